This is an optimization exercise on Yosys and OpenROAD, whose aim is small area, not a production implementation.
In this exercise RTL edits were held to simulation tests only and were not proved equivalent to the original.
The runs stand in the order in which they began. Some may have run side by side, so a run need not build on the results above it, and the first need not be the original design.
Not every run is shown, and edits may drop behaviour that the tests do not exercise.
Power is estimated from default activity; no workload was simulated.

==> design/flow/design.v <==
module register_file_mp #(
  parameter int unsigned DATA_W   = 32,
  parameter int unsigned ADDR_W   = 5,
  parameter int unsigned NUM_RD   = 2,
  parameter int unsigned ZERO_REG = 1,
  parameter int unsigned BYPASS   = 1
) (
  input  logic                       clk,
  input  logic                       rst_n,
  input  logic [NUM_RD*ADDR_W-1:0]   raddr,
  output logic [NUM_RD*DATA_W-1:0]   rdata,
  output logic [NUM_RD-1:0]          rbusy,
  input  logic                       wren0,
  input  logic [ADDR_W-1:0]          waddr0,
  input  logic [DATA_W-1:0]          wdata0,
  input  logic                       wren1,
  input  logic [ADDR_W-1:0]          waddr1,
  input  logic [DATA_W-1:0]          wdata1,
  input  logic                       claim_en,
  input  logic [ADDR_W-1:0]          claim_addr
);
  localparam int unsigned DEPTH = 1 << ADDR_W;
  logic [DEPTH-1:0][DATA_W-1:0] mem_q;
  logic [DEPTH-1:0]              busy_q;
  function automatic logic is_zero(input logic [ADDR_W-1:0] a);
    is_zero = (ZERO_REG != 0) && (a == '0);
  endfunction
  logic wr0_ok, wr1_ok, claim_ok;
  assign wr0_ok   = wren0    && !is_zero(waddr0);
  assign wr1_ok   = wren1    && !is_zero(waddr1);
  assign claim_ok = claim_en && !is_zero(claim_addr);
  for (genvar gr = 0; gr < int'(DEPTH); gr++) begin : g_reg
    logic we0, we1, cl;
    assign we0 = wr0_ok   && (waddr0     == ADDR_W'(gr));
    assign we1 = wr1_ok   && (waddr1     == ADDR_W'(gr));
    assign cl  = claim_ok && (claim_addr == ADDR_W'(gr));
    always_ff @(posedge clk or negedge rst_n) begin
      if (!rst_n) begin
        mem_q[gr]  <= '0;
        busy_q[gr] <= 1'b0;
      end else begin
        if (we1)      mem_q[gr] <= wdata1;
        else if (we0) mem_q[gr] <= wdata0;
        if (cl)       busy_q[gr] <= 1'b1;
        else if (we1) busy_q[gr] <= 1'b0;
      end
    end
  end
  logic byp_en;
  assign byp_en = (BYPASS != 0) && rst_n;
  for (genvar gi = 0; gi < int'(NUM_RD); gi++) begin : g_rd
    logic [ADDR_W-1:0] ra;
    logic              hit0, hit1, zr;
    logic [DATA_W-1:0] rd_c;
    logic              rb_c;
    assign ra   = raddr[gi*ADDR_W +: ADDR_W];
    assign zr   = is_zero(ra);
    assign hit1 = byp_en && wren1 && (waddr1 == ra);
    assign hit0 = byp_en && wren0 && (waddr0 == ra);
    always_comb begin
      rd_c = mem_q[ra];
      rb_c = busy_q[ra];
      if (hit1)      rd_c = wdata1;
      else if (hit0) rd_c = wdata0;
      if (hit1) rb_c = 1'b0;
      if (zr) begin
        rd_c = '0;
        rb_c = 1'b0;
      end
    end
    assign rdata[gi*DATA_W +: DATA_W] = rd_c;
    assign rbusy[gi]                  = rb_c;
  end
endmodule
==> design/flow/run.sh <==
#!/bin/bash
# synth_recipe.tcl (not shown) runs the flow's synth.tcl, then flattens the netlist and writes it again
# the make line also repeats each setting of config.mk as NAME=value (left out here)
make -C /OpenROAD-flow-scripts/flow DESIGN_CONFIG=/design/flow/config.mk WORK_HOME=/design/flow/orfs CLKGATE_MAP_FILE= SYNTH_SCRIPT=/design/flow/synth_recipe.tcl finish
==> design/flow/config.mk <==
export PLATFORM = sky130hd
export DESIGN_NAME = register_file_mp
export DESIGN_NICKNAME = register_file_mp
export VERILOG_FILES = /design/flow/design.v
export SDC_FILE = /design/flow/constraint.sdc
export NUM_CORES = 4
export LEC_CHECK = 0
export CAP_MARGIN = 20
export CORE_MARGIN = 2
export CORE_UTILIZATION = 40
export PLACE_DENSITY = 0.6
export SLEW_MARGIN = 20
==> design/flow/constraint.sdc <==
create_clock -name core_clock -period 8.0 [get_ports {clk}]
set_input_delay 1.6000 -clock core_clock [delete_from_list [all_inputs] [get_ports {clk}]]
set_output_delay 1.6000 -clock core_clock [all_outputs]
set_load 0.01 [all_outputs]
==> out/qor.csv, run 1 <==
stage,metric,value,unit
setup_path,setup.reg_to_reg.worst_slack,7230,ps
power,power_report.internal_total,12.37,mW
power,irDropWorstVdd,0.2114,mV
layout,final_nets,6254,
setup_path,critPathArrivalTime,5680,ps
clock_tree,insertion_delay_to_the_later_sink_of_the_worst_skew_pair,760,ps
layout,layout.cell_area.non_filler,74090,sq um
logic_synthesis,yosysTopAreaCell,dfrtp_1,
logic_synthesis,synth_enable_flop_cells,0,
logic_synthesis,syn_avg_cell_area,10.25,sq um
run_status,run_status,"complete, no violations",
routing,dr.first_iter.drc_count,8527,
floorplan,io_pins,160,
setup_path,crit_required,6400,ps
sta,max_freq,137.4,MHz
clock_tree,cts_hold_repair.buffers,0,
clock_tree,count_of_h_tree_levels_built_during_cts,3,
power,static_leakage_power,32.48,nW
global_route,grt_max_degree,138,
sta,setup_ws,723.7,ps
clock_tree,worst_case_clock_buffer_depth,3,
worst_hold_path,hold_path.class,reg2reg,
placement,place_ws,827.9,ps
logic_synthesis,ys_async_sr_fraction,100.0,%
routing,wl_per_cell,34.25,um
floorplan,die_area,169800,sq um
floorplan,row_count,149,
global_route,grt_pass1_vias,54660,
sta,final_max_slew_viol_count,0,
sta,final-hold-violation-count,0,
setup_path,crit_path_top_delay_cell,clkdlybuf4s50_1,
layout,drive_above_1_share,15.29,%
logic_synthesis,ys_seq_elements,1056,
logic_synthesis,synth.top_cell.area_share,39.68,%
clock_tree,total_setup_buffers_inserted_after_cts,0,
power,power.share.combinational,26.3,%
placement,placed_cell_area,70060,sq um
floorplan,die_w,412.0,um
clock_tree,clock-sinks,1056,
placement,place_congestion,0.9032,
logic_synthesis,netlist_area_before_placement,66600,sq um
clock_tree,post_cts_resized,0,
logic_synthesis,ys_warn_count,1,
sta,setup_violations,0,
setup_path,cp_capture_type,primary output,
clock_tree,cts_tree,built,
setup_path,critical_path.most_common_cell,clkdlybuf4s50_1,
placement,post-place-cells,8230,
setup_path,timing.critical_path.slowest_cell_delay,1000,ps
sta,max-slew-margin-rel,17.44,%
clock_tree,clockRootBuffer,clkbuf_16,
sta,fin_crit_period,7276,ps
setup_path,timing.critical_path.cells,clkdlybuf4s50_1 > xor2_1 > or3_1 > or2_2 > buf_4 > nand3_1 > a31oi_1 > clkdlybuf4s50_1,
power,share_seq_of_total_power,42.7,%
run,cap_violations,0,
placement,hpwl,167200,um
clock_tree,numCtsBuffers,117,
clock_tree,clk_pin_slew,60,ps
routing,postRouteAntennaNets,0,
sta,grt_setup_unrepaired,false,
logic_synthesis,ys_dominant_reg_cell,dfrtp_1,
sta,tightestPinTransition,1235,ps
power,proportion_of_power_drawn_by_the_clock_network,31.0,%
routing,postRouteWirelength,289500,um
power,post-layout-total-power,18.56,mW
layout,area.growth.synth_to_final,11.26,%
sta,final.hold.worst_slack,398.6,ps
floorplan,start_util,40.32,%
global_route,grt_antenna_before_repair,14,
global_route,globalRoute.totalOverflow,0,
routing,detail_route.vias_per_cell,6.697,
sta,final_skew,0,ps
logic_synthesis,synth_area_leaders,"dfrtp_1 40%, mux2i_1 19%, mux4_2 13%",
floorplan,fp.coreArea,165200,sq um
logic_synthesis,syn_inst,6499,
setup_path,crit_fanout,11,
routing,drtPass1Iterations,6,
power,switching_share,33.33,%
routing,detail_route.drc_violations,0,
logic_synthesis,synth_sequential_area_ratio,39.68,%
layout,post_layout_nonfiller_instances,8452,
logic_synthesis,synth_fp_nets,6593,
placement,buffer_ports.inserted,159,
setup_path,criticalPathCategory,in2out,
power,power_switching,6.184,mW
floorplan,chipHeight,412.0,um
global_route,track_usage,33.58,%
setup_path,worst_setup_path_start_kind,input pin,
global_route,grt_pass1_wl,412000,um
layout,utilization,44.86,%
power,power_density_over_the_cells,250.4,nW/um^2
sta,timing.setup.tns,0,ps
logic_synthesis,post_synth_num_cell_types,66,
routing,dr_total_vias,56600,
sta,period_share,90.95,%
==> path summary, 6_finish.rpt <==
check	cells past startpoint	endpoint	start
worst max-delay path	8	rdata[57]	raddr[9]
worst min-delay path	0	mem_q[4]$_DFFE_PN0P_	mem_q[4]$_DFFE_PN0P_
worst max register to register	2	mem_q[782]$_DFFE_PN0P_	mem_q[782]$_DFFE_PN0P_
worst min register to register	0	mem_q[4]$_DFFE_PN0P_	mem_q[4]$_DFFE_PN0P_
max in group asynchronous	5	mem_q[881]$_DFFE_PN0P_	rst_n
min in group asynchronous	1	mem_q[412]$_DFFE_PN0P_	rst_n
==> critical path: cells and delay by family <==
kind,cells,cell delay [ps]
xor gates and xnor gates,1,190
and+or+nand+nor,3,980
AOI/OAI and AO/OA,1,670
buffers and inverters,3,2160
==> cells by family after synthesis <==
family / Yosys count / synth area share [%]
compound gates: 1515 / 13.59
xor+xnor: 20 / 0.2630
mux: 1656 / 32.38
buf+inv: 864 / 5.435
flops: 1056 / 39.68
simple gates: 1388 / 8.656
==> final cells by class <==
| class | count | area (sq um) |
|---|---|---|
| Tap cell | 2189 | 2739 |
| Clock buffer | 162 | 3337 |
| Timing Repair Buffer | 391 | 3607 |
| Antenna cell | 3 | 7.507 |
| Sequential cell | 1056 | 26430 |
| Multi-Input combinational cell | 4579 | 37250 |
| Clock inverter | 57 | 668.1 |
| Inverter | 15 | 56.30 |
| Fill cell | 15480 | 91080 |
==> power by group through the flow <==
stage	registers (mW)	logic, mW	clock network [mW]
after floorplan	7.57	3.43	0
after CTS	7.89	4.79	5.76
final	7.93	4.88	5.75
after global placement	7.90	4.68	0
after detailed placement	7.97	4.78	0
after global routing	8.10	5.25	5.97
==> flip-flops by register name, summed over array words and instances (netlist names) <==
register / count
mem_q: 1024
busy_q: 32
==> metal layers <==
layer	part of all wire, %	global-route usage (%)
met5	0.062	0
met2	43	49.91
met4	8.2	22.21
met3	12	8.686
met1	37	43.21
==> synthesized netlist by cell type, types with 19 or more instances <==
library cell  count
mux2i_1        1243
dfrtp_1        1056
nor2_1          872
a21oi_1         857
clkbuf_1        517
mux4_2          397
nand2_1         279
o21ai_0         210
buf_2           166
buf_1           129
a22o_1          112
a22oi_1          74
nand3_1          72
o221ai_1         59
a211o_1          36
a31oi_1          31
buf_4            29
nor3_1           25
nand4_1          24
a221o_1          23
nand2b_1         22
nor4_1           21
nor2b_1          19
o22ai_1          19
==> layout by cell type, fill, tap and decap left out, drive strengths merged, types with 22 or more instances in the layout <==
cell	n
nand2	279
nand3	72
a221o	23
a22o	112
buf	246
a31oi	31
nor4	22
clkdlybuf4s50	144
a21oi	857
mux2i	1243
clkinv	34
mux4	397
clkbuf	163
nor3	28
o21ai	217
a22oi	74
a211o	36
nand4	24
dfrtp	1056
nand2b	22
nor2	872
o221ai	59
==> run 2, diff against run 1 <==
==> design/flow/design.v (replaced) <==
module rf_aoi222 (
  input  logic a0, b0, a1, b1, a2, b2,
  output logic y
);
  assign y = !((a0 && b0) || (a1 && b1) || (a2 && b2));
endmodule
module rf_nand4 (
  input  logic a, b, c, d,
  output logic y
);
  assign y = !(a && b && c && d);
endmodule
module rf_nand3 (
  input  logic a, b, c,
  output logic y
);
  assign y = !(a && b && c);
endmodule
module rf_or3 (
  input  logic a, b, c,
  output logic y
);
  assign y = a || b || c;
endmodule
module rf_xor2 (
  input  logic a, b,
  output logic y
);
  assign y = a ^ b;
endmodule
module register_file_mp #(
  parameter int unsigned DATA_W   = 32,
  parameter int unsigned ADDR_W   = 5,
  parameter int unsigned NUM_RD   = 2,
  parameter int unsigned ZERO_REG = 1,
  parameter int unsigned BYPASS   = 1
) (
  input  logic                       clk,
  input  logic                       rst_n,
  input  logic [NUM_RD*ADDR_W-1:0]   raddr,
  output logic [NUM_RD*DATA_W-1:0]   rdata,
  output logic [NUM_RD-1:0]          rbusy,
  input  logic                       wren0,
  input  logic [ADDR_W-1:0]          waddr0,
  input  logic [DATA_W-1:0]          wdata0,
  input  logic                       wren1,
  input  logic [ADDR_W-1:0]          waddr1,
  input  logic [DATA_W-1:0]          wdata1,
  input  logic                       claim_en,
  input  logic [ADDR_W-1:0]          claim_addr
);
  localparam int unsigned DEPTH = 1 << ADDR_W;
  localparam int unsigned FIRST = (ZERO_REG != 0) ? 1 : 0;
  localparam int unsigned NREG  = DEPTH - FIRST;
  localparam int unsigned NTERM = NREG + 2;
  localparam int unsigned NGRP  = (NTERM + 2) / 3;
  logic                          tog_q;
  logic [DEPTH-1:0][DATA_W-1:0]  mem_q;    
  logic [DEPTH-1:0]              vld_q;
  logic [DEPTH-1:0]              busy_q;
  logic [DEPTH-1:0]              sel1, sel0, hold;
  logic [DATA_W-1:0]             wx1, wx0;  
  logic [NGRP*3-1:0][DATA_W-1:0] tdat;      
  logic [NUM_RD-1:0][NGRP*3-1:0] tsel;      
  logic [NUM_RD*DATA_W*NGRP-1:0] tyn;       
  always_ff @(posedge clk or negedge rst_n) begin
    if (!rst_n) tog_q <= 1'b0;
    else        tog_q <= !tog_q;
  end
  assign wx1 = wdata1 ^ {DATA_W{tog_q}};
  assign wx0 = wdata0 ^ {DATA_W{tog_q}};
  always_comb begin
    tdat = '0;
    for (int k = 0; k < int'(NREG); k++) tdat[k] = mem_q[FIRST + k];
    tdat[NREG]     = wx1;
    tdat[NREG + 1] = wx0;
  end
  for (genvar gr = 0; gr < int'(DEPTH); gr++) begin : g_reg
    if (gr < int'(FIRST)) begin : g_zero
      assign mem_q[gr]  = '0;
      assign vld_q[gr]  = 1'b0;
      assign busy_q[gr] = 1'b0;
      assign sel1[gr]   = 1'b0;
      assign sel0[gr]   = 1'b0;
      assign hold[gr]   = 1'b1;
    end else begin : g_st
      logic              cl;
      logic [DATA_W-1:0] nx;
      assign sel1[gr] = wren1 && (waddr1 == ADDR_W'(gr));
      assign sel0[gr] = wren0 && (waddr0 == ADDR_W'(gr)) && !sel1[gr];
      assign hold[gr] = !(sel1[gr] || sel0[gr]);
      assign cl       = claim_en && (claim_addr == ADDR_W'(gr));
      for (genvar gb = 0; gb < int'(DATA_W); gb++) begin : g_bit
        rf_aoi222 u_nx (
          .a0(sel1[gr]), .b0(wx1[gb]),
          .a1(sel0[gr]), .b1(wx0[gb]),
          .a2(hold[gr]), .b2(mem_q[gr][gb]),
          .y (nx[gb])
        );
      end
      always_ff @(posedge clk) begin
        mem_q[gr] <= nx;
      end
      always_ff @(posedge clk or negedge rst_n) begin
        if (!rst_n) begin
          vld_q[gr]  <= 1'b0;
          busy_q[gr] <= 1'b0;
        end else begin
          vld_q[gr]  <= vld_q[gr] || !hold[gr];
          busy_q[gr] <= cl || (busy_q[gr] && !sel1[gr]);
        end
      end
    end
  end
  for (genvar gi = 0; gi < int'(NUM_RD); gi++) begin : g_rd
    logic [ADDR_W-1:0] ra;
    logic              nz, hit1, hit0, nbyp, tx, rb_c;
    assign ra   = raddr[gi*ADDR_W +: ADDR_W];
    assign nz   = (ZERO_REG == 0) || (ra != '0);
    assign hit1 = (BYPASS != 0) && rst_n && nz && wren1 && (waddr1 == ra);
    assign hit0 = (BYPASS != 0) && rst_n && nz && wren0 && (waddr0 == ra) && !hit1;
    assign nbyp = !(hit1 || hit0);
    always_comb begin
      tsel[gi] = '0;
      rb_c     = 1'b0;
      for (int k = 0; k < int'(NREG); k++) begin
        tsel[gi][k] = (ra == ADDR_W'(FIRST + k)) && vld_q[FIRST + k] && nbyp;
        rb_c        = rb_c || ((ra == ADDR_W'(FIRST + k)) && busy_q[FIRST + k]);
      end
      tsel[gi][NREG]     = hit1;
      tsel[gi][NREG + 1] = hit0;
    end
    assign tx        = (|tsel[gi]) && tog_q;
    assign rbusy[gi] = rb_c && !hit1;
    for (genvar gb = 0; gb < int'(DATA_W); gb++) begin : g_bit
      logic [NGRP-1:0] yb;
      logic [2:0]      zb;
      logic            ob;
      assign yb = tyn[(gi*DATA_W + gb)*NGRP +: NGRP];
      for (genvar gg = 0; gg < int'(NGRP); gg++) begin : g_grp
        rf_aoi222 u_t (
          .a0(tsel[gi][3*gg]),     .b0(tdat[3*gg][gb]),
          .a1(tsel[gi][3*gg + 1]), .b1(tdat[3*gg + 1][gb]),
          .a2(tsel[gi][3*gg + 2]), .b2(tdat[3*gg + 2][gb]),
          .y (tyn[(gi*DATA_W + gb)*NGRP + gg])
        );
      end
      rf_nand4 u_o0 (.a(yb[0]), .b(yb[1]), .c(yb[2]),  .d(yb[3]), .y(zb[0]));
      rf_nand4 u_o1 (.a(yb[4]), .b(yb[5]), .c(yb[6]),  .d(yb[7]), .y(zb[1]));
      rf_nand3 u_o2 (.a(yb[8]), .b(yb[9]), .c(yb[10]),            .y(zb[2]));
      rf_or3   u_o3 (.a(zb[0]), .b(zb[1]), .c(zb[2]), .y(ob));
      rf_xor2  u_o4 (.a(ob), .b(tx), .y(rdata[gi*DATA_W + gb]));
    end
  end
endmodule
==> design/flow/flow/run.sh (new file) <==
#!/bin/bash
# Layout flow: the standard ORFS flow (standard.sh, unchanged synthesis)
# with two changes:
#  * port buffers use the smallest buffer cell (buf_1);
#  * clock tree synthesis inserts no dummy balancing loads and clusters up
#    to 14 flip-flops per clkbuf_8 leaf buffer.
# ORFS keeps each step's log under orfs/logs; make's output goes to
# standard.log.
set -e
export BUFFER_PORTS_ARGS="-buffer_cell sky130_fd_sc_hd__buf_1"
export CTS_ARGS="-sink_clustering_enable -repair_clock_nets -dont_use_dummy_load -buf_list sky130_fd_sc_hd__clkbuf_8 -sink_clustering_size 14 -sink_clustering_max_diameter 90"
bash standard.sh > standard.log 2>&1
==> design/flow/standard.sh (new file) <==
#!/bin/bash
# synth_recipe.tcl (not shown) runs the flow's synth.tcl, then flattens the netlist and writes it again
# the make line also repeats each setting of config.mk as NAME=value (left out here)
make -C /OpenROAD-flow-scripts/flow DESIGN_CONFIG=/design/flow/config.mk WORK_HOME=/design/flow/orfs CLKGATE_MAP_FILE= SYNTH_SCRIPT=/design/flow/synth_recipe.tcl "${@:-finish}"
--- a/design/flow/config.mk
+++ b/design/flow/config.mk
@@ -7,6 +7,8 @@
 export LEC_CHECK = 0
 export CAP_MARGIN = 20
 export CORE_MARGIN = 2
-export CORE_UTILIZATION = 40
+export CORE_UTILIZATION = 45
 export PLACE_DENSITY = 0.6
 export SLEW_MARGIN = 20
+export SYNTH_HIERARCHICAL = 1
+export SYNTH_MINIMUM_KEEP_SIZE = 0
removed: design/flow/run.sh
==> run 2 against run 1 <==
Net effect: non-clock buffer count down 25; die area down 40%; total power down 23%; global-route usage increased by 12 points; critical path depth increased by 5; worst setup slack lost 600 ps; combinational power decreased by 35%; highest routed layer unchanged.
==> out/qor.csv, run 2 <==
stage,metric,value,unit,change
run_status,run_status,"complete, no violations",,
sta,fin_crit_period,7873,ps,+596.9 ps
power,static_leakage_power,17.31,nW,-47%
layout,layout.filler_cells,9006,,-42%
sta,setup_violations,0,,unchanged
routing,drtPass1Iterations,22,,+16
global_route,grt_antenna_before_repair,7,,-7
global_route,globalRoute.totalOverflow,0,,unchanged
routing,wl_per_cell,45.10,um,+32%
logic_synthesis,synth.top_cell.area_share,44.21,%,+4.5 points
logic_synthesis,synth_area_leaders,"dfxtp_1 44%, a222oi_1 38%, dfrtp_1 3.5%",,
layout,area.growth.synth_to_final,13.83,%,
layout,drive_above_1_share,13.04,%,-2.3 points
sta,period_share,98.42,%,+7.5 points
power,post-layout-total-power,14.22,mW,-23%
setup_path,worst_setup_path_start_kind,input pin,,
setup_path,rr_startpoint,tog_q$_DFF_PN0_,,
logic_synthesis,netlist_area_before_placement,44920,sq um,-33%
clock_tree,count_of_h_tree_levels_built_during_cts,3,,unchanged
clock_tree,clock-sinks,1055,,-0.095%
routing,detail_route.vias_per_cell,9.482,,+42%
floorplan,die_area,102400,sq um,-40%
sta,timing.setup.tns,0,ps,unchanged
logic_synthesis,ys_async_sr_fraction,5.972,%,-94 points
floorplan,io_pins,160,,unchanged
power,power_density_over_the_cells,278.0,nW/um^2,+11%
global_route,grt_pass1_wl,346600,um,-16%
placement,hpwl,145500,um,-13%
global_route,grt_util_met3,14.65,%,+6.0 points
setup_path,criticalPathCategory,in2out,,
sta,max_freq,127.0,MHz,-7.6%
routing,postRouteWirelength,246100,um,-15%
setup_path,reg2regPathDepth,4,,+2
logic_synthesis,post_synth_num_cell_types,68,,+3.0%
routing,dr.first_iter.drc_count,18560,,+120%
logic_synthesis,synth_fp_nets,3869,,-41%
placement,buffer_ports.inserted,159,,unchanged
layout,layout.cells.most_common,a222oi_1,,
logic_synthesis,yosysTopAreaCell,dfxtp_1,,
placement,place_congestion,1.067,,+18%
setup_path,crit_path_end,rdata[43],,
setup_path,crit_required,6400,ps,about the same
setup_path,critical_path.startpoint,raddr[6],,
floorplan,chipHeight,320.0,um,-22%
layout,multi_input_comb_area,24420,sq um,-34%
layout,regMostFlops,mem_q,,
floorplan,fp.coreArea,98710,sq um,-40%
clock_tree,post_cts_resized,0,,unchanged
sta,final-hold-violation-count,0,,unchanged
logic_synthesis,ys_dominant_reg_cell,dfxtp_1,,
sta,max-slew-margin-rel,14.44,%,-3.0 points
logic_synthesis,synthMostInstantiatedCell,a222oi_1,,
logic_synthesis,synth_enable_flop_cells,0,,unchanged
layout,final_nets,4261,,-32%
sta,grt_setup_unrepaired,false,,
routing,dr_total_vias,51730,,-8.6%
global_route,grt_max_degree,39,,-72%
layout,largestRegisters,"mem_q: 992 flops, busy_q: 31 flops, vld_q: 31 flops",,
layout,layout.cells.most_common_list,"1697 x a222oi_1, 992 x dfxtp_1, 191 x buf_4",,
clock_tree,cts_hold_repair.buffers,0,,unchanged
run,cap_violations,0,,unchanged
setup_path,cp_capture_type,primary output,,
clock_tree,total_setup_buffers_inserted_after_cts,0,,unchanged
logic_synthesis,ys_warn_count,7,,+6
routing,postRouteAntennaNets,0,,unchanged
worst_hold_path,hold_path.class,reg2reg,,
setup_path,critPathArrivalTime,6270,ps,+590 ps
setup_path,setup.reg_to_reg.worst_slack,4560,ps,-2670 ps
global_route,met1_usage,58.51,%,+15 points
global_route,globalRouteMet2Util,63.91,%,+14 points
clock_tree,cts_tree,built,,
routing,detail_route.drc_violations,0,,unchanged
clock_tree,clk_pin_slew,90,ps,+30 ps
floorplan,row_count,115,,-23%
global_route,track_usage,45.36,%,+12 points
logic_synthesis,syn_inst,3775,,-42%
sta,tightestPinTransition,1283,ps,+48.31 ps
logic_synthesis,synth_sequential_area_ratio,47.71,%,+8.0 points
sta,final_max_slew_viol_count,0,,unchanged
layout,largest_reg_flops,992,,-3.1%
floorplan,die_w,320.0,um,-22%
logic_synthesis,yosys-top-cells-count,"1697 x a222oi_1, 992 x dfxtp_1, 140 x nand4_1",,
clock_tree,numCtsBuffers,85,,-27%
clock_tree,worst_case_clock_buffer_depth,3,,unchanged
logic_synthesis,syn_avg_cell_area,11.90,sq um,+16%
sta,final_skew,97.68,ps,+97.68 ps
power,irDropWorstVdd,0.1583,mV,-25%
clock_tree,clockRootBuffer,clkbuf_8,,
layout,seq_area,21440,sq um,-19%
setup_path,regToRegEndpoint,mem_q[978]$_DFF_P_,,
global_route,grt_pass1_vias,47990,,-12%
global_route,global_route.peak_usage_layer,met2,,
floorplan,start_util,45.51,%,+5.2 points
setup_path,crit_fanout,32,,+21
clock_tree,insertion_delay_to_the_later_sink_of_the_worst_skew_pair,830,ps,+70 ps
logic_synthesis,ys_seq_elements,1055,,-0.095%
==> run 2: kinds of logic after synthesis <==
logic type / Yosys count / share of synthesized area [%]
multiplexers: 28 / 0.7297
AND/OR/NAND/NOR: 649 / 8.350
AO/OA/AOI/OAI: 1812 / 39.49
buffers and inverters: 83 / 0.8300
XOR/XNOR: 148 / 2.885
flip-flops: 1055 / 47.71
==> run 2: critical path, cell delays in order <==
cell and delay, ps:
buf_1 100, buf_4 360, xnor2_1 110, nand4_1 130
nor4_4 40, buf_4 190, nor4b_1 1050, and3_2 1160
a222oi_1 230, nand4_1 420, or3_1 330, xor2_1 290
buf_1 210
==> run 2: Yosys stat by module, one instance, submodules excluded <==
module / area (sq um) / cells
rf_xor2: 8.758 / 1
register_file_mp: 25870 / 1759
rf_or3: 6.256 / 1
rf_aoi222: 10.01 / 1
rf_nand4: 6.256 / 1
rf_nand3: 5.005 / 1
==> run 2: layer usage <==
metal	vias up	routed length, um	part of all wire, %
li1	19730	-	-
met2	5628	98110	40
met3	1138	42100	17
met5	-	67	0.027
met1	25230	84140	34
met4	4	21660	8.8
==> run 2: worst min path at each step <==
stage / from / to / slack (ps) / cells past startpoint
2_1_floorplan: mem_q[1000]$_DFF_P_ / mem_q[1000]$_DFF_P_ / 460 / 1
3_3_place_gp: mem_q[818]$_DFF_P_ / mem_q[818]$_DFF_P_ / 460 / 1
3_5_place_dp: mem_q[518]$_DFF_P_ / mem_q[518]$_DFF_P_ / 470 / 1
4_1_cts: mem_q[465]$_DFF_P_ / mem_q[465]$_DFF_P_ / 490 / 1
5_1_grt: mem_q[749]$_DFF_P_ / mem_q[749]$_DFF_P_ / 500 / 1
6_report: mem_q[640]$_DFF_P_ / mem_q[640]$_DFF_P_ / 490 / 1
==> run 2: through the flow <==
stage	util, %	std cells	hold WS, ps	cell area (sq um)	worst slack, ps
2_1_floorplan	-	3775	455.8	44920	714.6
3_3_place_gp	50.23	5353	463.3	49580	742.7
3_5_place_dp	50.43	5361	472.9	49780	676.7
4_1_cts	51.62	5446	486.6	50950	678.9
5_1_grt	51.80	5454	497.9	51130	333.4
6_report	51.81	5456	488.5	51140	126.7
==> run 2: final cells by class <==
cell class              count  share of cell area, %
well taps                1287                  3.149
flip-flops and latches   1055                  41.92
diodes                      4                0.01957
inverters                  22                 0.1615
multi-input cells        2637                  47.76
repair buffers            366                  4.703
clock buffers              85                  2.288
==> run 2: where the power goes <==
group	switching, mW	total [mW]	internal, mW	leakage, nW
logic	1.71	3.16	1.45	7.60
clock network	1.82	2.77	0.950	0.611
registers	1.37	8.28	6.91	9.10
total	4.90	14.2	9.31	17.3
==> run 3, diff against run 2 <==
==> design/flow/flow/run.sh (replaced) <==
#!/bin/bash
# Layout flow: the standard ORFS flow (standard.sh, unchanged synthesis)
# with three changes:
#  * port buffers use the smallest buffer cell (buf_1);
#  * clock tree synthesis inserts no dummy balancing loads and clusters up
#    to 14 flip-flops per clkbuf_8 leaf buffer;
#  * global routing offers less met1/met2 capacity (flow/fastroute.tcl), to
#    ease detailed routing of the dense AOI read multiplexers.
# ORFS keeps each step's log under orfs/logs; make's output goes to
# standard.log.
set -e
export BUFFER_PORTS_ARGS="-buffer_cell sky130_fd_sc_hd__buf_1"
export CTS_ARGS="-sink_clustering_enable -repair_clock_nets -dont_use_dummy_load -buf_list sky130_fd_sc_hd__clkbuf_8 -sink_clustering_size 14 -sink_clustering_max_diameter 90"
export FASTROUTE_TCL="$PWD/flow/fastroute.tcl"
bash standard.sh > standard.log 2>&1
==> design/flow/flow/fastroute.tcl (new file) <==
# Global routing layers: as the platform's fastroute.tcl, but with less of
# met1 and met2 offered to signal wiring, so that global routing moves
# long wires up to the lightly used met3/met4 and leaves met1 for pin access.
set_global_routing_layer_adjustment $::env(MIN_ROUTING_LAYER)-$::env(MAX_ROUTING_LAYER) 0.2
set_global_routing_layer_adjustment met1 0.5
set_global_routing_layer_adjustment met2 0.35

set_routing_layers -clock $::env(MIN_CLK_ROUTING_LAYER)-$::env(MAX_ROUTING_LAYER)
set_routing_layers -signal $::env(MIN_ROUTING_LAYER)-$::env(MAX_ROUTING_LAYER)
==> run 3 against run 2 <==
Net effect: via count shrank 0.61%; critical path depth is the same; critical path type unchanged; largest cell class unchanged; total power grew 0.48%; register-to-register slack is essentially flat; die area is the same; still clean on timing, DRC and antenna; sequential share of layout area shrank 0.10 points; critical endpoint is now rdata[21]; sequential power is essentially flat.
==> out/qor.csv, run 3 <==
stage,metric,value,unit,change
run_status,run_status,"complete, no violations",,
sta,max-slew-margin-rel,15.90,%,+1.5 points
worst_hold_path,timing.hold.worst.start,mem_q[262]$_DFF_P_,,
placement,buffer_ports.inserted,159,,unchanged
clock_tree,numCtsBuffers,86,,+1.2%
setup_path,critPathArrivalTime,6330,ps,+60 ps
floorplan,fp.coreArea,98710,sq um,unchanged
power,power.share.combinational,22.3,%,about the same
floorplan,die_area,102400,sq um,unchanged
layout,layout.filler_cells,8934,,-0.80%
logic_synthesis,netlist_area_before_placement,44920,sq um,unchanged
logic_synthesis,synth_sequential_area_ratio,47.71,%,unchanged
floorplan,chipHeight,320.0,um,unchanged
logic_synthesis,synth_fp_nets,3869,,unchanged
logic_synthesis,synth_area_leaders,"dfxtp_1 44%, a222oi_1 38%, dfrtp_1 3.5%",,
global_route,track_usage,57.07,%,+12 points
routing,postRouteWirelength,249000,um,+1.2%
worst_hold_path,hold_path.class,reg2reg,,
layout,area.growth.synth_to_final,14.11,%,
routing,wl_met3,48540,um,+15%
layout,final_nets,4265,,+0.094%
logic_synthesis,ys_warn_count,7,,unchanged
sta,grt_setup_unrepaired,false,,
clock_tree,clockRootBuffer,clkbuf_8,,
routing,wl_per_cell,45.59,um,+1.1%
global_route,grt_max_degree,37,,-5.1%
layout,layout.cell_area.non_filler,51260,sq um,+0.24%
clock_tree,cts_tree,built,,
layout,largestRegisters,"mem_q: 992 flops, busy_q: 31 flops, vld_q: 31 flops",,
power,share_seq_of_total_power,58.1,%,-0.2 points
sta,tightestPinTransition,1262,ps,-21.90 ps
placement,place_congestion,1.097,,+2.8%
layout,multi_input_comb_area,24460,sq um,+0.17%
clock_tree,total_setup_buffers_inserted_after_cts,0,,unchanged
setup_path,crit_fanout,21,,-34%
power,switching_share,34.71,%,+0.23 points
setup_path,criticalPathCategory,in2out,,
power,power_switching,4.958,mW,+1.1%
power,irDropWorstVdd,0.1765,mV,+11%
layout,drive_above_1_share,13.17,%,+0.13 points
clock_tree,clk_pin_slew,90,ps,about the same
clock_tree,count_of_h_tree_levels_built_during_cts,3,,unchanged
floorplan,start_util,45.51,%,unchanged
power,proportion_of_power_drawn_by_the_clock_network,19.6,%,about the same
routing,wl_met2,94630,um,-3.6%
sta,final-hold-violation-count,0,,unchanged
sta,period_share,99.16,%,+0.75 points
placement,placed_cell_area,49740,sq um,about the same
routing,postRouteAntennaNets,0,,unchanged
logic_synthesis,post_synth_num_cell_types,68,,unchanged
logic_synthesis,syn_avg_cell_area,11.90,sq um,unchanged
routing,dr_total_vias,51420,,-0.61%
sta,fin_crit_period,7933,ps,+59.63 ps
logic_synthesis,synth.top_cell.area_share,44.21,%,unchanged
layout,regMostFlops,mem_q,,
global_route,globalRoute.totalOverflow,0,,unchanged
layout,utilization,51.93,%,+0.13 points
logic_synthesis,yosysTopAreaCell,dfxtp_1,,
setup_path,crit_required,6400,ps,about the same
setup_path,cp_capture_type,primary output,,
floorplan,die_w,320.0,um,unchanged
sta,setup_violations,0,,unchanged
layout,seq_area,21440,sq um,unchanged
logic_synthesis,ys_async_sr_fraction,5.972,%,unchanged
setup_path,worst_setup_path_start_kind,input pin,,
layout,largest_reg_flops,992,,unchanged
layout,layout.cells.most_common_list,"1697 x a222oi_1, 992 x dfxtp_1, 190 x buf_4",,
logic_synthesis,ys_seq_elements,1055,,unchanged
routing,detail_route.vias_per_cell,9.411,,-0.74%
routing,dr.first_iter.drc_count,12650,,-32%
global_route,grt_antenna_before_repair,10,,+3
power,power_report.internal_total,9.325,mW,+0.13%
floorplan,io_pins,160,,unchanged
sta,max_freq,126.1,MHz,-0.75%
clock_tree,insertion_delay_to_the_later_sink_of_the_worst_skew_pair,830,ps,about the same
run,cap_violations,0,,unchanged
clock_tree,clock-sinks,1055,,unchanged
global_route,grt_pass1_wl,356100,um,+2.8%
logic_synthesis,synthMostInstantiatedCell,a222oi_1,,
clock_tree,worst_case_clock_buffer_depth,3,,unchanged
placement,place_ws,492.8,ps,-183.9 ps
routing,drtPass1Iterations,19,,-14%
sta,setup_ws,67.11,ps,-59.63 ps
power,static_leakage_power,17.35,nW,+0.24%
routing,top_layer,met5,,
sta,final_skew,65.64,ps,-32.04 ps
routing,route.layer.met1.wl,79630,um,-5.4%
setup_path,rr_startpoint,tog_q$_DFF_PN0_,,
setup_path,critical_path.startpoint,raddr[0],,
logic_synthesis,synth_enable_flop_cells,0,,unchanged
global_route,grt_pass1_vias,52230,,+8.8%
floorplan,row_count,115,,unchanged
routing,detail_route.drc_violations,0,,unchanged
placement,hpwl,145800,um,+0.24%
layout,layout.cells.most_common,a222oi_1,,
logic_synthesis,syn_inst,3775,,unchanged
clock_tree,cts_hold_repair.buffers,0,,unchanged
logic_synthesis,yosys-top-cells-count,"1697 x a222oi_1, 992 x dfxtp_1, 140 x nand4_1",,
sta,timing.setup.tns,0,ps,unchanged
sta,final_max_slew_viol_count,0,,unchanged
power,power_density_over_the_cells,278.6,nW/um^2,+0.23%
clock_tree,post_cts_resized,0,,unchanged
logic_synthesis,ys_dominant_reg_cell,dfxtp_1,,
-- run 3: cell counts after synthesis --
Identical to the previous run, type by type.
-- run 3: power by group through the flow --
stage / sequential (mW) / combinational, mW / clock [mW]
2_1_floorplan: 7.89 / 2.03 / 0
3_3_place_gp: 8.29 / 2.95 / 0
3_5_place_dp: 8.31 / 3.02 / 0
4_1_cts: 8.20 / 3.02 / 2.78
5_1_grt: 8.46 / 3.36 / 2.98
6_report: 8.30 / 3.19 / 2.80
-- run 3: per-stage QoR --
| step | instances | hold slack (ps) | total power [mW] |
|---|---|---|---|
| 3_5_place_dp | 5360 | 471.2 | 11.33 |
| 3_3_place_gp | 5352 | 462.9 | 11.23 |
| 5_1_grt | 5459 | 496.5 | 14.79 |
| 6_report | 5463 | 487.3 | 14.28 |
| 2_1_floorplan | 3775 | 455.8 | 9.926 |
| 4_1_cts | 5446 | 485.9 | 14.01 |
-- run 3: path summary, 6_finish.rpt --
kind                                       endpoint  slack (ps)  depth (start not counted)
worst max-delay path                      rdata[21]          70                         13
worst min-delay path             mem_q[262]$_DFF_P_         490                          1
worst max register to register   mem_q[975]$_DFF_P_        4550                          4
worst min register to register   mem_q[262]$_DFF_P_         490                          1
max in group asynchronous           tog_q$_DFF_PN0_        6450                          2
min in group asynchronous       vld_q[28]$_DFF_PN0_         700                          1
-- run 3: worst max-delay path, stage by stage --
cell	delay, ps
buf_1	200
nor2_1	410
and3_2	320
nor4_4	60
buf_4	210
nor4b_1	720
and3_2	880
buf_4	300
a222oi_1	120
nand4_1	400
or3_1	250
xor2_2	620
buf_1	220
-- run 3: cell families after synthesis --
family	after synthesis	synth area share, %
xor+xnor	148	2.885
compound gates	1812	39.49
mux	28	0.7297
flops	1055	47.71
buf+inv	83	0.8300
simple gates	649	8.350
-- run 3: final cells by class --
cell class	instances	share of cell area, %
Antenna cell	7	0.03417
Inverter	22	0.1611
Sequential cell	1055	41.82
Timing Repair Buffer	369	4.813
Multi-Input combinational cell	2637	47.72
Tap cell	1287	3.141
Clock buffer	86	2.309
-- run 3: modules after synthesis (local to each module, per instance) --
module | cells | times used | flops+latches
register_file_mp | 1759 | 1 | 1055
rf_nand3 | 1 | 64 | 0
rf_aoi222 | 1 | 1696 | 0
rf_nand4 | 1 | 128 | 0
rf_or3 | 1 | 64 | 0
rf_xor2 | 1 | 64 | 0
-- run 3: metal layers --
layer  track usage, %  vias to the layer above
met2            73.22                     5442
met3            39.34                     1458
met5            3.735                        -
met1            72.16                    24760
met4            45.76                       14
li1                 -                    19750
==> run 4, diff against run 3 <==
--- a/design/flow/design.v
+++ b/design/flow/design.v
@@ -67,6 +67,17 @@
     if (!rst_n) tog_q <= 1'b0;
     else        tog_q <= !tog_q;
   end
+  function automatic logic [DEPTH-1:0] dec_addr(input logic en, input logic [ADDR_W-1:0] a);
+    logic [3:0] lo;
+    logic [(DEPTH/4)-1:0] hi;
+    for (int j = 0; j < 4; j++) lo[j] = en && (a[1:0] == 2'(j));
+    for (int j = 0; j < int'(DEPTH/4); j++) hi[j] = (a[ADDR_W-1:2] == (ADDR_W-2)'(j));
+    for (int r = 0; r < int'(DEPTH); r++) dec_addr[r] = lo[r % 4] && hi[r / 4];
+  endfunction
+  logic [DEPTH-1:0] wd1, wd0, cd;
+  assign wd1 = dec_addr(wren1, waddr1);
+  assign wd0 = dec_addr(wren0, waddr0);
+  assign cd  = dec_addr(claim_en, claim_addr);
   assign wx1 = wdata1 ^ {DATA_W{tog_q}};
   assign wx0 = wdata0 ^ {DATA_W{tog_q}};
   always_comb begin
@@ -86,10 +97,10 @@
     end else begin : g_st
       logic              cl;
       logic [DATA_W-1:0] nx;
-      assign sel1[gr] = wren1 && (waddr1 == ADDR_W'(gr));
-      assign sel0[gr] = wren0 && (waddr0 == ADDR_W'(gr)) && !sel1[gr];
-      assign hold[gr] = !(sel1[gr] || sel0[gr]);
-      assign cl       = claim_en && (claim_addr == ADDR_W'(gr));
+      assign sel1[gr] = wd1[gr];
+      assign sel0[gr] = wd0[gr] && !wd1[gr];
+      assign hold[gr] = !(wd1[gr] || wd0[gr]);
+      assign cl       = cd[gr];
       for (genvar gb = 0; gb < int'(DATA_W); gb++) begin : g_bit
         rf_aoi222 u_nx (
           .a0(sel1[gr]), .b0(wx1[gb]),
@@ -115,17 +126,20 @@
   for (genvar gi = 0; gi < int'(NUM_RD); gi++) begin : g_rd
     logic [ADDR_W-1:0] ra;
     logic              nz, hit1, hit0, nbyp, tx, rb_c;
+    logic [DEPTH-1:0]  eq, eqb;
     assign ra   = raddr[gi*ADDR_W +: ADDR_W];
     assign nz   = (ZERO_REG == 0) || (ra != '0);
     assign hit1 = (BYPASS != 0) && rst_n && nz && wren1 && (waddr1 == ra);
     assign hit0 = (BYPASS != 0) && rst_n && nz && wren0 && (waddr0 == ra) && !hit1;
     assign nbyp = !(hit1 || hit0);
+    assign eq  = dec_addr(1'b1, ra);
+    assign eqb = dec_addr(nbyp, ra);
     always_comb begin
       tsel[gi] = '0;
       rb_c     = 1'b0;
       for (int k = 0; k < int'(NREG); k++) begin
-        tsel[gi][k] = (ra == ADDR_W'(FIRST + k)) && vld_q[FIRST + k] && nbyp;
-        rb_c        = rb_c || ((ra == ADDR_W'(FIRST + k)) && busy_q[FIRST + k]);
+        tsel[gi][k] = eqb[FIRST + k] && vld_q[FIRST + k];
+        rb_c        = rb_c || (eq[FIRST + k] && busy_q[FIRST + k]);
       end
       tsel[gi][NREG]     = hit1;
       tsel[gi][NREG + 1] = hit0;
--- a/design/flow/config.mk
+++ b/design/flow/config.mk
@@ -6,6 +6,8 @@
 export NUM_CORES = 4
 export LEC_CHECK = 0
 export CAP_MARGIN = 20
+export CELL_PAD_IN_SITES_DETAIL_PLACEMENT = 1
+export CELL_PAD_IN_SITES_GLOBAL_PLACEMENT = 1
 export CORE_MARGIN = 2
 export CORE_UTILIZATION = 45
 export PLACE_DENSITY = 0.6
==> run 4 against run 3 <==
Net effect: now fails the layout checks on setup timing; clock power about the same; synthesized cell count down 1.2%; routed wire length up 11%; first-iteration DRC count down 0.38%; sequential share of layout area down 0.27 points; sequential power about the same; worst hold slack about the same; clock-buffer cell count unchanged; global-route usage up 6.5 points; largest cell class unchanged; largest power group unchanged.
==> out/qor.csv, run 4 <==
stage,metric,value,unit,change
run_status,run_status,failed layout checks,,
run_status,so.violations,setup timing,,
layout,drive_above_1_share,13.79,%,+0.63 points
layout,post_layout_nonfiller_instances,5457,,-0.11%
routing,postRouteAntennaNets,0,,unchanged
placement,post-place-cells,5340,,-0.37%
worst_hold_path,hold_path.class,reg2reg,,
sta,final-hold-violation-count,0,,unchanged
routing,dr.first_iter.drc_count,12600,,-0.38%
routing,postRouteWirelength,275400,um,+11%
routing,drtPass1Iterations,17,,-2
global_route,grt_pass1_wl,390800,um,+9.7%
sta,max-slew-margin-rel,14.98,%,-0.91 points
layout,seq_area,21440,sq um,unchanged
routing,dr_total_vias,52930,,+2.9%
placement,place_ws,417.4,ps,-75.41 ps
sta,grt_setup_unrepaired,false,,
sta,final_max_slew_viol_count,0,,unchanged
run,cap_violations,0,,unchanged
floorplan,chipHeight,319.2,um,-0.25%
layout,layout.cell_area.non_filler,51600,sq um,+0.65%
clock_tree,numCtsBuffers,86,,unchanged
logic_synthesis,post_synth_num_cell_types,63,,-7.4%
sta,tightestPinTransition,1275,ps,+13.69 ps
logic_synthesis,yosys-top-cells-count,"1696 x a222oi_1, 992 x dfxtp_1, 133 x xor2_1",,
setup_path,crit_fanout,18,,-14%
global_route,globalRoute.totalOverflow,0,,unchanged
logic_synthesis,yosysTopAreaCell,dfxtp_1,,
clock_tree,cts_tree,built,,
logic_synthesis,synth_sequential_area_ratio,47.96,%,+0.24 points
routing,detail_route.drc_violations,0,,unchanged
clock_tree,clk_pin_slew,40,ps,-50 ps
routing,wl_per_cell,50.46,um,+11%
setup_path,criticalPathCategory,in2out,,
setup_path,cp_capture_type,primary output,,
floorplan,row_count,115,,unchanged
clock_tree,post_cts_resized,0,,unchanged
logic_synthesis,compound_gate_fraction_of_synth_area,39.41,%,-0.075 points
setup_path,worst_setup_path_start_kind,input pin,,
global_route,track_usage,63.61,%,+6.5 points
logic_synthesis,synth_fp_nets,3824,,-1.2%
sta,setup_violations,1,,+1
logic_synthesis,synth_enable_flop_cells,0,,unchanged
global_route,grt_antenna_before_repair,28,,+18
sta,final_skew,83.28,ps,+17.63 ps
power,static_leakage_power,17.47,nW,+0.67%
logic_synthesis,syn_avg_cell_area,11.98,sq um,+0.70%
sta,max_freq,123.9,MHz,-1.7%
logic_synthesis,ys_dominant_reg_cell,dfxtp_1,,
layout,largest_reg_flops,992,,unchanged
logic_synthesis,synth_comb_area_leader,compound AO/OA/AOI/OAI gates,,
floorplan,fp.coreArea,98420,sq um,-0.29%
logic_synthesis,synth-adder-area-share,0,%,unchanged
floorplan,start_util,45.42,%,-0.096 points
placement,buffer_ports.inserted,159,,unchanged
layout,layout.cells.most_common_list,"1696 x a222oi_1, 992 x dfxtp_1, 198 x buf_4",,
clock_tree,clockRootBuffer,clkbuf_8,,
clock_tree,cts_hold_repair.buffers,0,,unchanged
logic_synthesis,synth.top_cell.area_share,44.43,%,+0.22 points
floorplan,io_pins,160,,unchanged
layout,multi_input_comb_area,24360,sq um,-0.43%
clock_tree,insertion_delay_to_the_later_sink_of_the_worst_skew_pair,850,ps,+20 ps
placement,placed_cell_area,49860,sq um,+0.22%
layout,largestRegisters,"mem_q: 992 flops, busy_q: 31 flops, vld_q: 31 flops",,
logic_synthesis,synth_area_leaders,"dfxtp_1 44%, a222oi_1 38%, dfrtp_1 3.5%",,
layout,layout.cells.most_common,a222oi_1,,
power,irDropWorstVdd,0.1766,mV,about the same
sta,period_share,100.9,%,+1.7 points
clock_tree,worst_case_clock_buffer_depth,3,,unchanged
floorplan,die_area,101900,sq um,-0.49%
sta,fin_crit_period,8072,ps,+139.2 ps
layout,regMostFlops,mem_q,,
floorplan,die_w,319.2,um,-0.25%
logic_synthesis,yosys.area_share.xor_xnor,2.900,%,+0.015 points
clock_tree,clock-sinks,1055,,unchanged
logic_synthesis,synthSimpleGateAreaFrac,8.020,%,-0.33 points
logic_synthesis,syn_inst,3730,,-1.2%
logic_synthesis,ys_seq_elements,1055,,unchanged
placement,place_congestion,1.052,,-4.1%
logic_synthesis,ys_async_sr_fraction,5.972,%,unchanged
logic_synthesis,ys_warn_count,7,,unchanged
setup_path,crit_required,6400,ps,about the same
power,power_density_over_the_cells,278.9,nW/um^2,about the same
placement,hpwl,160900,um,+10%
global_route,grt_max_degree,51,,+38%
setup_path,critPathArrivalTime,6470,ps,+140 ps
global_route,grt_pass1_vias,57590,,+10%
sta,setup_ws,-72.08,ps,-139.2 ps
logic_synthesis,netlist_area_before_placement,44700,sq um,-0.50%
layout,area.growth.synth_to_final,15.43,%,
clock_tree,total_setup_buffers_inserted_after_cts,0,,unchanged
logic_synthesis,yosys-mux-area-fraction,1.041,%,+0.31 points
layout,layout.filler_cells,10200,,+14%
clock_tree,count_of_h_tree_levels_built_during_cts,3,,unchanged
layout,final_nets,4250,,-0.35%
routing,detail_route.vias_per_cell,9.700,,+3.1%
logic_synthesis,synthMostInstantiatedCell,a222oi_1,,
power,post-layout-total-power,14.39,mW,+0.74%
## run 4: cell types whose count changed after synthesis, moves of 13 or more
cell      before  now
nand2_1       35   52
inv_1         21    4
nor2b_1       22    3
nand3_1       87   74
nand3b_1       7   20
o21ai_0       43   58
nand2b_1      14    1
## run 4: logic make-up after synthesis
group | count (synthesis)
AND/OR/NAND/NOR | 632
buffers and inverters | 62
AO/OA/AOI/OAI | 1802
multiplexers | 31
flip-flops | 1055
XOR/XNOR | 148
## run 4: where the power goes
group          total [mW]  switching, mW  internal, mW  leakage, nW
logic                3.25           1.80          1.45         7.74
registers            8.33           1.42          6.91         9.11
clock network        2.80           1.84         0.960        0.618
## run 4: Yosys stat by module (local to each module, per instance)
module | copies in the design | flip-flops and latches
rf_aoi222 | 1696 | 0
rf_nand4 | 128 | 0
register_file_mp | 1 | 1055
rf_or3 | 64 | 0
rf_xor2 | 64 | 0
rf_nand3 | 64 | 0
## run 4: area by class of cell
type | instances | share of cell area [%]
multi-input combinational | 2613 | 47.20
antenna | 16 | 0.07760
sequential | 1055 | 41.55
inverter | 6 | 0.04365
tap | 1287 | 3.121
clock buffer | 86 | 2.294
timing repair buffer | 394 | 5.708
## run 4: metrics by stage
stage | util, % | hold slack, ps | setup TNS [ps]
2_1_floorplan | - | 455.8 | 0
3_3_place_gp | 50.24 | 462.9 | 0
3_5_place_dp | 50.66 | 477.3 | 0
4_1_cts | 51.86 | 488.8 | 0
5_1_grt | 52.42 | 503.6 | 0
6_report | 52.43 | 487.0 | -72.08
## run 4: path summary, 6_finish.rpt
| check | endpoint | slack (ps) | cells past startpoint | startpoint |
|---|---|---|---|---|
| worst min-delay path | mem_q[669]$_DFF_P_ | 490 | 1 | mem_q[669]$_DFF_P_ |
| max in group asynchronous | tog_q$_DFF_PN0_ | 6290 | 2 | rst_n |
| worst max-delay path | rdata[43] | -70 | 13 | waddr1[4] |
| min in group asynchronous | busy_q[20]$_DFF_PN0_ | 660 | 1 | rst_n |
| worst min register to register | mem_q[669]$_DFF_P_ | 490 | 1 | mem_q[669]$_DFF_P_ |
| worst max register to register | mem_q[788]$_DFF_P_ | 4640 | 4 | tog_q$_DFF_PN0_ |
## run 4: worst max-delay path, cell delays in order
cell and delay [ps]:
buf_1 510, xnor2_1 190, nand4_1 160, nor4b_4 390, nand2b_2 300, nor3b_2 170
and3_2 500, buf_4 360, a222oi_1 480, nand4_1 770, or3_1 670, xor2_1 160
buf_1 170
## run 4: layer usage
layer	share of wire, %	track usage [%]
met1	30	73.06
met2	38	80.63
met3	20	48.61
met4	11	55.60
met5	0.29	9.456
==> run 5, diff against run 4 <==
--- a/design/flow/design.v
+++ b/design/flow/design.v
@@ -123,22 +123,22 @@
       end
     end
   end
+  logic [DEPTH-1:0] rdok;
+  assign rdok = vld_q & hold;
   for (genvar gi = 0; gi < int'(NUM_RD); gi++) begin : g_rd
     logic [ADDR_W-1:0] ra;
-    logic              nz, hit1, hit0, nbyp, tx, rb_c;
-    logic [DEPTH-1:0]  eq, eqb;
+    logic              nz, hit1, hit0, tx, rb_c;
+    logic [DEPTH-1:0]  eq;
     assign ra   = raddr[gi*ADDR_W +: ADDR_W];
     assign nz   = (ZERO_REG == 0) || (ra != '0);
     assign hit1 = (BYPASS != 0) && rst_n && nz && wren1 && (waddr1 == ra);
     assign hit0 = (BYPASS != 0) && rst_n && nz && wren0 && (waddr0 == ra) && !hit1;
-    assign nbyp = !(hit1 || hit0);
-    assign eq  = dec_addr(1'b1, ra);
-    assign eqb = dec_addr(nbyp, ra);
+    assign eq = dec_addr(1'b1, ra);
     always_comb begin
       tsel[gi] = '0;
       rb_c     = 1'b0;
       for (int k = 0; k < int'(NREG); k++) begin
-        tsel[gi][k] = eqb[FIRST + k] && vld_q[FIRST + k];
+        tsel[gi][k] = eq[FIRST + k] && rdok[FIRST + k];
         rb_c        = rb_c || (eq[FIRST + k] && busy_q[FIRST + k]);
       end
       tsel[gi][NREG]     = hit1;
--- a/design/flow/config.mk
+++ b/design/flow/config.mk
@@ -6,8 +6,6 @@
 export NUM_CORES = 4
 export LEC_CHECK = 0
 export CAP_MARGIN = 20
-export CELL_PAD_IN_SITES_DETAIL_PLACEMENT = 1
-export CELL_PAD_IN_SITES_GLOBAL_PLACEMENT = 1
 export CORE_MARGIN = 2
 export CORE_UTILIZATION = 45
 export PLACE_DENSITY = 0.6
==> run 5 against run 4 <==
Net effect: now clean on timing, DRC and antenna; final cell count shrank 0.92%; design area shrank 1.1%; die area is essentially flat; total power shrank 1.7%; maximum frequency grew 3.3%; clock-buffer cell count is the same; area after synthesis is essentially flat; clock skew shrank 9.4 ps; synthesized cell count shrank 1.1%; critical endpoint is now rdata[62]; register-to-register slack gained 120 ps.
==> out/qor.csv, run 5 <==
stage,metric,value,unit,change
logic_synthesis,ys_async_sr_fraction,5.972,%,unchanged
layout,regMostFlops,mem_q,,
layout,layout.cell_area.non_filler,51010,sq um,-1.1%
setup_path,worst_setup_path_start_kind,input pin,,
placement,placed_cell_area,49380,sq um,-0.96%
clock_tree,count_of_h_tree_levels_built_during_cts,3,,unchanged
floorplan,chipHeight,319.2,um,about the same
sta,final-hold-violation-count,0,,unchanged
run,cap_violations,0,,unchanged
layout,largest_reg_flops,992,,unchanged
logic_synthesis,yosys-top-cells-count,"1696 x a222oi_1, 992 x dfxtp_1, 136 x xor2_1",,
power,power_density_over_the_cells,277.1,nW/um^2,-0.62%
logic_synthesis,synth.top_cell.area_share,44.43,%,about the same
logic_synthesis,syn_avg_cell_area,12.12,sq um,+1.1%
routing,drtPass1Iterations,20,,+3
routing,postRouteAntennaNets,0,,unchanged
clock_tree,clockRootBuffer,clkbuf_8,,
clock_tree,insertion_delay_to_the_later_sink_of_the_worst_skew_pair,850,ps,about the same
global_route,globalRoute.totalOverflow,0,,unchanged
layout,largestRegisters,"mem_q: 992 flops, busy_q: 31 flops, vld_q: 31 flops",,
logic_synthesis,ys_warn_count,7,,unchanged
global_route,grt_max_degree,65,,+27%
routing,postRouteWirelength,246300,um,-11%
logic_synthesis,post_synth_num_cell_types,63,,unchanged
layout,utilization,51.83,%,-0.60 points
floorplan,fp.coreArea,98420,sq um,unchanged
run_status,run_status,"complete, no violations",,
clock_tree,numCtsBuffers,86,,unchanged
clock_tree,worst_case_clock_buffer_depth,3,,unchanged
placement,buffer_ports.inserted,159,,unchanged
floorplan,die_w,319.2,um,about the same
sta,final_skew,73.93,ps,-9.352 ps
setup_path,crit_required,6400,ps,about the same
global_route,track_usage,56.71,%,-6.9 points
setup_path,cp_capture_type,primary output,,
routing,dr.first_iter.drc_count,12440,,-1.3%
clock_tree,post_cts_resized,0,,unchanged
setup_path,critPathArrivalTime,6220,ps,-250 ps
logic_synthesis,ys_dominant_reg_cell,dfxtp_1,,
layout,layout.cells.most_common,a222oi_1,,
worst_hold_path,hold_path.class,reg2reg,,
logic_synthesis,syn_inst,3688,,-1.1%
sta,max-slew-margin-rel,18.23,%,+3.3 points
sta,fin_crit_period,7815,ps,-256.8 ps
floorplan,die_area,101900,sq um,about the same
sta,period_share,97.69,%,-3.2 points
power,switching_share,34.08,%,-1.1 points
logic_synthesis,netlist_area_before_placement,44700,sq um,about the same
sta,final_max_slew_viol_count,0,,unchanged
routing,detail_route.drc_violations,0,,unchanged
setup_path,crit_fanout,33,,+15
placement,hpwl,142800,um,-11%
sta,setup_violations,0,,-1
power,power_switching,4.818,mW,-4.9%
logic_synthesis,synth_sequential_area_ratio,47.95,%,about the same
global_route,grt_pass1_wl,349900,um,-10%
logic_synthesis,synth_area_leaders,"dfxtp_1 44%, a222oi_1 38%, dfrtp_1 3.5%",,
global_route,grt_antenna_before_repair,22,,-21%
clock_tree,total_setup_buffers_inserted_after_cts,0,,unchanged
floorplan,start_util,45.42,%,about the same
power,irDropWorstVdd,0.1336,mV,-24%
routing,dr_total_vias,50450,,-4.7%
clock_tree,clock-sinks,1055,,unchanged
sta,grt_setup_unrepaired,false,,
power,power_report.internal_total,9.319,mW,about the same
power,share_seq_of_total_power,57.9,%,about the same
logic_synthesis,yosysTopAreaCell,dfxtp_1,,
setup_path,criticalPathCategory,in2out,,
clock_tree,cts_hold_repair.buffers,0,,unchanged
floorplan,io_pins,160,,unchanged
routing,detail_route.vias_per_cell,9.331,,-3.8%
routing,wl_per_cell,45.55,um,-9.7%
power,static_leakage_power,17.16,nW,-1.8%
layout,area.growth.synth_to_final,14.11,%,
power,power.share.combinational,22.4,%,-0.2 points
power,proportion_of_power_drawn_by_the_clock_network,19.7,%,+0.2 points
sta,max_freq,128.0,MHz,+3.3%
global_route,grt_pass1_vias,51640,,-10%
logic_synthesis,ys_seq_elements,1055,,unchanged
clock_tree,clk_pin_slew,70,ps,+30 ps
sta,tightestPinTransition,1227,ps,-48.75 ps
layout,drive_above_1_share,13.35,%,-0.45 points
floorplan,row_count,115,,unchanged
layout,final_nets,4202,,-1.1%
sta,timing.setup.tns,0,ps,+72.08 ps
placement,place_congestion,1.066,,+1.4%
logic_synthesis,synthMostInstantiatedCell,a222oi_1,,
layout,layout.cells.most_common_list,"1696 x a222oi_1, 992 x dfxtp_1, 200 x buf_4",,
logic_synthesis,synth_fp_nets,3782,,-1.1%
logic_synthesis,synth_enable_flop_cells,0,,unchanged
clock_tree,cts_tree,built,,
[run 5: cell types whose count changed in the layout (fill, tap and decap cells not counted), sizes merged, moves of 10 or more]
| cell | before | now |
|---|---|---|
| nor4 | 6 | 17 |
| and4 | 0 | 60 |
| nor3 | 43 | 7 |
| or3 | 98 | 65 |
| buf | 393 | 382 |
| nand2b | 3 | 35 |
| a22oi | 6 | 36 |
| nor2b | 3 | 13 |
| nand3b | 20 | 6 |
| mux2i | 15 | 4 |
| and3 | 65 | 12 |
| nand2 | 52 | 70 |
| nor2 | 105 | 70 |
[run 5: power by group through the flow]
stage	clock network (mW)	logic (mW)	registers, mW
2_1_floorplan	0	2.03	7.88
3_3_place_gp	0	2.93	8.17
3_5_place_dp	0	3.01	8.21
4_1_cts	2.77	3.01	8.10
5_1_grt	2.96	3.35	8.35
6_report	2.78	3.17	8.19
[run 5: path summary, 6_finish.rpt]
check | end | slack (ps) | start | cells after the start
worst max-delay path | rdata[62] | 180 | wren1 | 10
min in group asynchronous | vld_q[15]$_DFF_PN0_ | 1010 | rst_n | 2
worst min register to register | vld_q[14]$_DFF_PN0_ | 450 | vld_q[14]$_DFF_PN0_ | 2
worst min-delay path | vld_q[14]$_DFF_PN0_ | 450 | vld_q[14]$_DFF_PN0_ | 2
worst max register to register | mem_q[827]$_DFF_P_ | 4760 | tog_q$_DFF_PN0_ | 4
max in group asynchronous | tog_q$_DFF_PN0_ | 6290 | rst_n | 2
[run 5: cell type report]
class                           count  area, sq um
Timing Repair Buffer              382         2611
Sequential cell                  1055        21440
Multi-Input combinational cell   2573        24090
Antenna cell                       14        35.03
Tap cell                         1287         1610
Fill cell                        8910        47410
Clock buffer                       86         1184
Inverter                           10        37.54
[run 5: worst max-delay path: stages]
cell	delay, ps
buf_1	340
buf_4	250
nor4b_2	510
a22oi_2	340
and4_2	720
nor4_2	770
nand4_1	160
o31a_2	530
xor2_1	770
buf_1	220
[run 5: per-stage QoR]
step / instances / total power [mW] / hold slack (ps) / setup slack, ps
global placement: 5285 / 11.10 / 424.7 / 712.7
floorplan: 3688 / 9.912 / 413.5 / 428.6
finish: 5407 / 14.14 / 451.9 / 184.7
detailed placement: 5292 / 11.22 / 437.2 / 594.8
global route: 5396 / 14.66 / 470.6 / 95.29
CTS: 5378 / 13.88 / 454.9 / 597.0
[run 5: logic make-up after synthesis]
kind of cell | after synthesis | synth area share (%)
AO/OA/AOI/OAI | 1816 | 39.97
AND/OR/NAND/NOR | 600 | 8.100
buffers and inverters | 60 | 0.7529
multiplexers | 11 | 0.3667
flip-flops | 1055 | 47.95
XOR/XNOR | 146 | 2.861
[run 5: routing by layer]
layer / share of wire (%) / GRT usage, %
met2: 38 / 71.52
met1: 32 / 70.63
met5: 0.12 / 5.437
met3: 20 / 41.58
met4: 10 / 44.85
[run 5: Yosys stat by module (local to each module, per instance)]
module            cells  copies in the design
rf_nand3              1                    64
rf_nand4              1                   128
rf_or3                1                    64
rf_xor2               1                    64
rf_aoi222             1                  1696
register_file_mp   1672                     1
==> run 6, diff against run 5 <==
==> design/flow/flow/run.sh (replaced) <==
#!/bin/bash
# Layout flow: the standard ORFS flow (standard.sh, unchanged synthesis)
# with three changes:
#  * port buffers use the smallest buffer cell (buf_1);
#  * clock tree synthesis inserts no dummy balancing loads and clusters up
#    to 16 flip-flops per clkbuf_8 leaf buffer;
#  * global routing offers less met1/met2 capacity (flow/fastroute.tcl), to
#    ease detailed routing of the dense AOI read multiplexers.
# ORFS keeps each step's log under orfs/logs; make's output goes to
# standard.log.
set -e
export BUFFER_PORTS_ARGS="-buffer_cell sky130_fd_sc_hd__buf_1"
export CTS_ARGS="-sink_clustering_enable -repair_clock_nets -dont_use_dummy_load -buf_list sky130_fd_sc_hd__clkbuf_8 -sink_clustering_size 16 -sink_clustering_max_diameter 100"
export FASTROUTE_TCL="$PWD/flow/fastroute.tcl"
bash standard.sh > standard.log 2>&1
==> run 6 against run 5 <==
Net effect: highest routed layer unchanged; total power shrank 0.90%; worst hold slack gained 9.1 ps; flip-flop and latch count is the same; worst setup slack gained 30 ps; clock skew shrank 18 ps; non-clock buffer count is the same; largest power group unchanged; combinational power is essentially flat; critical path depth is the same.
==> out/qor.csv, run 6 <==
stage,metric,value,unit,change
sta,max_freq,128.4,MHz,+0.39%
sta,final_skew,56.20,ps,-17.72 ps
routing,dr.first_iter.drc_count,13030,,+4.7%
sta,max-slew-margin-rel,15.67,%,-2.6 points
run_status,run_status,"complete, no violations",,
logic_synthesis,synth_area_leaders,"dfxtp_1 44%, a222oi_1 38%, dfrtp_1 3.5%",,
layout,drive_above_1_share,13.21,%,-0.14 points
global_route,grt_util_met3,41.62,%,+0.044 points
global_route,globalRouteMet2Util,71.75,%,+0.23 points
setup_path,critical_path.most_common_cell,buf_1,,
sta,final_max_slew_viol_count,0,,unchanged
logic_synthesis,synth_fp_nets,3782,,unchanged
clock_tree,cts_tree,built,,
global_route,grt_max_degree,65,,unchanged
layout,largestRegisters,"mem_q: 992 flops, busy_q: 31 flops, vld_q: 31 flops",,
routing,dr_total_vias,50410,,-0.077%
floorplan,die_area,101900,sq um,unchanged
power,static_leakage_power,17.09,nW,-0.42%
logic_synthesis,yosys-top-cells-count,"1696 x a222oi_1, 992 x dfxtp_1, 136 x xor2_1",,
clock_tree,worst_case_clock_buffer_depth,3,,unchanged
logic_synthesis,syn_avg_cell_area,12.12,sq um,unchanged
global_route,grt_pass1_wl,349500,um,-0.13%
clock_tree,numCtsBuffers,76,,-12%
logic_synthesis,synth_enable_flop_cells,0,,unchanged
routing,detail_route.vias_per_cell,9.352,,+0.22%
setup_path,reg2regPathDepth,4,,unchanged
floorplan,chipHeight,319.2,um,unchanged
global_route,track_usage,56.68,%,about the same
setup_path,cp.buffers_inverters,3,,unchanged
sta,grt_setup_unrepaired,false,,
setup_path,criticalPathCategory,in2out,,
sta,final-hold-violation-count,0,,unchanged
global_route,globalRoute.totalOverflow,0,,unchanged
logic_synthesis,ys_seq_elements,1055,,unchanged
clock_tree,clockRootBuffer,clkbuf_8,,
placement,buffer_ports.inserted,159,,unchanged
setup_path,crit_path_top_delay_cell,nor4_1,,
setup_path,setup.reg_to_reg.worst_slack,4620,ps,-140 ps
power,irDropWorstVdd,0.1283,mV,-4.0%
routing,postRouteAntennaNets,0,,unchanged
global_route,global_route.peak_usage_layer,met2,,
global_route,grt_pass1_vias,51590,,-0.093%
routing,drtPass1Iterations,20,,unchanged
logic_synthesis,netlist_area_before_placement,44700,sq um,unchanged
worst_hold_path,worst_hold_path_stage_count,2,,unchanged
sta,fin_crit_period,7785,ps,-30.06 ps
setup_path,crit_required,6400,ps,about the same
run,cap_violations,0,,unchanged
power,power_density_over_the_cells,275.4,nW/um^2,-0.63%
layout,area.growth.synth_to_final,13.80,%,
routing,detail_route.drc_violations,0,,unchanged
setup_path,critPathArrivalTime,6190,ps,-30 ps
setup_path,worst-path-stages,10,,unchanged
clock_tree,clk_pin_slew,110,ps,+40 ps
placement,place_congestion,1.066,,unchanged
floorplan,row_count,115,,unchanged
logic_synthesis,synthMostInstantiatedCell,a222oi_1,,
sta,timing.setup.tns,0,ps,unchanged
sta,tightestPinTransition,1264,ps,+37.32 ps
clock_tree,insertion_delay_to_the_later_sink_of_the_worst_skew_pair,810,ps,-40 ps
floorplan,fp.coreArea,98420,sq um,unchanged
placement,hpwl,142800,um,unchanged
sta,period_share,97.31,%,-0.38 points
routing,wl_per_cell,45.71,um,+0.35%
logic_synthesis,synth_sequential_area_ratio,47.95,%,unchanged
logic_synthesis,yosysTopAreaCell,dfxtp_1,,
layout,final_nets,4192,,-0.24%
layout,layout.cells.most_common,a222oi_1,,
floorplan,start_util,45.42,%,unchanged
setup_path,cp_capture_type,primary output,,
layout,layout.cells.most_common_list,"1696 x a222oi_1, 992 x dfxtp_1, 200 x buf_4",,
layout,regMostFlops,mem_q,,
routing,postRouteWirelength,246400,um,about the same
setup_path,crit_fanout,34,,+3.0%
floorplan,die_w,319.2,um,unchanged
logic_synthesis,ys_warn_count,7,,unchanged
floorplan,io_pins,160,,unchanged
layout,largest_reg_flops,992,,unchanged
setup_path,timing.critical_path.slowest_cell_delay,750,ps,-20 ps
clock_tree,total_setup_buffers_inserted_after_cts,0,,unchanged
setup_path,timing.critical_path.cells,buf_1 > nor3b_4 > a22oi_2 > buf_4 > and4_4 > nor4_1 > nand4_1 > o31a_2 > xor2_1 > buf_1,,
logic_synthesis,ys_async_sr_fraction,5.972,%,unchanged
clock_tree,cts_hold_repair.buffers,0,,unchanged
sta,setup_violations,0,,unchanged
worst_hold_path,hold_path.class,reg2reg,,
clock_tree,count_of_h_tree_levels_built_during_cts,3,,unchanged
global_route,grt_antenna_before_repair,24,,+9.1%
logic_synthesis,ys_dominant_reg_cell,dfxtp_1,,
logic_synthesis,post_synth_num_cell_types,63,,unchanged
clock_tree,clock-sinks,1055,,unchanged
setup_path,critical_path.top_delay_family,simple AND/OR/NAND/NOR gates,,
global_route,met1_usage,70.13,%,-0.50 points
power,post-layout-total-power,14.01,mW,-0.90%
setup_path,worst_setup_path_start_kind,input pin,,
logic_synthesis,syn_inst,3688,,unchanged
logic_synthesis,synth.top_cell.area_share,44.43,%,unchanged
-- run 6: changes by cell type in the layout (fill, tap and decap cells not counted), sizes merged --
cell	delta
clkbuf	-10
diode	-6
-- run 6: repair_timing --
item	CTS	global route
endpoints found under the setup margin	0	1
endpoints found under the hold margin	0	0
resized for setup	0	1
-- run 6: power by group --
group / total (mW) / switching, mW / internal, mW / leakage [nW]
logic: 3.19 / 1.74 / 1.45 / 7.43
registers: 8.18 / 1.27 / 6.91 / 9.11
clock network: 2.64 / 1.79 / 0.855 / 0.546
total: 14.0 / 4.79 / 9.22 / 17.1
-- run 6: cell type report --
class / count / area [sq um]
repair buffers: 382 / 2609
multi-input cells: 2573 / 24110
fillers: 8937 / 47550
diodes: 8 / 20.02
clock buffers: 76 / 1046
flip-flops and latches: 1055 / 21440
well taps: 1287 / 1610
inverters: 10 / 37.54
-- run 6: final timing paths --
| kind | startpoint | to |
|---|---|---|
| setup / recovery | waddr0[2] | rdata[28] |
| hold / removal | vld_q[14]$_DFF_PN0_ | vld_q[14]$_DFF_PN0_ |
| setup reg to reg | tog_q$_DFF_PN0_ | mem_q[473]$_DFF_P_ |
| hold reg to reg | vld_q[14]$_DFF_PN0_ | vld_q[14]$_DFF_PN0_ |
| max in group asynchronous | rst_n | tog_q$_DFF_PN0_ |
| min in group asynchronous | rst_n | vld_q[15]$_DFF_PN0_ |
-- run 6: per-stage QoR --
step / util [%] / area (sq um) / hold WS, ps / std cells / worst slack [ps]
2_1_floorplan: - / 44700 / 413.5 / 3688 / 428.6
3_3_place_gp: 50.00 / 49210 / 424.7 / 5285 / 712.7
3_5_place_dp: 50.17 / 49380 / 437.2 / 5292 / 594.8
4_1_cts: 51.23 / 50420 / 464.5 / 5368 / 597.6
5_1_grt: 51.68 / 50860 / 480.3 / 5388 / 123.2
6_report: 51.69 / 50870 / 461.1 / 5391 / 214.8
-- run 6: worst reg2reg max path: stages, from the launching register on --
cell      delay, ps
dfrtp_4        1120
buf_12          420
xor2_2         1140
buf_4           400
a222oi_1        140
-- run 6: kinds of logic (layout without fill, tap and decap cells) --
logic type,count (synthesis),in the layout,share of synthesized area [%]
AND/OR/NAND/NOR,600,600,8.100
other,0,8,0
buffers and inverters,60,468,0.7529
multiplexers,11,11,0.3667
flip-flops,1055,1055,47.95
AO/OA/AOI/OAI,1816,1816,39.97
XOR/XNOR,146,146,2.861
-- run 6: layer usage --
metal	part of all wire, %	vias to the layer above
met3	20	1334
met5	0.20	-
li1	-	19510
met1	32	24170
met4	10	30
met2	38	5374
-- run 6: per-module statistics from Yosys, one instance, submodules excluded --
module | cells inside | cell area, sq um
rf_xor2 | 1 | 8.758
rf_nand4 | 1 | 6.256
rf_aoi222 | 1 | 10.01
rf_nand3 | 1 | 5.005
rf_or3 | 1 | 6.256
register_file_mp | 1672 | 25640

==> static timing again, ports no longer ideal <==
No port has a modelled driver above. Below, the same layouts with a new extraction and two added sets of constraints.
Step 1 assumes that a clkbuf_16 drives the clock port and a buf_2 every other input.
Step 2 times the ports against the registers' clock, not the clock port: input delays grow and output delays shrink by t, the midpoint of the rising clock arrivals with the driver on.
Three values: ideal, step 1, step 2; two values: the first two.
| run | t (ns) | setup slack, ns | latest minus earliest clock arrival (ns) |
|---|---|---|---|
| run 1 | 0.867 | 0.724 / 0.596 / 0.596 | 0.053 / 0.054 |
| run 2 | 0.833 | 0.127 / 0.093 / 0.093 | 0.132 / 0.131 |
| run 3 | 0.852 | 0.067 / 0.038 / 0.038 | 0.104 / 0.104 |
| run 4 | 0.876 | -0.072 / -0.097 / -0.097 | 0.090 / 0.090 |
| run 5 | 0.870 | 0.185 / 0.162 / 0.162 | 0.118 / 0.119 |
| run 6 | 0.857 | 0.215 / 0.190 / 0.190 | 0.066 / 0.067 |
The setup slack of run 1, which loses most, moves by -0.128 ns with the drivers and by -0.128 ns with both steps.
